Context: an optimization exercise on an open-source flow, tuned for small area, a short achievable clock period and few clock cycles per item. The choices shown serve that exercise and are no tape-out recipe.
Function was checked by simulation only, so behaviour that the tests miss may differ from the original.
Order is by start time. A run may have started before the one above it ended, and the first run may already hold edits.
Some runs may be left out. An edit can pass the tests and still lose a function that they never use.
Power and IR drop assume default switching activity.

`flow/config.mk`:
```
export PLATFORM = sky130hd
export DESIGN_NAME = cpu_core
export DESIGN_NICKNAME = cpu_core
export VERILOG_FILES = /design/flow/design.v
export SDC_FILE = /design/flow/constraint.sdc
export NUM_CORES = 4
export LEC_CHECK = 0
export CAP_MARGIN = 20
export CORE_MARGIN = 2
export CORE_UTILIZATION = 40
export PLACE_DENSITY = 0.6
export SETUP_SLACK_MARGIN = 0.1
export SLEW_MARGIN = 20
```
`flow/constraint.sdc`:
```
create_clock -name core_clock -period 6.0 [get_ports {clk}]
set_input_delay 1.2000 -clock core_clock [delete_from_list [all_inputs] [get_ports {clk}]]
set_output_delay 1.2000 -clock core_clock [all_outputs]
set_load 0.01 [all_outputs]
```
`flow/design.v`:
```
`default_nettype none
package bus_pkg;
	localparam int WORD_W = 32;
	typedef logic [WORD_W-1:0] word_t;
	localparam int SEL_W = WORD_W / 8;
	localparam logic [SEL_W-1:0] SEL_ALL = '1;
endpackage
`default_nettype wire
`default_nettype none
package isa_pkg;
	localparam int OPC_W = 5;
	localparam int REG_IDX_W = 4;
	localparam int IMM_W = 19;
	typedef logic [REG_IDX_W-1:0] reg_idx_t;
	localparam logic [OPC_W-1:0] OP_LD = 5'd0;
	localparam logic [OPC_W-1:0] OP_LDI = 5'd1;
	localparam logic [OPC_W-1:0] OP_ST = 5'd2;
	localparam logic [OPC_W-1:0] OP_ADD = 5'd3;
	typedef struct packed {
		logic [OPC_W-1:0] opcode;
		reg_idx_t ra;
		reg_idx_t rb;
		logic [IMM_W-1:0] imm;
	} mem_fmt_t;
	typedef struct packed {
		logic [OPC_W-1:0] opcode;
		reg_idx_t ra;
		reg_idx_t rb;
		reg_idx_t rc;
		logic [IMM_W-REG_IDX_W-1:0] unused;
	} reg_fmt_t;
	typedef union packed {
		mem_fmt_t mem_fmt;
		reg_fmt_t reg_fmt;
	} instr_u;
	typedef enum logic [2:0] {
		CLS_NOP, CLS_LOAD, CLS_LOAD_IMM, CLS_STORE, CLS_ADD
	} op_class_e;
endpackage
`default_nettype wire
`timescale 1ns/1ps
`default_nettype none
module cpu_core #(
	parameter int ADDR_W = 9,
	parameter logic [ADDR_W-1:0] RESET_PC = '0
) (
	input wire clk,
	input wire rst_n,
	output logic wb_cyc,
	output logic wb_stb,
	output logic wb_we,
	output logic [ADDR_W-1:0] wb_adr,
	output bus_pkg::word_t wb_dat_o,
	output logic [3:0] wb_sel,
	input wire bus_pkg::word_t wb_dat_i,
	input wire wb_ack
);
	localparam int W = bus_pkg::WORD_W;
	localparam int NR = 16;
	logic run;  
	logic mem_ph;  
	logic fresh;  
	logic [ADDR_W-1:0] pc;
	logic ir_ld, ir_st, ir_ldi, ir_add;
	logic ir_bz;  
	logic [3:0] ir_ra, ir_rb, ir_rx;  
	logic [isa_pkg::IMM_W-1:0] ir_imm;
	logic [NR*W-1:0] rf;
	logic [NR-1:0] rv;
	logic [4:0] opc;
	logic [3:0] ira, irb;
	logic fetch_done;
	logic rf_we;
	bus_pkg::word_t rda, rdb, opb, sum, wdata;
	assign opc = wb_dat_i[31:27];
	assign ira = wb_dat_i[26:23];
	assign irb = wb_dat_i[22:19];
	assign fetch_done = run && wb_ack && !mem_ph;
	always_ff @(posedge clk or negedge rst_n) begin
		if (!rst_n) begin
			run <= 1'b0;
			mem_ph <= 1'b0;
			fresh <= 1'b0;
			pc <= RESET_PC;
		end else begin
			run <= 1'b1;
			fresh <= fetch_done;
			if (run && wb_ack) begin
				if (mem_ph)
					mem_ph <= 1'b0;
				else begin
					mem_ph <= (opc == isa_pkg::OP_LD) || (opc == isa_pkg::OP_ST);
					pc <= pc + 1'b1;
				end
			end
		end
	end
	always_ff @(posedge clk) begin
		if (fetch_done) begin
			ir_ld <= (opc == isa_pkg::OP_LD);
			ir_st <= (opc == isa_pkg::OP_ST);
			ir_ldi <= (opc == isa_pkg::OP_LDI);
			ir_add <= (opc == isa_pkg::OP_ADD);
			ir_bz <= (opc != isa_pkg::OP_ADD) && (irb == 4'd0);
			ir_ra <= ira;
			ir_rb <= irb;
			ir_rx <= (opc == isa_pkg::OP_ADD) ? wb_dat_i[18:15] : ira;
			ir_imm <= wb_dat_i[isa_pkg::IMM_W-1:0];
		end
	end
	assign rda = (rv[ir_rb] && !ir_bz) ? rf[ir_rb*W +: W] : '0;
	assign rdb = rv[ir_rx] ? rf[ir_rx*W +: W] : '0;
	assign opb = ir_add ? rdb : {{(W - isa_pkg::IMM_W){ir_imm[isa_pkg::IMM_W-1]}}, ir_imm};
	assign sum = rda + opb;
	assign rf_we = mem_ph ? (ir_ld && wb_ack) : (fresh && (ir_add || ir_ldi));
	assign wdata = mem_ph ? wb_dat_i : sum;
	always_ff @(posedge clk or negedge rst_n) begin
		if (!rst_n)
			rv <= '0;
		else if (rf_we)
			rv[ir_ra] <= 1'b1;
	end
	for (genvar k = 0; k < NR; k++) begin : g_rf
		always_ff @(posedge clk) begin
			if (rf_we && ir_ra == k)
				rf[k*W +: W] <= wdata;
		end
	end
	assign wb_cyc = run;
	assign wb_stb = run;
	assign wb_we = mem_ph && ir_st;
	assign wb_adr = mem_ph ? sum[ADDR_W-1:0] : pc;
	assign wb_dat_o = rdb;
	assign wb_sel = bus_pkg::SEL_ALL;
endmodule
`default_nettype wire
```
`flow/run.sh`:
```
#!/bin/bash
# synth_recipe.tcl (not shown) runs the flow's synth.tcl, then flattens the netlist and writes it again
# the make line also repeats each setting of config.mk as NAME=value (left out here)
make -C /OpenROAD-flow-scripts/flow DESIGN_CONFIG=/design/flow/config.mk WORK_HOME=/design/flow/orfs CLKGATE_MAP_FILE= SYNTH_SCRIPT=/design/flow/synth_recipe.tcl finish
```
==> results of run 1 <==
## sequential cells by signal, summed over array words and instances, names as in the netlist
signal	cells
fresh	1
ir_add	1
ir_bz	1
ir_imm	19
ir_ld	1
ir_ldi	1
ir_ra	4
ir_rb	4
ir_rx	4
ir_st	1
mem_ph	1
pc	9
rf	512
run	1
rv	16
## cell families (layout without fill, tap and decap cells)
kind of cell,after synthesis,in the layout,synth area share [%]
flops,576,576,59.9
mux,368,368,27.3
simple gates,271,271,4.72
compound gates,144,144,3.38
buf+inv,128,331,2.11
fa+ha+maj,38,38,1.69
xor+xnor,30,30,0.917
other cells,1,6,0.0131
## per-stage QoR
| stage | hold slack (ps) | power, mW | setup WS (ps) |
|---|---|---|---|
| 2_1_floorplan | 439 | 5.68 | 816 |
| 3_3_place_gp | 472 | 6.27 | 339 |
| 3_5_place_dp | 476 | 6.29 | 287 |
| 4_1_cts | 497 | 10.4 | 30.8 |
| 5_1_grt | 514 | 10.7 | 6.95 |
| 6_report | 498 | 10.3 | 170 |
## per-layer routing
metal	share of wire [%]	GRT usage, %
met2	48	36.0
met5	0	0
met3	7.3	3.99
met4	2.9	7.88
met1	42	31.0
## area by class of cell
| type | count | share of cell area, % |
|---|---|---|
| Sequential cell | 576 | 51.2 |
| Multi-Input combinational cell | 856 | 33.1 |
| Timing Repair Buffer | 190 | 5.44 |
| Clock buffer | 86 | 5.40 |
| Tap cell | 950 | 3.55 |
| Clock inverter | 34 | 1.07 |
| Inverter | 21 | 0.235 |
| Antenna cell | 1 | 0.00746 |
## worst min-delay path by stage
| stage | endpoint |
|---|---|
| finish | rv[7] |
| global route | rv[4] |
| CTS | rv[5] |
| detailed placement | rv[5] |
| global placement | pc[8] |
| floorplan | rv[10] |
## worst max-delay path, delay by kind of cell (launching register included)
kind | cells | cell delay [ps]
DFF | 1 | 420
and+or+nand+nor | 2 | 360
muxes | 4 | 1470
buffers and inverters | 4 | 1110
adders and majority gates | 1 | 260
AOI/OAI and AO/OA | 2 | 420
## power by group through the flow
stage | clock network [mW] | logic [mW] | registers, mW
floorplan | 0 | 0.844 | 4.83
global placement | 0 | 1.41 | 4.86
detailed placement | 0 | 1.43 | 4.86
CTS | 4.14 | 1.46 | 4.78
global route | 4.30 | 1.58 | 4.79
finish | 4.07 | 1.46 | 4.78
## layout by cell type (no fill, tap or decap), drive strengths merged, types with 5 or more instances in the layout
cell           synthesis  routed
clkdlybuf4s50          0      74
inv                   21      22
nand4                  6       6
nand3                 14      14
a21oi                 31      31
mux4                 326     326
dfrtp                 28      28
o21ai                 42      42
conb                   1       5
nand2b                 9       9
nand2                 91      91
a211oi                 9       9
clkinv                 0      23
xor2                   8       8
buf                   61     110
nor3                  13      13
mux2i                  7       7
ha                    37      37
nor4                   5       5
mux2                  35      35
o31ai                  5       5
edfxtp               548     548
xnor2                 22      22
and2                   7       7
a21o                  19      19
clkbuf                46      87
o211ai                 5       5
nor2b                 64      64
bufinv                 0       7
nor2                  50      50
## timing repair
action	CTS	global route
setup buffers	12	2
hold buffers	0	0
resized for setup	16	14
cloned	2	0
endpoints found under the setup margin	4	21
pin swaps	3	5
==> results.tsv, run 1 <==
metric	value	unit
cell-internal power	7.77	mW
H-tree Lvls	3	
clock root buffer	clkbuf_16	
starting density of the core	40.2	%
total routed wirelength	81500	microns
CP Launch Type	flip-flop	
placed inst area	31000	sq um
Chip Width	272	microns
register area share after synthesis	59.9	%
Core ar.	71200	sq um
Ports	83	
area fraction of the dominant cell type after synthesis	57.5	%
vias in the first global route	17200	
DR iter-0 viols	1608	
clock latency on the worst-skew pair	610	ps
most numerous cell in the Yosys netlist	edfxtp_1	
GP Congestion	0.830	
Yosys cell types	65	
DR WL/cell	30.0	microns
Worst Reg-to-Reg Cells	18	
HP Class	reg -> reg	
RSZ-0062 raised after global routing	true	
GRT overflow	0	
Synth Warn #	1	
Worst Path Max Fanout	9	
GRT Overall Usage	22.4	%
Synth area leader	edfxtp_1	
layout cell share with drive strength beyond 1	34.8	%
via count	16500	
Sw Share	24.6	%
fin crit period	5830	ps
ys flop type	edfxtp_1	
Clock power frac	39.4	%
Detail Route Antenna Nets	0	
Leak	11.1	nW
first-pass GRT wire length	119000	microns
Hold Crit Start	rv[7]	
crit path launch	ir_rx[0]	
clock skew	24.6	ps
FF+latch area	17200	sq um
slowest stage delay, CP	530	ps
Slowest cell on crit path	mux4_2	
setup_tns	0	ps
initial antenna violation count	0	
Slew headroom	30.7	%
power per cell area	308	nW/um^2
syn avg cell area	18.4	sq um
internal reg-to-reg setup slack	460	ps
Placed Cells	2576	
period utilization	97.2	%
mapped cell area	28600	sq um
clock-pin slew on the worst setup and hold paths	60	ps
final core occ	47.1	%
Yosys reg bits	576	
Remaining DRCs	0	
worst hold stages	1	
Mapped Cells	1556	
combinational power share	14.2	%
Filler cells	5886	
drt pass-1 iters	5	
Setup Crit Path Kind	reg -> out	
final hold vios	0	
maxcap violations	0	
fin cells	2714	
critical path data required time	4800	ps
Worst EP arrival	4630	ps
CTS Sinks	576	
Die H	272	microns
area grow syn2layout	17.1	%
outcome	complete, no violations	
sequential power share	46.4	%
Synth top cells by count	edfxtp_1, mux4_2, nand2_1	
Pins Over Slew Limit	0	
Num CTS Buffers	66	
area of the multi-input gates	11100	sq um
vias per inst	6.08	
FMAX	0.172	GHz
Critical Path End Type	primary output	
worst setup path endpoint	wb_adr[4]	
Critical R2R Launch	ir_rx[0]	
sw power	2.54	mW
Synth area leaders	edfxtp_1, mux4_2, dfrtp_1	
Post-synth ARST share	4.86	%
CTS max path bufs	3	
die area	73800	sq um
Final Setup Violations	0	
CTS tree	done	
VDD IR max	0.000184	V
num rows	98	
largest net degree at the start of global routing	80	
Post-synth EDFFs	548	
fin nets	1784	
port bufs	78	
reg2reg end	rf[346]	
Worst-Margin Slew	1040	ps
CP cell instances	buf_6, bufbuf_16, mux4_2, mux4_2, nor2b_2, mux2_2, ha_4, and2b_1, o31a_1, buf_4, a21oi_4, mux2_2, clkdlybuf4s50_1	
post-route cell area	33500	sq um
DP Wirelength	48300	microns
Testbench counts, summed over its fixed seeds: cycles 7,551, instrs 3,072.
==> inputs of run 2 (changes only) <==
==> flow/design.v (replaced) <==
`default_nettype none
package bus_pkg;
	localparam int WORD_W = 32;
	typedef logic [WORD_W-1:0] word_t;
	localparam int SEL_W = WORD_W / 8;
	localparam logic [SEL_W-1:0] SEL_ALL = '1;
endpackage
`default_nettype wire
`default_nettype none
package isa_pkg;
	localparam int OPC_W = 5;
	localparam int REG_IDX_W = 4;
	localparam int IMM_W = 19;
	typedef logic [REG_IDX_W-1:0] reg_idx_t;
	localparam logic [OPC_W-1:0] OP_LD = 5'd0;
	localparam logic [OPC_W-1:0] OP_LDI = 5'd1;
	localparam logic [OPC_W-1:0] OP_ST = 5'd2;
	localparam logic [OPC_W-1:0] OP_ADD = 5'd3;
	typedef struct packed {
		logic [OPC_W-1:0] opcode;
		reg_idx_t ra;
		reg_idx_t rb;
		logic [IMM_W-1:0] imm;
	} mem_fmt_t;
	typedef struct packed {
		logic [OPC_W-1:0] opcode;
		reg_idx_t ra;
		reg_idx_t rb;
		reg_idx_t rc;
		logic [IMM_W-REG_IDX_W-1:0] unused;
	} reg_fmt_t;
	typedef union packed {
		mem_fmt_t mem_fmt;
		reg_fmt_t reg_fmt;
	} instr_u;
	typedef enum logic [2:0] {
		CLS_NOP, CLS_LOAD, CLS_LOAD_IMM, CLS_STORE, CLS_ADD
	} op_class_e;
endpackage
`default_nettype wire
`timescale 1ns/1ps
`default_nettype none
module cpu_core #(
	parameter int ADDR_W = 9,
	parameter logic [ADDR_W-1:0] RESET_PC = '0
) (
	input wire clk,
	input wire rst_n,
	output logic wb_cyc,
	output logic wb_stb,
	output logic wb_we,
	output logic [ADDR_W-1:0] wb_adr,
	output bus_pkg::word_t wb_dat_o,
	output logic [3:0] wb_sel,
	input wire bus_pkg::word_t wb_dat_i,
	input wire wb_ack
);
	localparam int W = bus_pkg::WORD_W;
	localparam int NR = 16;
	localparam int IW = isa_pkg::IMM_W;
	localparam int AW = ADDR_W;
	logic run;  
	logic mem_ph;  
	logic we;  
	logic exe;  
	logic [AW-1:0] pc;  
	logic [AW-1:0] ma;  
	logic [3:0] ir_ra;
	bus_pkg::word_t op_a, op_b;
	logic [W-1:0] rf [NR];
	logic [NR-1:0] rv;
	logic [4:0] n_opc;
	logic [3:0] n_ra, n_rb, n_rx;
	logic [IW-1:0] n_imm;
	logic n_ld, n_ldi, n_st, n_add, n_mem, n_bz;
	logic fetch_done, accept, rf_we;
	logic uses_b, uses_x, hit;
	logic [NR-1:0] sel_a, sel_b;
	bus_pkg::word_t rd_a, rd_b, nop_a, nop_b, sum, wdata;
	logic [AW-1:0] maddr;
	assign n_opc = wb_dat_i[31:27];
	assign n_ra = wb_dat_i[26:23];
	assign n_rb = wb_dat_i[22:19];
	assign n_imm = wb_dat_i[IW-1:0];
	assign n_ld = (n_opc == isa_pkg::OP_LD);
	assign n_ldi = (n_opc == isa_pkg::OP_LDI);
	assign n_st = (n_opc == isa_pkg::OP_ST);
	assign n_add = (n_opc == isa_pkg::OP_ADD);
	assign n_mem = n_ld || n_st;
	assign n_bz = !n_add && (n_rb == 4'd0);
	assign n_rx = n_add ? wb_dat_i[18:15] : n_ra;  
	assign fetch_done = run && wb_ack && !mem_ph;
	assign uses_b = n_add || ((n_ld || n_ldi || n_st) && !n_bz);
	assign uses_x = n_add || n_st;
	assign hit = exe && ((uses_b && ir_ra == n_rb) || (uses_x && ir_ra == n_rx));
	assign accept = fetch_done && !hit;
	always_comb begin
		for (int k = 0; k < NR; k++) begin
			sel_a[k] = (n_rb == k) && rv[k] && !n_bz;
			sel_b[k] = (n_rx == k) && rv[k];
		end
		rd_a = '0;
		rd_b = '0;
		for (int k = 0; k < NR; k++) begin
			rd_a = rd_a | ({W{sel_a[k]}} & rf[k]);
			rd_b = rd_b | ({W{sel_b[k]}} & rf[k]);
		end
	end
	assign nop_a = rd_a;
	assign nop_b = n_ldi ? {{(W - IW){n_imm[IW-1]}}, n_imm} : rd_b;
	always_comb begin
		logic [AW-1:0] x, y, g, t, p, h, tt, hn, tn;
		x = rd_a[AW-1:0];
		y = n_imm[AW-1:0];
		g = x & y;
		t = x | y;
		p = x ^ y;
		h = g;
		tt = {t[AW-2:0], 1'b1};
		for (int d = 1; d < AW; d = d * 2) begin
			hn = h;
			tn = tt;
			for (int i = 0; i < AW; i++) begin
				if ((i & d) != 0) begin
					hn[i] = h[i] | (tt[i] & h[(i & ~(2 * d - 1)) + d - 1]);
					tn[i] = tt[i] & tt[(i & ~(2 * d - 1)) + d - 1];
				end
			end
			h = hn;
			tt = tn;
		end
		maddr[0] = p[0];
		for (int i = 1; i < AW; i++)
			maddr[i] = h[i-1] ? (p[i] ^ t[i-1]) : p[i];
	end
	assign sum = op_a + op_b;
	always_ff @(posedge clk or negedge rst_n) begin
		if (!rst_n) begin
			run <= 1'b0;
			mem_ph <= 1'b0;
			we <= 1'b0;
			exe <= 1'b0;
			pc <= RESET_PC;
		end else begin
			run <= 1'b1;
			exe <= accept && (n_add || n_ldi);
			if (run && wb_ack && mem_ph) begin
				mem_ph <= 1'b0;
				we <= 1'b0;
			end
			if (accept) begin
				mem_ph <= n_mem;
				we <= n_st;
				pc <= pc + 1'b1;
			end
		end
	end
	always_ff @(posedge clk) begin
		op_a <= nop_a;
		if (accept) begin
			ir_ra <= n_ra;
			op_b <= nop_b;
			ma <= maddr;
		end
	end
	assign rf_we = mem_ph ? !we : exe;
	assign wdata = mem_ph ? wb_dat_i : sum;
	always_ff @(posedge clk or negedge rst_n) begin
		if (!rst_n)
			rv <= '0;
		else if (rf_we)
			rv[ir_ra] <= 1'b1;
	end
	for (genvar k = 0; k < NR; k++) begin : g_rf
		always_ff @(posedge clk) begin
			if (rf_we && ir_ra == k)
				rf[k] <= wdata;
		end
	end
	assign wb_cyc = run;
	assign wb_stb = run;
	assign wb_we = we;
	assign wb_adr = mem_ph ? ma : pc;
	assign wb_dat_o = op_b;
	assign wb_sel = bus_pkg::SEL_ALL;
endmodule
`default_nettype wire
--- a/flow/config.mk
+++ b/flow/config.mk
@@ -6,8 +6,14 @@
 export NUM_CORES = 4
 export LEC_CHECK = 0
 export CAP_MARGIN = 20
+export CELL_PAD_IN_SITES_DETAIL_PLACEMENT = 1
+export CELL_PAD_IN_SITES_GLOBAL_PLACEMENT = 1
 export CORE_MARGIN = 2
-export CORE_UTILIZATION = 40
-export PLACE_DENSITY = 0.6
-export SETUP_SLACK_MARGIN = 0.1
+export CORE_UTILIZATION = 35
+export CTS_BUF_LIST = sky130_fd_sc_hd__clkbuf_8 sky130_fd_sc_hd__clkbuf_16
+export CTS_CLUSTER_DIAMETER = 60
+export CTS_CLUSTER_SIZE = 16
+export PLACE_DENSITY = 0.5
+export SETUP_SLACK_MARGIN = 2.5
 export SLEW_MARGIN = 20
+export TNS_END_PERCENT = 5
==> results.tsv, run 2 <==
metric	value	unit	change
initial antenna violation count	2		+2
Yosys cell types	76		+17%
most frequent cells in the layout	edfxtp_1, a22oi_1, buf_4, nand2_1		
most numerous cell in the Yosys netlist	edfxtp_1		
vias in the first global route	21900		+27%
Critical R2R Launch	op_b[10]		
outcome	complete, no violations		
RSZ-0062 raised after global routing	true		
HP Class	reg -> reg		
largest register by flop count	rf		
Synth area leader	edfxtp_1		
power per cell area	312	nW/um^2	+1.5%
max reg flops	512		unchanged
setup_tns	0	ps	unchanged
maxcap violations	0		unchanged
most common cell after layout, fill and taps aside	edfxtp_1		
DR WL/cell	36.5	microns	+22%
simple-gate share of the synthesized area	8.75	%	+4.0 points
Chip Width	286	microns	+5.2%
Die H	286	microns	+5.2%
Synth Warn #	2		+1
Yosys reg bits	618		+7.3%
adder and majority gate portion of the synthesized area	2.64	%	+0.95 points
via count	21800		+32%
Remaining DRCs	0		unchanged
fin crit period	3540	ps	-2290 ps
Synth top cells by count	edfxtp_1, a22oi_1, clkbuf_1		
FMAX	0.282	GHz	+65%
ys flop type	edfxtp_1		
Detail Route Antenna Nets	0		unchanged
Critical Path End Type	flip-flop		
largest net degree at the start of global routing	53		-34%
GRT overflow	0		unchanged
Filler cells	7908		+34%
Ports	83		unchanged
Slew headroom	34.1	%	+3.4 points
mux contribution to synthesized area	0.711	%	-27 points
final hold vios	0		unchanged
largest family of logic cells by synthesized area	compound AO/OA/AOI/OAI gates		
clock root buffer	clkbuf_16		
Leak	11.4	nW	+3.6%
cts hold-fix bufs	0		unchanged
worst hold stages	1		unchanged
Worst EP arrival	3910	ps	-720 ps
Final Setup Violations	0		unchanged
clock latency on the worst-skew pair	650	ps	+40 ps
Setup Crit Path Kind	reg -> reg		
die area	81700	sq um	+11%
area fraction of the dominant cell type after synthesis	60.2	%	+2.7 points
CTS Sinks	618		+7.3%
placed inst area	30400	sq um	-2.2%
reg2reg end	rf[9][31]		
num rows	103		+5.1%
CP Launch Type	flip-flop		
total routed wirelength	122000	microns	+50%
vias per inst	6.51		+7.1%
drt pass-1 iters	6		+1
DP Wirelength	73800	microns	+53%
VDD IR max	0.000244	V	+32%
starting density of the core	35.3	%	-4.9 points
Hold Crit Start	rf[0][29]		
layout cell share with drive strength beyond 1	17.2	%	-18 points
complex-gate fraction of the synthesized area	18.7	%	+15 points
clock-pin slew on the worst setup and hold paths	70	ps	about the same
critical path data required time	6360	ps	+1560 ps
grt met3 use	4.86	%	+0.88 points
port bufs	78		unchanged
clock skew	33.1	ps	+8.51 ps
Worst Reg-to-Reg Cells	12		-6
met2 Use GR	46.6	%	+11 points
Mapped Cells	2081		+34%
internal reg-to-reg setup slack	2460	ps	+2000 ps
area of the multi-input gates	9490	sq um	-15%
mapped cell area	27800	sq um	-3.0%
GRT busiest layer	met2		
fin nets	2341		+31%
biggest regs	rf (512), op_a (32), op_b (32)		
CTS max path bufs	3		unchanged
H-tree Lvls	2		-1
xor/xnor share of the synthesized area	1.42	%	+0.50 points
syn avg cell area	13.4	sq um	-27%
Num CTS Buffers	59		-11%
Synth area leaders	edfxtp_1, a22oi_1, dfrtp_1		
Pins Over Slew Limit	0		unchanged
area grow syn2layout	20.3	%	
first-pass GRT wire length	171000	microns	+44%
Worst Path Max Fanout	16		+7
post-route cell area	33400	sq um	-0.28%
GP Congestion	0.871		+4.9%
FF+latch area	18100	sq um	+5.5%
met1 usage	40.6	%	+9.6 points
Post-synth EDFFs	557		+1.6%
Post-synth ARST share	4.69	%	-0.17 points
CTS tree	done		
Min-Delay Endpoint	op_a[29]		
GRT Overall Usage	29.4	%	+7.0 points
DR iter-0 viols	3222		+100%
register area share after synthesis	65.1	%	+5.2 points
Worst-Margin Slew	989	ps	-48.8 ps
Core ar.	78700	sq um	+11%
period utilization	59.1	%	-38 points
[run 2: metal layers]
metal  up-vias  routed length, microns
met1     11400                   50800
met3       281                   10500
li1       8828                       -
met2      1344                   56000
met4         0                    5020
met5         -                       0
[run 2: through the flow]
| stage | total power [mW] | worst slack (ps) | cells | utilization [%] | hold slack [ps] |
|---|---|---|---|---|---|
| after floorplan | 5.88 | 2460 | 2085 | - | 430 |
| after global placement | 6.48 | 963 | 3155 | 38.5 | 475 |
| after detailed placement | 6.50 | 856 | 3155 | 38.6 | 468 |
| after CTS | 10.5 | 2320 | 3311 | 42.0 | 496 |
| after global routing | 10.8 | 2390 | 3348 | 42.5 | 526 |
| final | 10.4 | 2460 | 3348 | 42.5 | 503 |
[run 2: logic make-up after synthesis]
group / count (synthesis)
and+or+nand+nor: 470
AOI/OAI and AO/OA: 684
xor gates and xnor gates: 45
muxes: 18
buffers and inverters: 187
adders and majority gates: 58
other: 1
DFF: 618
[run 2: what timing repair did]
action	in CTS	in global routing
pin swaps	16	16
gates resized for setup	62	47
setup endpoints to repair	321	285
setup buffers	46	36
[run 2: worst max-delay path by stage]
stage / slack (ps) / end / depth (start not counted) / from
global route: 2390 / rf[9][31] / 12 / op_b[1]
detailed placement: 860 / ma[8] / 16 / wb_dat_i[27]
global placement: 960 / ma[8] / 16 / wb_dat_i[27]
floorplan: 2460 / exe / 8 / wb_dat_i[31]
finish: 2460 / rf[9][31] / 12 / op_b[10]
CTS: 2320 / ma[8] / 16 / wb_dat_i[22]
[run 2: power breakdown]
part | total, mW | switching (mW) | internal, mW | leakage [nW]
clock | 3.95 | 1.82 | 2.12 | 1.01
combinational | 1.33 | 0.847 | 0.480 | 4.75
sequential | 5.17 | 0.115 | 5.05 | 5.69
total | 10.4 | 2.79 | 7.66 | 11.4
[run 2: area by class of cell]
cell class	instances	share of cell area [%]
inverters	42	0.550
clock buffers	64	4.62
flip-flops and latches	618	54.1
clock inverters	46	1.42
multi-input cells	1280	28.4
well taps	1050	3.93
repair buffers	247	6.96
diodes	1	0.00749
[run 2: worst max-delay path, stage by stage (launching register included)]
cell and delay, ps:
edfxtp_1 490, ha_4 430, and4_1 260, and4_2 250, a211oi_2 40, buf_4 210, o21ai_4 310, a2111oi_4 120
buf_4 180, nor3_2 320, mux2i_1 240, o311ai_1 130, buf_4 240
Testbench counts for the RTL of run 2, summed over its fixed seeds: cycles 7,689, instrs 3,072.
==> inputs of run 3 (changes only) <==
--- a/flow/config.mk
+++ b/flow/config.mk
@@ -14,6 +14,6 @@
 export CTS_CLUSTER_DIAMETER = 60
 export CTS_CLUSTER_SIZE = 16
 export PLACE_DENSITY = 0.5
-export SETUP_SLACK_MARGIN = 2.5
+export SETUP_SLACK_MARGIN = 3.2
 export SLEW_MARGIN = 20
 export TNS_END_PERCENT = 5
==> results.tsv, run 3 <==
metric	value	unit	change
syn avg cell area	13.4	sq um	unchanged
vias in the first global route	22600		+3.5%
Setup Crit Path Kind	reg -> reg		
Placed Cells	3164		+0.29%
simple-gate share of the synthesized area	8.75	%	unchanged
drt pass-1 iters	7		+1
fin cells	3424		+2.3%
Critical Path End Type	flip-flop		
initial antenna violation count	2		unchanged
clock-pin slew on the worst setup and hold paths	80	ps	about the same
Hold Crit Start	pc[8]		
num rows	103		unchanged
complex-gate fraction of the synthesized area	18.7	%	unchanged
crit-path most repeated cell	buf_12		
GP Congestion	0.881		+1.1%
Final Setup Violations	0		unchanged
most common cell after layout, fill and taps aside	edfxtp_1		
combinational power share	13.8	%	+1.1 points
Critical R2R Launch	op_b[5]		
Post-synth ARST share	4.69	%	unchanged
Mapped Cells	2081		unchanged
DP Wirelength	75000	microns	+1.6%
Chip Width	286	microns	unchanged
largest net degree at the start of global routing	41		-23%
cell-internal power	7.80	mW	+1.9%
DR iter-0 viols	3270		+1.5%
GRT overflow	0		unchanged
ANT cells	0		-1
sequential power share	48.2	%	-1.3 points
Slew headroom	23.8	%	-10 points
clock root buffer	clkbuf_16		
Detail Route Antenna Nets	0		unchanged
biggest regs	rf (512), op_a (32), op_b (32)		
Core ar.	78700	sq um	unchanged
mux contribution to synthesized area	0.711	%	unchanged
internal reg-to-reg setup slack	2690	ps	+230 ps
reg2reg end	rf[10][28]		
vias per inst	6.54		+0.34%
area fraction of the dominant cell type after synthesis	60.2	%	unchanged
port bufs	78		unchanged
die area	81700	sq um	unchanged
placed inst area	30400	sq um	+0.25%
Remaining DRCs	0		unchanged
via count	22400		+2.6%
starting density of the core	35.3	%	unchanged
xor/xnor share of the synthesized area	1.42	%	unchanged
Synth Warn #	2		unchanged
Worst Reg-to-Reg Cells	11		-1
Min-Delay Endpoint	pc[8]		
H-tree Lvls	2		unchanged
largest family of logic cells by synthesized area	compound AO/OA/AOI/OAI gates		
mapped cell area	27800	sq um	unchanged
layout cell share with drive strength beyond 1	21.9	%	+4.7 points
CTS max path bufs	3		unchanged
slowest stage delay, CP	510	ps	+20 ps
total routed wirelength	129000	microns	+5.1%
outcome	complete, no violations		
area grow syn2layout	25.0	%	
Worst Path Max Fanout	16		unchanged
Pins Over Slew Limit	0		unchanged
VDD IR max	0.000249	V	+2.1%
Yosys cell types	76		unchanged
CTS Sinks	618		unchanged
fin nets	2417		+3.2%
DR WL/cell	37.5	microns	+2.7%
most frequent cells in the layout	edfxtp_1, a22oi_1, buf_4, nand2_1, nand4_1		
most numerous cell in the Yosys netlist	edfxtp_1		
Die H	286	microns	unchanged
cts hold-fix bufs	0		unchanged
FMAX	0.302	GHz	+7.0%
Ports	83		unchanged
clock skew	26.4	ps	-6.67 ps
CP Launch Type	flip-flop		
largest register by flop count	rf		
Worst-Margin Slew	1140	ps	+155 ps
max reg flops	512		unchanged
Yosys reg bits	618		unchanged
Clock power frac	38.0	%	+0.2 points
HP Class	reg -> reg		
sw power	2.92	mW	+5.0%
post-route cell area	34700	sq um	+3.9%
Synth area leaders	edfxtp_1, a22oi_1, dfrtp_1		
worst hold stages	1		unchanged
CP Buf/Inv Count	2		-1
Slowest cell on crit path	or4b_4		
register area share after synthesis	65.1	%	unchanged
maxcap violations	0		unchanged
Post-synth EDFFs	557		unchanged
Synth area leader	edfxtp_1		
final hold vios	0		unchanged
Synth top cells by count	edfxtp_1, a22oi_1, clkbuf_1		
first-pass GRT wire length	178000	microns	+4.5%
Worst EP arrival	3710	ps	-200 ps
setup_tns	0	ps	unchanged
CP cell instances	ha_4, a21o_1, a211o_1, o21ba_4, or4b_4, a21oi_4, buf_12, o2111ai_2, a211oi_2, a311oi_4, buf_12		
adder and majority gate portion of the synthesized area	2.64	%	unchanged
power per cell area	309	nW/um^2	-1.1%
period utilization	55.2	%	-3.9 points
RSZ-0062 raised after global routing	true		
GRT Overall Usage	30.9	%	+1.5 points
clock latency on the worst-skew pair	660	ps	about the same
critical path data required time	6400	ps	+40 ps
Leak	12.0	nW	+4.4%
ys flop type	edfxtp_1		
fin crit period	3310	ps	-232 ps
Sw Share	27.3	%	+0.59 points
Worst path top cell family by delay	compound AO/OA/AOI/OAI gates		
Num CTS Buffers	61		+3.4%
CTS tree	done		
==> run 3: cell counts after synthesis <==
Identical to the previous run, type by type.
==> run 3: worst max-delay path by stage <==
stage / from / end / cells after the start
global placement: wb_dat_i[22] / ma[8] / 16
floorplan: wb_dat_i[31] / exe / 8
finish: op_b[5] / rf[10][28] / 11
global route: op_b[0] / rf[10][28] / 13
detailed placement: wb_dat_i[22] / ma[8] / 16
CTS: op_b[0] / rf[10][28] / 13
==> run 3: cell type report <==
class	instances	area, sq um
clock inverter	50	543
sequential	618	18100
timing repair buffer	319	3170
timing repair inverter	1	8.76
inverter	42	184
fill	7921	44000
tap	1050	1310
multi-input combinational	1281	9840
clock buffer	63	1570
==> run 3: timing repair <==
item / 4_1_cts / 5_1_grt
setup buffers: 127 / 12
pin swaps: 63 / 21
setup endpoints to repair: 1051 / 785
gates resized for setup: 212 / 44
cloned: 6 / 2
==> run 3: power groups by stage <==
| stage | registers (mW) | clock network [mW] | logic, mW |
|---|---|---|---|
| floorplan | 5.21 | 0 | 0.674 |
| global placement | 5.26 | 0 | 1.22 |
| detailed placement | 5.26 | 0 | 1.25 |
| CTS | 5.16 | 4.13 | 1.45 |
| global route | 5.17 | 4.25 | 1.59 |
| finish | 5.17 | 4.07 | 1.48 |
==> run 3: cell families (layout without fill, tap and decap cells) <==
| family | after synthesis | count (layout) |
|---|---|---|
| mux | 18 | 18 |
| xor+xnor | 45 | 45 |
| compound gates | 684 | 684 |
| simple gates | 470 | 471 |
| buf+inv | 187 | 475 |
| flops | 618 | 618 |
| other cells | 1 | 5 |
| fa+ha+maj | 58 | 58 |
==> run 3: per-layer routing <==
layer	share of wire, %	vias up	GRT usage, %
met5	0	-	0
met2	46	1394	49.5
li1	-	8988	-
met4	3.9	0	11.9
met3	8.7	290	4.99
met1	41	11700	42.1
==> run 3: per-stage QoR <==
| stage | worst slack, ps | utilization (%) | hold slack [ps] | power, mW |
|---|---|---|---|---|
| 3_5_place_dp | 938 | 38.7 | 461 | 6.51 |
| 6_report | 2690 | 44.1 | 471 | 10.7 |
| 4_1_cts | 2740 | 43.8 | 475 | 10.7 |
| 2_1_floorplan | 2460 | - | 430 | 5.89 |
| 5_1_grt | 2610 | 44.1 | 509 | 11.0 |
| 3_3_place_gp | 976 | 38.6 | 460 | 6.49 |
==> inputs of run 4 (changes only) <==
--- a/flow/design.v
+++ b/flow/design.v
@@ -133,7 +133,29 @@
 		for (int i = 1; i < AW; i++)
 			maddr[i] = h[i-1] ? (p[i] ^ t[i-1]) : p[i];
 	end
-	assign sum = op_a + op_b;
+	always_comb begin
+		bus_pkg::word_t g, t, p, h, tt, hn, tn;
+		g = op_a & op_b;
+		t = op_a | op_b;
+		p = op_a ^ op_b;
+		h = g;
+		tt = {t[W-2:0], 1'b1};
+		for (int d = 1; d < W; d = d * 2) begin
+			hn = h;
+			tn = tt;
+			for (int i = 0; i < W; i++) begin
+				if ((i & d) != 0) begin
+					hn[i] = h[i] | (tt[i] & h[(i & ~(2 * d - 1)) + d - 1]);
+					tn[i] = tt[i] & tt[(i & ~(2 * d - 1)) + d - 1];
+				end
+			end
+			h = hn;
+			tt = tn;
+		end
+		sum[0] = p[0];
+		for (int i = 1; i < W; i++)
+			sum[i] = h[i-1] ? (p[i] ^ t[i-1]) : p[i];
+	end
 	always_ff @(posedge clk or negedge rst_n) begin
 		if (!rst_n) begin
 			run <= 1'b0;
--- a/flow/config.mk
+++ b/flow/config.mk
@@ -10,9 +10,9 @@
 export CELL_PAD_IN_SITES_GLOBAL_PLACEMENT = 1
 export CORE_MARGIN = 2
 export CORE_UTILIZATION = 35
-export CTS_BUF_LIST = sky130_fd_sc_hd__clkbuf_8 sky130_fd_sc_hd__clkbuf_16
-export CTS_CLUSTER_DIAMETER = 60
-export CTS_CLUSTER_SIZE = 16
+export CTS_BUF_LIST = sky130_fd_sc_hd__clkbuf_8
+export CTS_CLUSTER_DIAMETER = 50
+export CTS_CLUSTER_SIZE = 12
 export PLACE_DENSITY = 0.5
 export SETUP_SLACK_MARGIN = 3.2
 export SLEW_MARGIN = 20
==> results.tsv, run 4 <==
metric	value	unit	change
outcome	complete, no violations		
worst hold slack	487	ps	+16.1 ps
cell-internal power	7.71	mW	-1.2%
Worst Path Max Fanout	4		-12
Placed Cells	3206		+1.3%
port bufs	78		unchanged
vias in the first global route	23100		+2.0%
Mapped Cells	2114		+1.6%
Critical Path End Type	flip-flop		
CTS Sinks	618		unchanged
FMAX	0.297	GHz	-1.7%
syn avg cell area	13.4	sq um	+0.27%
power per cell area	308	nW/um^2	-0.32%
DR iter-0 viols	3521		+7.7%
Core ar.	80300	sq um	+2.0%
sw power	3.31	mW	+13%
Pins Over Slew Limit	0		unchanged
first-pass GRT wire length	188000	microns	+5.7%
Sw Share	30.1	%	+2.8 points
Synth top cells by count	edfxtp_1, a22oi_1, inv_1		
critical path data required time	6460	ps	+60 ps
GRT overflow	0		unchanged
sequential power share	48.5	%	+0.3 points
ys flop type	edfxtp_1		
CP Launch Type	input port		
final core occ	44.6	%	+0.49 points
Synth area leader	edfxtp_1		
Chip Width	288	microns	+0.91%
CTS tree	done		
Leak	12.7	nW	+6.2%
Post-synth ARST share	4.69	%	unchanged
setup slack after layout	2630	ps	-58.2 ps
combinational power share	17.2	%	+3.4 points
Ports	83		unchanged
DP Worst Slack	480	ps	-459 ps
DR WL/cell	39.2	microns	+4.4%
Synth Warn #	2		unchanged
VDD IR max	0.000162	V	-35%
GP Congestion	0.828		-5.9%
area fraction of the dominant cell type after synthesis	59.1	%	-1.1 points
layout cell share with drive strength beyond 1	23.6	%	+1.7 points
Clock power frac	34.3	%	-3.7 points
crit path launch	wb_dat_i[29]		
Hold Crit Start	rv[0]		
Yosys cell types	68		-11%
total routed wirelength	139000	microns	+8.2%
die area	83200	sq um	+1.8%
most common cell after layout, fill and taps aside	edfxtp_1		
fin nets	2546		+5.3%
Die H	288	microns	+0.91%
starting density of the core	35.3	%	-0.036 points
Detail Route Antenna Nets	0		unchanged
most numerous cell in the Yosys netlist	edfxtp_1		
Worst EP arrival	3830	ps	+120 ps
maxcap violations	0		unchanged
fin cells	3548		+3.6%
clock-pin slew on the worst setup and hold paths	70	ps	about the same
clock root buffer	clkbuf_8		
Final Setup Violations	0		unchanged
final hold vios	0		unchanged
via count	23200		+3.6%
vias per inst	6.54		about the same
Remaining DRCs	0		unchanged
max reg flops	512		unchanged
CTS max path bufs	3		unchanged
most frequent cells in the layout	edfxtp_1, a22oi_1, buf_4, inv_1, clkbuf_8		
num rows	104		+0.97%
period utilization	56.2	%	+0.97 points
initial antenna violation count	8		+6
register area share after synthesis	63.9	%	-1.2 points
RSZ-0062 raised after global routing	true		
largest register by flop count	rf		
internal reg-to-reg setup slack	2710	ps	+20 ps
H-tree Lvls	3		+1
Yosys reg bits	618		unchanged
largest net degree at the start of global routing	48		+17%
clock latency on the worst-skew pair	740	ps	+80 ps
Worst-Margin Slew	1170	ps	+23.3 ps
drt pass-1 iters	9		+2
fin crit period	3370	ps	+58.2 ps
setup_tns	0	ps	unchanged
GRT Overall Usage	33.0	%	+2.1 points
mapped cell area	28300	sq um	+1.9%
Num CTS Buffers	90		+48%
area grow syn2layout	26.5	%	
clock skew	39.9	ps	+13.5 ps
Filler cells	8133		+2.7%
Setup Crit Path Kind	in -> reg		
HP Class	reg -> reg		
Slew headroom	22.2	%	-1.6 points
biggest regs	rf (512), op_a (32), op_b (32)		
DP Wirelength	71400	microns	-4.8%
Critical R2R Launch	mem_ph		
Synth area leaders	edfxtp_1, a22oi_1, ha_1		
Post-synth EDFFs	557		unchanged
run 4: changes by cell type in the layout (fill, tap and decap cells not counted), sizes merged, moves of 18 or more:
cell,previous run,this run
nand2,101,80
inv,66,146
a222oi,64,46
nor3,13,34
clkbuf,70,98
ha,57,103
a22oi,357,409
run 4: final timing paths:
kind | end | cells after the start
max | op_b[13] | 15
max reg2reg | rf[0][27] | 6
max in group asynchronous | mem_ph | 2
min | rv[0] | 1
min in group asynchronous | pc[0] | 2
min reg2reg | rv[0] | 1
run 4: cell type report:
type,count,area [sq um],share of cell area [%]
diodes,3,7.51,0.0210
well taps,1060,1330,3.70
repair buffers,331,3800,10.6
multi-input cells,1259,10200,28.5
flip-flops and latches,618,18100,50.6
clock inverters,73,627,1.75
inverters,108,405,1.13
clock buffers,96,1320,3.69
run 4: metal layers:
metal	GRT usage, %	wire (microns)
met4	13.7	6870
met1	45.0	56600
met2	50.8	61400
met3	7.30	14200
met5	0	57
run 4: cells by family after synthesis:
family,Yosys count,share of synthesized area [%]
AOI/OAI and AO/OA,639,17.6
DFF,618,63.9
and+or+nand+nor,437,8.05
buffers and inverters,246,3.58
adders and majority gates,103,4.55
xor gates and xnor gates,52,1.61
muxes,18,0.707
other,1,0.0132
run 4: metrics by stage:
stage	total power [mW]	area [sq um]
2_1_floorplan	6.23	28400
3_3_place_gp	7.00	30900
3_5_place_dp	7.03	30900
4_1_cts	11.0	35500
5_1_grt	11.4	35800
6_report	11.0	35800
run 4: power by group through the flow:
| stage | Sequential, mW | Clock, mW | Combinational [mW] |
|---|---|---|---|
| after floorplan | 5.39 | 0 | 0.841 |
| after global placement | 5.45 | 0 | 1.56 |
| after detailed placement | 5.45 | 0 | 1.59 |
| after CTS | 5.34 | 3.82 | 1.83 |
| after global routing | 5.36 | 3.98 | 2.02 |
| final | 5.35 | 3.78 | 1.90 |
run 4: timing repair:
action	4_1_cts	5_1_grt
gates cloned	19	1
pin swaps	78	25
hold buffers	0	0
setup buffers	135	15
gates resized for setup	248	43
endpoints found under the setup margin	538	875
run 4: critical path, stage by stage:
cell	delay, ps
buf_12	110
or3_4	490
buf_6	180
buf_4	150
o21ai_4	140
buf_12	150
a221oi_4	80
buf_4	150
buf_12	130
buf_16	140
buf_12	140
a22oi_1	180
nand4_1	120
nor3_1	340
nor2_1	70
Testbench counts for the RTL of run 4, summed over its fixed seeds: cycles 7,689, instrs 3,072.
==> inputs of run 5 (changes only) <==
--- a/flow/design.v
+++ b/flow/design.v
@@ -133,29 +133,7 @@
 		for (int i = 1; i < AW; i++)
 			maddr[i] = h[i-1] ? (p[i] ^ t[i-1]) : p[i];
 	end
-	always_comb begin
-		bus_pkg::word_t g, t, p, h, tt, hn, tn;
-		g = op_a & op_b;
-		t = op_a | op_b;
-		p = op_a ^ op_b;
-		h = g;
-		tt = {t[W-2:0], 1'b1};
-		for (int d = 1; d < W; d = d * 2) begin
-			hn = h;
-			tn = tt;
-			for (int i = 0; i < W; i++) begin
-				if ((i & d) != 0) begin
-					hn[i] = h[i] | (tt[i] & h[(i & ~(2 * d - 1)) + d - 1]);
-					tn[i] = tt[i] & tt[(i & ~(2 * d - 1)) + d - 1];
-				end
-			end
-			h = hn;
-			tt = tn;
-		end
-		sum[0] = p[0];
-		for (int i = 1; i < W; i++)
-			sum[i] = h[i-1] ? (p[i] ^ t[i-1]) : p[i];
-	end
+	assign sum = op_a + op_b;
 	always_ff @(posedge clk or negedge rst_n) begin
 		if (!rst_n) begin
 			run <= 1'b0;
--- a/flow/config.mk
+++ b/flow/config.mk
@@ -14,6 +14,6 @@
 export CTS_CLUSTER_DIAMETER = 50
 export CTS_CLUSTER_SIZE = 12
 export PLACE_DENSITY = 0.5
-export SETUP_SLACK_MARGIN = 3.2
+export SETUP_SLACK_MARGIN = 4.0
 export SLEW_MARGIN = 20
 export TNS_END_PERCENT = 5
==> results.tsv, run 5 <==
metric	value	unit	change
H-tree Lvls	3		unchanged
maxcap violations	0		unchanged
Yosys cell types	76		+12%
most common cell after layout, fill and taps aside	edfxtp_1		
power per cell area	308	nW/um^2	+0.16%
DP Wirelength	73900	microns	+3.5%
Synth area leaders	edfxtp_1, a22oi_1, dfrtp_1		
clock root buffer	clkbuf_8		
Die H	286	microns	-0.90%
die area	81700	sq um	-1.8%
fin crit period	3370	ps	-3.35 ps
period utilization	56.1	%	about the same
outcome	complete, no violations		
Chip Width	286	microns	-0.90%
Synth top cells by count	edfxtp_1, a22oi_1, clkbuf_1		
CTS tree	done		
Slew headroom	33.1	%	+11 points
vias per inst	6.42		-1.8%
vias in the first global route	22800		-0.91%
syn avg cell area	13.4	sq um	-0.27%
Worst EP arrival	3920	ps	+90 ps
RSZ-0062 raised after global routing	true		
ys flop type	edfxtp_1		
CTS max path bufs	3		unchanged
Placed Cells	3162		-1.4%
setup_tns	0	ps	unchanged
starting density of the core	35.3	%	+0.036 points
VDD IR max	0.000181	V	+12%
mapped cell area	27800	sq um	-1.8%
cts hold-fix bufs	0		unchanged
Worst-Margin Slew	997	ps	-170 ps
Yosys reg bits	618		unchanged
Post-synth EDFFs	557		unchanged
clock latency on the worst-skew pair	710	ps	-30 ps
most frequent cells in the layout	edfxtp_1, a22oi_1, buf_4, nand2_1, clkbuf_8		
total routed wirelength	129000	microns	-7.3%
Synth area leader	edfxtp_1		
Mapped Cells	2081		-1.6%
DR WL/cell	37.1	microns	-5.3%
GRT Overall Usage	31.0	%	-2.0 points
HP Class	reg -> reg		
critical path data required time	6550	ps	+90 ps
Pins Over Slew Limit	0		unchanged
Detail Route Antenna Nets	0		unchanged
fin cells	3473		-2.1%
via count	22300		-3.9%
Worst Path Max Fanout	8		+4
Synth Warn #	2		unchanged
Num CTS Buffers	89		-1.1%
Ports	83		unchanged
DR iter-0 viols	3160		-10%
area grow syn2layout	24.3	%	
layout cell share with drive strength beyond 1	23.5	%	-0.078 points
FMAX	0.297	GHz	about the same
fin nets	2438		-4.2%
initial antenna violation count	4		-4
largest register by flop count	rf		
largest net degree at the start of global routing	42		-13%
clock skew	40.2	ps	+0.339 ps
GP Congestion	0.863		+4.1%
CTS Sinks	618		unchanged
area fraction of the dominant cell type after synthesis	60.2	%	+1.1 points
Remaining DRCs	0		unchanged
drt pass-1 iters	6		-3
final core occ	43.9	%	-0.72 points
Final Setup Violations	0		unchanged
first-pass GRT wire length	178000	microns	-5.3%
final hold vios	0		unchanged
register area share after synthesis	65.1	%	+1.2 points
Critical Path End Type	flip-flop		
most numerous cell in the Yosys netlist	edfxtp_1		
biggest regs	rf (512), op_a (32), op_b (32)		
port bufs	78		unchanged
Post-synth ARST share	4.69	%	unchanged
Setup Crit Path Kind	reg -> reg		
num rows	103		-0.96%
Core ar.	78700	sq um	-1.9%
GRT overflow	0		unchanged
clock-pin slew on the worst setup and hold paths	80	ps	about the same
CP Launch Type	flip-flop		
max reg flops	512		unchanged
worst hold slack	505	ps	+18.7 ps
Leak	11.9	nW	-6.5%
total power	10.7	mW	-3.4%
==> run 5: cell types whose count changed in the layout (fill, tap and decap cells not counted), sizes merged, moves of 11 or more <==
cell,before,now
inv,146,70
a22oi,409,357
ha,103,57
buf,258,237
nand2,80,101
nor3,34,13
a222oi,46,64
nand4,72,89
a21o,4,19
a21boi,1,12
==> run 5: layout make-up <==
class	count	area, sq um
Antenna cell	2	5.00
Clock buffer	94	1290
Clock inverter	73	803
Fill cell	7940	44200
Inverter	42	184
Multi-Input combinational cell	1282	9960
Sequential cell	618	18100
Tap cell	1050	1310
Timing Repair Buffer	311	2870
Timing Repair inverter	1	8.76
==> run 5: repair_timing <==
action	4_1_cts	5_1_grt
setup endpoints to repair	1144	1145
cloned	3	3
gates resized for setup	137	84
pin swaps	53	28
setup buffers	111	25
==> run 5: final timing paths <==
kind / startpoint / endpoint / slack [ps] / depth (start not counted)
worst max-delay path: op_b[8] / rf[11][23] / 2630 / 14
worst min-delay path: rf[0][21] / op_a[21] / 510 / 1
worst max register to register: op_b[8] / rf[11][23] / 2630 / 14
worst min register to register: rf[0][21] / op_a[21] / 510 / 1
max in group asynchronous: rst_n / mem_ph / 4790 / 2
min in group asynchronous: rst_n / rv[12] / 890 / 2
==> run 5: through the flow <==
stage,instance area (sq um),worst slack [ps]
final,34500,2630
after global routing,34500,2580
after CTS,34000,2710
after detailed placement,30500,1040
after global placement,30500,1040
after floorplan,28200,2460
==> run 5: power by group <==
part / switching, mW / internal, mW
combinational: 0.905 / 0.549
sequential: 0.128 / 5.05
clock: 1.92 / 2.10
total: 2.95 / 7.70
==> run 5: cells by family (layout without fill, tap and decap cells) <==
logic type	Yosys count	in the layout	synth area share (%)
xor+xnor	45	45	1.42
flops	618	618	65.1
fa+ha+maj	58	58	2.64
mux	18	18	0.711
buf+inv	187	521	2.69
simple gates	470	472	8.75
compound gates	684	684	18.7
other cells	1	7	0.0135
==> run 5: worst max-delay path, cell delays in order, from the launching register on <==
cell,delay [ps]
edfxtp_1,540
ha_4,310
buf_6,120
a21oi_4,170
o2bb2ai_4,90
a211oi_4,250
buf_12,170
o21ai_4,60
buf_12,150
a2111oi_4,360
buf_4,200
nor2_4,40
xnor2_2,170
o21ai_4,260
clkdlybuf4s15_2,340
==> run 5: layer usage <==
| metal | up-vias | wire length (microns) | GRT usage [%] |
|---|---|---|---|
| li1 | 9036 | - | - |
| met1 | 11500 | 52000 | 40.8 |
| met2 | 1360 | 59700 | 50.0 |
| met3 | 403 | 10300 | 5.55 |
| met4 | 0 | 6880 | 13.8 |
| met5 | - | 0 | 0 |
Testbench counts for the RTL of run 5, summed over its fixed seeds: cycles 7,689, instrs 3,072.
==> inputs of run 6 (changes only) <==
--- a/flow/config.mk
+++ b/flow/config.mk
@@ -14,6 +14,6 @@
 export CTS_CLUSTER_DIAMETER = 50
 export CTS_CLUSTER_SIZE = 12
 export PLACE_DENSITY = 0.5
-export SETUP_SLACK_MARGIN = 4.0
+export SETUP_SLACK_MARGIN = 3.2
 export SLEW_MARGIN = 20
 export TNS_END_PERCENT = 5
==> results.tsv, run 6 <==
metric	value	unit	change
final core occ	44.3	%	+0.40 points
Setup Crit Path Kind	reg -> reg		
cts hold-fix bufs	0		unchanged
largest family of logic cells by synthesized area	compound AO/OA/AOI/OAI gates		
area grow syn2layout	25.4	%	
DR WL/cell	37.5	microns	+1.2%
Yosys cell types	76		unchanged
vias in the first global route	22800		-0.39%
starting density of the core	35.3	%	unchanged
CP Buf/Inv Count	3		-2
slowest stage delay, CP	580	ps	+40 ps
CP Launch Type	flip-flop		
clock skew	48.0	ps	+7.80 ps
CP cell instances	ha_4, buf_4, a21oi_2, nor2b_1, or4b_4, a21oi_4, buf_12, o2111ai_4, a211oi_4, a311oi_4, clkbuf_16		
Core ar.	78700	sq um	unchanged
RSZ-0062 raised after global routing	true		
Hold Crit Start	pc[8]		
Synth area leaders	edfxtp_1, a22oi_1, dfrtp_1		
DR iter-0 viols	3130		-0.95%
Yosys reg bits	618		unchanged
CTS tree	done		
post-route cell area	34800	sq um	+0.90%
fin crit period	3310	ps	-58.5 ps
total routed wirelength	131000	microns	+1.6%
drt pass-1 iters	6		unchanged
clock-pin slew on the worst setup and hold paths	80	ps	about the same
largest net degree at the start of global routing	41		-2.4%
vias per inst	6.49		+1.1%
biggest regs	rf (512), op_a (32), op_b (32)		
most common cell after layout, fill and taps aside	edfxtp_1		
area fraction of the dominant cell type after synthesis	60.2	%	unchanged
Slowest cell on crit path	or4b_4		
Remaining DRCs	0		unchanged
fin nets	2455		+0.70%
register area share after synthesis	65.1	%	unchanged
mux contribution to synthesized area	0.711	%	unchanged
setup_tns	0	ps	unchanged
clock latency on the worst-skew pair	730	ps	+20 ps
syn avg cell area	13.4	sq um	unchanged
initial antenna violation count	7		+3
Placed Cells	3164		+0.063%
Die H	286	microns	unchanged
Mapped Cells	2081		unchanged
CTS max path bufs	3		unchanged
H-tree Lvls	3		unchanged
Num CTS Buffers	92		+3.4%
adder and majority gate portion of the synthesized area	2.64	%	unchanged
Ports	83		unchanged
crit path launch	op_b[9]		
Synth top cells by count	edfxtp_1, a22oi_1, clkbuf_1		
mapped cell area	27800	sq um	unchanged
Leak	12.0	nW	+1.3%
most frequent cells in the layout	edfxtp_1, a22oi_1, buf_4, nand2_1, clkbuf_8		
final hold vios	0		unchanged
total power	10.6	mW	-0.38%
power per cell area	305	nW/um^2	-1.3%
Worst EP arrival	3790	ps	-130 ps
Post-synth ARST share	4.69	%	unchanged
critical path data required time	6490	ps	-60 ps
Detail Route Antenna Nets	0		unchanged
Final Setup Violations	0		unchanged
Slew headroom	23.1	%	-10 points
FMAX	0.302	GHz	+1.8%
CTS Sinks	618		unchanged
maxcap violations	0		unchanged
GRT overflow	0		unchanged
clock root buffer	clkbuf_8		
Synth Warn #	2		unchanged
layout cell share with drive strength beyond 1	24.4	%	+0.83 points
complex-gate fraction of the synthesized area	18.7	%	unchanged
placed inst area	30400	sq um	-0.17%
period utilization	55.1	%	-0.98 points
Worst path top cell family by delay	compound AO/OA/AOI/OAI gates		
Pins Over Slew Limit	0		unchanged
port bufs	78		unchanged
max reg flops	512		unchanged
Worst Path Max Fanout	8		unchanged
ys flop type	edfxtp_1		
Synth area leader	edfxtp_1		
fin cells	3488		+0.43%
num rows	103		unchanged
Critical R2R Launch	op_b[9]		
first-pass GRT wire length	180000	microns	+0.66%
outcome	complete, no violations		
GP Congestion	0.881		+2.1%
simple-gate share of the synthesized area	8.75	%	unchanged
Critical Path End Type	flip-flop		
Post-synth EDFFs	557		unchanged
largest register by flop count	rf		
HP Class	reg -> reg		
VDD IR max	0.000171	V	-5.4%
most numerous cell in the Yosys netlist	edfxtp_1		
via count	22600		+1.5%
GRT Overall Usage	31.1	%	+0.16 points
die area	81700	sq um	unchanged
Worst-Margin Slew	1150	ps	+157 ps
xor/xnor share of the synthesized area	1.42	%	unchanged
Chip Width	286	microns	unchanged
DP Wirelength	75000	microns	+1.4%
run 6: worst register-to-register path, cell delays in order, from the launching register on:
cell       delay (ps)
edfxtp_1          440
ha_4              290
buf_4             170
a21oi_2           240
nor2b_1           210
or4b_4            580
a21oi_4           180
buf_12            150
o2111ai_4         160
a211oi_4          350
a311oi_4           90
clkbuf_16         220
run 6: layer usage:
layer | share of wire [%] | GRT usage [%]
met1 | 41 | 42.5
met2 | 46 | 49.3
met3 | 8.8 | 5.93
met4 | 4.2 | 11.6
met5 | 0.020 | 0
run 6: layout make-up:
class | count | area, sq um
Timing Repair inverter | 1 | 8.76
Timing Repair Buffer | 325 | 3220
Sequential cell | 618 | 18100
Multi-Input combinational cell | 1282 | 9980
Fill cell | 7967 | 43900
Antenna cell | 1 | 2.50
Tap cell | 1050 | 1310
Clock inverter | 73 | 717
Inverter | 42 | 186
Clock buffer | 96 | 1320
run 6: final timing paths:
check	end	slack, ps	cells after the start
hold / removal	pc[8]	470	1
min in group asynchronous	pc[7]	910	2
max in group asynchronous	mem_ph	4760	2
hold reg to reg	pc[8]	470	1
setup / recovery	rf[11][28]	2690	11
setup reg to reg	rf[11][28]	2690	11
run 6: kinds of logic after synthesis:
| family | Yosys count |
|---|---|
| adder cells (fa/ha/maj) | 58 |
| AND/OR/NAND/NOR | 470 |
| XOR/XNOR | 45 |
| other | 1 |
| flip-flops | 618 |
| buffers and inverters | 187 |
| multiplexers | 18 |
| AO/OA/AOI/OAI | 684 |
run 6: power breakdown:
part / switching [mW] / leakage (nW) / internal (mW) / total (mW)
combinational: 0.937 / 5.29 / 0.594 / 1.53
clock: 1.95 / 1.06 / 1.97 / 3.91
sequential: 0.115 / 5.69 / 5.05 / 5.17
total: 3.00 / 12.0 / 7.61 / 10.6
run 6: what timing repair did:
item                                    in CTS  in global routing
endpoints found under the setup margin    1057                809
setup buffers                              109                 35
pin swaps                                   50                 44
cloned                                       6                  4
resized for setup                          178                127
run 6: per-stage QoR:
stage | setup slack [ps] | hold WS [ps]
3_3_place_gp | 976 | 460
2_1_floorplan | 2460 | 430
4_1_cts | 2720 | 476
3_5_place_dp | 938 | 461
6_report | 2690 | 474
5_1_grt | 2580 | 513
==> inputs of run 7 (changes only) <==
--- a/flow/design.v
+++ b/flow/design.v
@@ -66,7 +66,7 @@
 	logic [AW-1:0] pc;  
 	logic [AW-1:0] ma;  
 	logic [3:0] ir_ra;
-	bus_pkg::word_t op_a, op_b;
+	bus_pkg::word_t op_a, op_b, sd;
 	logic [W-1:0] rf [NR];
 	logic [NR-1:0] rv;
 	logic [4:0] n_opc;
@@ -157,9 +157,10 @@
 	end
 	always_ff @(posedge clk) begin
 		op_a <= nop_a;
+		op_b <= nop_b;
 		if (accept) begin
 			ir_ra <= n_ra;
-			op_b <= nop_b;
+			sd <= rd_b;
 			ma <= maddr;
 		end
 	end
@@ -181,7 +182,7 @@
 	assign wb_stb = run;
 	assign wb_we = we;
 	assign wb_adr = mem_ph ? ma : pc;
-	assign wb_dat_o = op_b;
+	assign wb_dat_o = sd;
 	assign wb_sel = bus_pkg::SEL_ALL;
 endmodule
 `default_nettype wire
==> results.tsv, run 7 <==
metric	value	unit	change
outcome	complete, no violations		
Worst EP arrival	3790	ps	about the same
FF+latch area	18700	sq um	+3.6%
Critical Path End Type	flip-flop		
HP Class	reg -> reg		
die area	84200	sq um	+3.1%
setup_tns	0	ps	unchanged
initial antenna violation count	6		-1
combinational power share	14.9	%	+0.5 points
layout cell share with drive strength beyond 1	26.1	%	+1.7 points
DP Wirelength	77800	microns	+3.7%
crit-path most repeated cell	buf_12		
vias per inst	6.60		+1.7%
Post-synth ARST share	4.46	%	-0.23 points
Synth Warn #	2		unchanged
Filler cells	8099		+1.7%
most common cell after layout, fill and taps aside	edfxtp_1		
area grow syn2layout	24.9	%	
critical path data required time	6570	ps	+80 ps
CTS tree	done		
DR WL/cell	38.1	microns	+1.6%
Remaining DRCs	0		unchanged
sw power	3.05	mW	+1.8%
slowest stage delay, CP	510	ps	-70 ps
Sw Share	28.8	%	+0.58 points
largest register by flop count	rf		
most frequent cells in the layout	edfxtp_1, a22oi_1, buf_4, nand2_1, clkbuf_8		
cts hold-fix bufs	0		unchanged
largest net degree at the start of global routing	34		-17%
internal reg-to-reg setup slack	2780	ps	+90 ps
CTS max path bufs	3		unchanged
Synth area leader	edfxtp_1		
Core ar.	80800	sq um	+2.6%
ys flop type	edfxtp_1		
placed inst area	31200	sq um	+2.6%
clock root buffer	clkbuf_8		
Yosys reg bits	650		+5.2%
Worst Path Max Fanout	8		unchanged
DR iter-0 viols	3599		+15%
Die H	290	microns	+1.5%
CP cell instances	ha_4, a21o_1, a211o_1, o21ba_4, or4b_4, a21oi_4, buf_6, o21ai_2, a2111oi_4, nand3b_1, buf_12, buf_12		
Pins Over Slew Limit	0		unchanged
GRT Overall Usage	30.9	%	-0.21 points
Slowest cell on crit path	or4b_4		
CTS Sinks	650		+5.2%
sequential power share	51.6	%	+2.9 points
Setup Crit Path Kind	reg -> reg		
syn avg cell area	13.8	sq um	+3.0%
fin nets	2468		+0.53%
Post-synth EDFFs	557		unchanged
area fraction of the dominant cell type after synthesis	58.4	%	-1.8 points
Synth area leaders	edfxtp_1, a22oi_1, dfxtp_1		
post-route cell area	35800	sq um	+2.7%
area of the multi-input gates	10400	sq um	+4.6%
Clock power frac	33.5	%	-3.4 points
drt pass-1 iters	9		+3
Worst path top cell family by delay	compound AO/OA/AOI/OAI gates		
Final Setup Violations	0		unchanged
Chip Width	290	microns	+1.5%
num rows	104		+0.97%
VDD IR max	0.000139	V	-19%
GP Congestion	0.914		+3.8%
CP Buf/Inv Count	3		unchanged
RSZ-0062 raised after global routing	true		
Slew headroom	37.3	%	+14 points
most numerous cell in the Yosys netlist	edfxtp_1		
mapped cell area	28700	sq um	+3.1%
clock latency on the worst-skew pair	730	ps	about the same
vias in the first global route	23100		+1.6%
clock-pin slew on the worst setup and hold paths	80	ps	about the same
register area share after synthesis	65.4	%	+0.25 points
Num CTS Buffers	86		-6.5%
period utilization	53.6	%	-1.5 points
worst hold slack	486	ps	+12.2 ps
maxcap violations	0		unchanged
starting density of the core	35.5	%	+0.18 points
CP Launch Type	flip-flop		
final core occ	44.3	%	about the same
max reg flops	512		unchanged
first-pass GRT wire length	184000	microns	+2.6%
via count	23100		+2.2%
fin cells	3506		+0.52%
GRT overflow	0		unchanged
FMAX	0.311	GHz	+2.7%
Synth top cells by count	edfxtp_1, a22oi_1, nand2_1		
power per cell area	296	nW/um^2	-2.8%
clock skew	48.7	ps	+0.707 ps
Ports	83		unchanged
Mapped Cells	2084		+0.14%
Worst-Margin Slew	941	ps	-213 ps
Leak	12.5	nW	+3.7%
Placed Cells	3189		+0.79%
H-tree Lvls	3		unchanged
Yosys cell types	70		-7.9%
total routed wirelength	134000	microns	+2.1%
fin crit period	3220	ps	-88.3 ps
final hold vios	0		unchanged
Detail Route Antenna Nets	0		unchanged
port bufs	78		unchanged
cell-internal power	7.54	mW	-1.0%
==> run 7: changes by cell type after synthesis, sizes merged, moves of 13 or more <==
cell and change:
a22oi -91, nand4 -58, a22o +48, a221oi +45, nor2 -43, dfxtp +32, o21a +30, a21oi -29
and4 +27, clkbuf -26, buf +25, nand3 +17, mux2 +15, nor4 +13
==> run 7: layout make-up <==
type	count	share of cell area, %
antenna	6	0.0420
clock buffer	92	3.54
clock inverter	61	1.41
inverter	37	0.388
multi-input combinational	1264	29.2
sequential	650	52.4
tap	1060	3.71
timing repair buffer	336	9.38
==> run 7: worst paths after layout <==
kind                             end  cells past startpoint    start
hold / removal                 pc[8]                      1    pc[8]
hold reg to reg                pc[8]                      1    pc[8]
setup / recovery           rf[0][24]                     12  op_b[5]
min in group asynchronous      pc[5]                      1    rst_n
setup reg to reg           rf[0][24]                     12  op_b[5]
max in group asynchronous     mem_ph                      1    rst_n
==> run 7: repair_timing <==
| item | in CTS | in global routing |
|---|---|---|
| endpoints found under the setup margin | 1076 | 845 |
| cloned | 9 | 2 |
| gates resized for setup | 318 | 35 |
| pin swaps | 83 | 20 |
| setup buffers | 142 | 5 |
==> run 7: logic make-up (layout without fill, tap and decap cells) <==
group	Yosys count	count (layout)	synth area share [%]
flops	650	650	65.4
mux	33	33	1.28
simple gates	433	435	8.06
buf+inv	181	526	2.74
other cells	1	11	0.0131
compound gates	684	689	18.6
fa+ha+maj	58	58	2.56
xor+xnor	44	44	1.34
==> run 7: routing by layer <==
layer	share of wire, %	track usage, %
met1	42	43.5
met2	43	46.6
met3	11	7.23
met4	3.8	11.0
met5	0.034	0
==> run 7: stage by stage <==
stage          worst slack [ps]  power [mW]
2_1_floorplan              2280        6.17
3_3_place_gp                812        6.84
3_5_place_dp                738        6.86
4_1_cts                    2800        10.6
5_1_grt                    2690        10.9
6_report                   2780        10.6
==> run 7: power groups by stage <==
| stage | Clock [mW] | Sequential [mW] | Combinational (mW) |
|---|---|---|---|
| 3_5_place_dp | 0 | 5.54 | 1.32 |
| 3_3_place_gp | 0 | 5.54 | 1.30 |
| 2_1_floorplan | 0 | 5.48 | 0.689 |
| 4_1_cts | 3.61 | 5.45 | 1.51 |
| 6_report | 3.55 | 5.46 | 1.58 |
| 5_1_grt | 3.77 | 5.47 | 1.68 |
Testbench counts for the RTL of run 7, summed over its fixed seeds: cycles 7,689, instrs 3,072.
==> inputs of run 8 (changes only) <==
--- a/flow/design.v
+++ b/flow/design.v
@@ -66,7 +66,7 @@
 	logic [AW-1:0] pc;  
 	logic [AW-1:0] ma;  
 	logic [3:0] ir_ra;
-	bus_pkg::word_t op_a, op_b, sd;
+	bus_pkg::word_t op_a, op_b;
 	logic [W-1:0] rf [NR];
 	logic [NR-1:0] rv;
 	logic [4:0] n_opc;
@@ -157,10 +157,9 @@
 	end
 	always_ff @(posedge clk) begin
 		op_a <= nop_a;
-		op_b <= nop_b;
 		if (accept) begin
 			ir_ra <= n_ra;
-			sd <= rd_b;
+			op_b <= nop_b;
 			ma <= maddr;
 		end
 	end
@@ -182,7 +181,7 @@
 	assign wb_stb = run;
 	assign wb_we = we;
 	assign wb_adr = mem_ph ? ma : pc;
-	assign wb_dat_o = sd;
+	assign wb_dat_o = op_b;
 	assign wb_sel = bus_pkg::SEL_ALL;
 endmodule
 `default_nettype wire
--- a/flow/config.mk
+++ b/flow/config.mk
@@ -9,11 +9,11 @@
 export CELL_PAD_IN_SITES_DETAIL_PLACEMENT = 1
 export CELL_PAD_IN_SITES_GLOBAL_PLACEMENT = 1
 export CORE_MARGIN = 2
-export CORE_UTILIZATION = 35
+export CORE_UTILIZATION = 45
 export CTS_BUF_LIST = sky130_fd_sc_hd__clkbuf_8
 export CTS_CLUSTER_DIAMETER = 50
 export CTS_CLUSTER_SIZE = 12
-export PLACE_DENSITY = 0.5
+export PLACE_DENSITY = 0.6
 export SETUP_SLACK_MARGIN = 3.2
 export SLEW_MARGIN = 20
 export TNS_END_PERCENT = 5
==> results.tsv, run 8 <==
metric	value	unit	change
cell-internal power	7.01	mW	-7.0%
sequential power share	53.4	%	+1.8 points
Critical Path End Type	flip-flop		
total routed wirelength	121000	microns	-9.7%
outcome	complete, no violations		
max reg flops	512		unchanged
Slew headroom	18.6	%	-19 points
fin nets	2401		-2.7%
mapped cell area	27800	sq um	-3.1%
Yosys reg bits	618		-4.9%
initial antenna violation count	4		-2
clock latency on the worst-skew pair	700	ps	-30 ps
first-pass GRT wire length	168000	microns	-8.7%
Post-synth EDFFs	557		unchanged
Sw Share	27.5	%	-1.3 points
Worst EP arrival	3880	ps	+90 ps
area fraction of the dominant cell type after synthesis	60.2	%	+1.8 points
DP Wirelength	70500	microns	-9.3%
Leak	11.5	nW	-8.2%
biggest regs	rf (512), op_a (32), op_b (32)		
Clock power frac	31.9	%	-1.6 points
Hold Crit Start	pc[8]		
GP Congestion	0.924		+1.2%
FMAX	0.296	GHz	-4.7%
Filler cells	5929		-27%
ys flop type	edfxtp_1		
Final Setup Violations	0		unchanged
critical path data required time	6500	ps	-70 ps
clock-pin slew on the worst setup and hold paths	90	ps	about the same
internal reg-to-reg setup slack	2650	ps	-130 ps
area grow syn2layout	19.4	%	
Critical R2R Launch	op_b[0]		
reg2reg end	rf[0][30]		
Synth area leaders	edfxtp_1, a22oi_1, dfrtp_1		
vias in the first global route	22700		-1.7%
most frequent cells in the layout	edfxtp_1, a22oi_1, buf_4, nand2_1, nor2_1		
layout cell share with drive strength beyond 1	19.9	%	-6.2 points
DP Worst Slack	903	ps	+165 ps
CP Launch Type	input port		
setup slack after layout	2620	ps	-159 ps
GRT overflow	0		unchanged
Min-Delay Endpoint	pc[8]		
DR WL/cell	38.2	microns	+0.25%
clock root buffer	clkbuf_8		
Worst Path Max Fanout	14		+6
Chip Width	252	microns	-13%
syn avg cell area	13.4	sq um	-2.9%
fin cells	3159		-9.9%
GRT Overall Usage	37.6	%	+6.7 points
Die H	252	microns	-13%
fin crit period	3380	ps	+159 ps
post-route cell area	33200	sq um	-7.3%
RSZ-0062 raised after global routing	true		
most common cell after layout, fill and taps aside	edfxtp_1		
Detail Route Antenna Nets	0		unchanged
HP Class	reg -> reg		
clock skew	49.0	ps	+0.217 ps
Placed Cells	2904		-8.9%
Mapped Cells	2081		-0.14%
DR iter-0 viols	3649		+1.4%
maxcap violations	0		unchanged
period utilization	56.3	%	+2.7 points
Yosys cell types	76		+8.6%
via count	22600		-2.5%
placed inst area	30000	sq um	-3.8%
largest register by flop count	rf		
Worst Reg-to-Reg Cells	14		+2
power per cell area	292	nW/um^2	-1.4%
port bufs	78		unchanged
H-tree Lvls	3		unchanged
setup_tns	0	ps	unchanged
Synth area leader	edfxtp_1		
worst hold stages	1		unchanged
Ports	83		unchanged
CTS Sinks	618		-4.9%
register area share after synthesis	65.1	%	-0.25 points
Synth top cells by count	edfxtp_1, a22oi_1, clkbuf_1		
most numerous cell in the Yosys netlist	edfxtp_1		
starting density of the core	45.3	%	+9.8 points
combinational power share	14.7	%	-0.2 points
Setup Crit Path Kind	in -> reg		
num rows	91		-13%
CTS tree	done		
Remaining DRCs	0		unchanged
Pins Over Slew Limit	0		unchanged
final hold vios	0		unchanged
total power	9.68	mW	-8.6%
largest net degree at the start of global routing	35		+2.9%
cts hold-fix bufs	0		unchanged
Synth Warn #	2		unchanged
VDD IR max	0.000208	V	+50%
Post-synth ARST share	4.69	%	+0.23 points
Core ar.	61400	sq um	-24%
drt pass-1 iters	8		-1
sw power	2.67	mW	-13%
vias per inst	7.14		+8.2%
die area	63800	sq um	-24%
Worst-Margin Slew	1220	ps	+281 ps
CTS max path bufs	3		unchanged
Num CTS Buffers	74		-14%
==> run 8: metrics by stage <==
step                      hold slack [ps]  utilization, %
after floorplan                       430               -
after global placement                454            49.0
after detailed placement              457            49.0
after CTS                             471            53.8
after global routing                  483            54.1
final                                 465            54.1
==> run 8: metal layers <==
metal	track usage, %	up-vias	wire (microns)
li1	-	8937	-
met5	0	-	0
met1	50.3	11600	46900
met2	58.6	1655	54900
met3	8.30	374	12900
met4	17.4	0	6070
==> run 8: power groups by stage <==
stage	combinational, mW	clock (mW)	sequential [mW]
finish	1.42	3.09	5.16
floorplan	0.674	0	5.21
global route	1.52	3.27	5.17
detailed placement	1.23	0	5.25
global placement	1.19	0	5.25
CTS	1.37	3.13	5.16
==> run 8: worst max path at each step <==
| stage | from | endpoint | slack, ps |
|---|---|---|---|
| after global placement | wb_dat_i[21] | ma[8] | 980 |
| final | wb_dat_i[25] | op_b[14] | 2620 |
| after CTS | op_b[0] | rf[14][28] | 2680 |
| after global routing | op_b[9] | rf[8][31] | 2580 |
| after detailed placement | wb_dat_i[20] | ma[8] | 900 |
| after floorplan | wb_dat_i[31] | exe | 2460 |
==> run 8: logic make-up after synthesis <==
logic type	synth area share [%]
adders and majority gates	2.64
buffers and inverters	2.69
xor gates and xnor gates	1.42
other	0.0135
and+or+nand+nor	8.75
muxes	0.711
AOI/OAI and AO/OA	18.7
DFF	65.1
==> run 8: cell type report <==
type	instances	area [sq um]	share of cell area (%)
clock buffer	82	1130	3.40
antenna	4	10.0	0.0302
tap	790	988	2.98
inverter	42	184	0.554
sequential	618	18100	54.5
clock inverter	51	369	1.11
timing repair buffer	290	2720	8.21
multi-input combinational	1281	9670	29.2
timing repair inverter	1	8.76	0.0264
==> run 8: what timing repair did <==
action | in CTS | in global routing
resized for setup | 153 | 18
pin swaps | 53 | 9
endpoints found under the setup margin | 1021 | 701
setup buffers | 106 | 6
gates cloned | 5 | 1
==> run 8: critical path, cell delays in order <==
cell and delay (ps):
dlygate4sd2_1 530, nor2b_1 420, mux2_2 240, and3_2 510, buf_4 420, a22oi_1 120
nand4_1 110, nor2_1 40, a21oi_1 250
Testbench counts for the RTL of run 8, summed over its fixed seeds: cycles 7,689, instrs 3,072.
==> inputs of run 9 (changes only) <==
--- a/flow/config.mk
+++ b/flow/config.mk
@@ -9,11 +9,11 @@
 export CELL_PAD_IN_SITES_DETAIL_PLACEMENT = 1
 export CELL_PAD_IN_SITES_GLOBAL_PLACEMENT = 1
 export CORE_MARGIN = 2
-export CORE_UTILIZATION = 45
+export CORE_UTILIZATION = 35
 export CTS_BUF_LIST = sky130_fd_sc_hd__clkbuf_8
-export CTS_CLUSTER_DIAMETER = 50
-export CTS_CLUSTER_SIZE = 12
-export PLACE_DENSITY = 0.6
+export CTS_CLUSTER_DIAMETER = 60
+export CTS_CLUSTER_SIZE = 16
+export PLACE_DENSITY = 0.5
 export SETUP_SLACK_MARGIN = 3.2
 export SLEW_MARGIN = 20
 export TNS_END_PERCENT = 5
==> results.tsv, run 9 <==
metric	value	unit	change
outcome	complete, no violations		
largest family of logic cells by synthesized area	compound AO/OA/AOI/OAI gates		
DR iter-0 viols	3060		-16%
Slowest cell on crit path	edfxtp_1		
Die H	286	microns	+13%
clock-pin slew on the worst setup and hold paths	110	ps	+20 ps
total routed wirelength	129000	microns	+7.2%
Slew headroom	22.2	%	+3.6 points
most common cell after layout, fill and taps aside	edfxtp_1		
FMAX	0.290	GHz	-2.1%
Mapped Cells	2081		unchanged
register area share after synthesis	65.1	%	unchanged
VDD IR max	0.000175	V	-16%
mapped cell area	27800	sq um	unchanged
clock skew	46.9	ps	-2.09 ps
Post-synth EDFFs	557		unchanged
starting density of the core	35.3	%	-10 points
biggest regs	rf (512), op_a (32), op_b (32)		
Worst Path Max Fanout	8		-6
mux contribution to synthesized area	0.711	%	unchanged
final hold vios	0		unchanged
CTS max path bufs	3		unchanged
Ports	83		unchanged
Clock power frac	31.4	%	-0.5 points
GRT overflow	0		unchanged
Filler cells	8005		+35%
most numerous cell in the Yosys netlist	edfxtp_1		
total power	9.70	mW	+0.26%
sequential power share	53.2	%	-0.2 points
power per cell area	285	nW/um^2	-2.1%
die area	81700	sq um	+28%
DR WL/cell	37.8	microns	-1.0%
num rows	103		+13%
fin crit period	3450	ps	+72.2 ps
GP Congestion	0.881		-4.7%
most frequent cells in the layout	edfxtp_1, a22oi_1, buf_4, nand2_1, nand4_1		
Synth Warn #	2		unchanged
Worst-Margin Slew	1170	ps	-53.7 ps
clock latency on the worst-skew pair	760	ps	+60 ps
Yosys cell types	76		unchanged
via count	22400		-0.70%
area grow syn2layout	22.3	%	
CP Launch Type	flip-flop		
simple-gate share of the synthesized area	8.75	%	unchanged
complex-gate fraction of the synthesized area	18.7	%	unchanged
combinational power share	15.4	%	+0.7 points
syn avg cell area	13.4	sq um	unchanged
Core ar.	78700	sq um	+28%
area of the multi-input gates	9900	sq um	+2.4%
Post-synth ARST share	4.69	%	unchanged
layout cell share with drive strength beyond 1	22.2	%	+2.3 points
GRT Overall Usage	30.8	%	-6.8 points
CP cell instances	ha_1, a21oi_4, o211ai_1, a211oi_4, buf_12, o21ai_4, buf_6, a2111oi_4, buf_6, nor3_4, mux2i_2, o311ai_4, buf_6		
clock root buffer	clkbuf_8		
ys flop type	edfxtp_1		
Detail Route Antenna Nets	0		unchanged
Synth top cells by count	edfxtp_1, a22oi_1, clkbuf_1		
Remaining DRCs	0		unchanged
largest net degree at the start of global routing	41		+17%
FF+latch area	18100	sq um	unchanged
HP Class	reg -> reg		
Final Setup Violations	0		unchanged
Synth area leaders	edfxtp_1, a22oi_1, dfrtp_1		
period utilization	57.5	%	+1.2 points
DP Wirelength	75000	microns	+6.4%
vias per inst	6.55		-8.3%
post-route cell area	34000	sq um	+2.4%
Pins Over Slew Limit	0		unchanged
sw power	2.80	mW	+4.9%
adder and majority gate portion of the synthesized area	2.64	%	unchanged
initial antenna violation count	4		unchanged
port bufs	78		unchanged
fin nets	2413		+0.50%
vias in the first global route	22400		-1.5%
Worst EP arrival	3940	ps	+60 ps
CTS tree	done		
Leak	11.6	nW	+1.5%
placed inst area	30400	sq um	+1.3%
drt pass-1 iters	6		-2
Yosys reg bits	618		unchanged
Setup Crit Path Kind	reg -> reg		
critical path data required time	6490	ps	about the same
H-tree Lvls	2		-1
largest register by flop count	rf		
crit-path most repeated cell	buf_6		
xor/xnor share of the synthesized area	1.42	%	unchanged
slowest stage delay, CP	400	ps	-130 ps
RSZ-0062 raised after global routing	true		
Synth area leader	edfxtp_1		
first-pass GRT wire length	178000	microns	+5.7%
Chip Width	286	microns	+13%
setup_tns	0	ps	unchanged
Critical Path End Type	flip-flop		
final core occ	43.2	%	-11 points
Num CTS Buffers	61		-18%
area fraction of the dominant cell type after synthesis	60.2	%	unchanged
Sw Share	28.8	%	+1.3 points
maxcap violations	0		unchanged
max reg flops	512		unchanged
CTS Sinks	618		unchanged
cell-internal power	6.91	mW	-1.5%
## run 9: cell counts after synthesis
Identical to the previous run, type by type.
## run 9: critical path, delay by kind of cell, from the launching register on
family | cells | cell delay [ps]
compound gates | 6 | 1400
buf+inv | 4 | 720
mux | 1 | 280
fa+ha+maj | 1 | 330
flops | 1 | 400
simple gates | 1 | 50
## run 9: layout make-up
| type | instances | share of cell area, % |
|---|---|---|
| flip-flops and latches | 618 | 53.2 |
| multi-input cells | 1281 | 29.1 |
| repair buffers | 315 | 9.08 |
| well taps | 1050 | 3.87 |
| clock buffers | 63 | 2.55 |
| clock inverters | 50 | 1.55 |
| inverters | 42 | 0.541 |
| repair inverters | 1 | 0.0258 |
| diodes | 2 | 0.0147 |
## run 9: repair_timing
item | in CTS | in global routing
pin swaps | 54 | 42
setup endpoints to repair | 1058 | 839
setup buffers | 100 | 33
resized for setup | 162 | 111
gates cloned | 6 | 4
hold buffers | 0 | 0
## run 9: cells by family (layout without fill, tap and decap cells)
family,Yosys count,after routing
compound gates,684,684
flops,618,618
simple gates,470,471
buf+inv,187,471
fa+ha+maj,58,58
xor+xnor,45,45
mux,18,18
other cells,1,7
## run 9: layer usage
metal  share of wire, %  wire [microns]  vias to the layer above  GRT usage [%]
met5              0.034              44                        -              0
met4                4.2            5500                        6           12.6
met3                9.8           12600                      307           5.17
met2                 46           59400                     1521           48.8
met1                 40           51900                    11600           41.9
li1                   -               -                     8949              -
## run 9: power by group through the flow
stage          Combinational (mW)  Sequential (mW)  Clock [mW]
2_1_floorplan               0.674             5.21           0
3_3_place_gp                 1.22             5.26           0
3_5_place_dp                 1.25             5.26           0
4_1_cts                      1.43             5.16        3.10
5_1_grt                      1.60             5.17        3.23
6_report                     1.50             5.16        3.04
## run 9: metrics by stage
stage / hold slack, ps / std cells / setup WS [ps]
finish: 474 / 3422 / 2550
global route: 516 / 3421 / 2490
CTS: 479 / 3383 / 2640
detailed placement: 461 / 3164 / 938
global placement: 460 / 3164 / 976
floorplan: 430 / 2085 / 2460
## run 9: final timing paths
check / startpoint / to / slack, ps / cells past startpoint
setup reg to reg: op_b[1] / rf[10][31] / 2550 / 13
hold / removal: pc[8] / pc[8] / 470 / 1
max in group asynchronous: rst_n / mem_ph / 4820 / 2
min in group asynchronous: rst_n / pc[6] / 860 / 2
setup / recovery: op_b[1] / rf[10][31] / 2550 / 13
hold reg to reg: pc[8] / pc[8] / 470 / 1
==> inputs of run 10 (changes only) <==
--- a/flow/design.v
+++ b/flow/design.v
@@ -66,7 +66,7 @@
 	logic [AW-1:0] pc;  
 	logic [AW-1:0] ma;  
 	logic [3:0] ir_ra;
-	bus_pkg::word_t op_a, op_b;
+	bus_pkg::word_t op_a, op_b, sd;
 	logic [W-1:0] rf [NR];
 	logic [NR-1:0] rv;
 	logic [4:0] n_opc;
@@ -157,9 +157,10 @@
 	end
 	always_ff @(posedge clk) begin
 		op_a <= nop_a;
+		op_b <= nop_b;
 		if (accept) begin
 			ir_ra <= n_ra;
-			op_b <= nop_b;
+			sd <= rd_b;
 			ma <= maddr;
 		end
 	end
@@ -181,7 +182,7 @@
 	assign wb_stb = run;
 	assign wb_we = we;
 	assign wb_adr = mem_ph ? ma : pc;
-	assign wb_dat_o = op_b;
+	assign wb_dat_o = sd;
 	assign wb_sel = bus_pkg::SEL_ALL;
 endmodule
 `default_nettype wire
--- a/flow/config.mk
+++ b/flow/config.mk
@@ -9,11 +9,11 @@
 export CELL_PAD_IN_SITES_DETAIL_PLACEMENT = 1
 export CELL_PAD_IN_SITES_GLOBAL_PLACEMENT = 1
 export CORE_MARGIN = 2
-export CORE_UTILIZATION = 35
+export CORE_UTILIZATION = 45
 export CTS_BUF_LIST = sky130_fd_sc_hd__clkbuf_8
-export CTS_CLUSTER_DIAMETER = 60
-export CTS_CLUSTER_SIZE = 16
-export PLACE_DENSITY = 0.5
+export CTS_CLUSTER_DIAMETER = 50
+export CTS_CLUSTER_SIZE = 12
+export PLACE_DENSITY = 0.6
 export SETUP_SLACK_MARGIN = 3.2
 export SLEW_MARGIN = 20
 export TNS_END_PERCENT = 5
==> results.tsv, run 10 <==
metric	value	unit	change
vias per inst	7.20		+9.9%
layout cell share with drive strength beyond 1	25.4	%	+3.2 points
outcome	complete, no violations		
Min-Delay Endpoint	op_a[22]		
Yosys reg bits	650		+5.2%
via count	23600		+5.2%
largest register by flop count	rf		
FMAX	0.309	GHz	+6.5%
most numerous cell in the Yosys netlist	edfxtp_1		
die area	65700	sq um	-20%
period utilization	54.0	%	-3.5 points
Remaining DRCs	0		unchanged
Die H	256	microns	-10%
vias in the first global route	23400		+4.7%
Critical R2R Launch	op_b[0]		
Critical Path End Type	flip-flop		
Leak	12.4	nW	+6.9%
DR WL/cell	39.6	microns	+4.7%
clock skew	48.7	ps	+1.83 ps
post-route cell area	35600	sq um	+4.8%
register area share after synthesis	65.4	%	+0.25 points
Num CTS Buffers	83		+36%
Mapped Cells	2084		+0.14%
Worst-Margin Slew	1280	ps	+117 ps
combinational power share	15.2	%	-0.2 points
Worst Reg-to-Reg Cells	13		unchanged
largest net degree at the start of global routing	42		+2.4%
GP Congestion	0.887		+0.77%
internal reg-to-reg setup slack	2800	ps	+250 ps
Core ar.	63000	sq um	-20%
Synth top cells by count	edfxtp_1, a22oi_1, nand2_1		
Hold Crit Start	rf[0][22]		
num rows	92		-11%
power per cell area	300	nW/um^2	+5.1%
Yosys cell types	70		-7.9%
sw power	3.04	mW	+8.5%
Sw Share	28.4	%	-0.43 points
fin nets	2454		+1.7%
clock-pin slew on the worst setup and hold paths	80	ps	-30 ps
Final Setup Violations	0		unchanged
RSZ-0062 raised after global routing	true		
clock latency on the worst-skew pair	730	ps	-30 ps
port bufs	78		unchanged
CTS tree	done		
DR iter-0 viols	4303		+41%
Slew headroom	14.3	%	-7.8 points
Synth area leader	edfxtp_1		
first-pass GRT wire length	180000	microns	+0.99%
Clock power frac	34.0	%	+2.6 points
area grow syn2layout	24.3	%	
starting density of the core	45.5	%	+10 points
Worst Path Max Fanout	20		+12
CP Launch Type	input port		
maxcap violations	0		unchanged
total routed wirelength	130000	microns	+0.14%
placed inst area	30900	sq um	+1.4%
H-tree Lvls	3		+1
Post-synth EDFFs	557		unchanged
setup_tns	0	ps	unchanged
area fraction of the dominant cell type after synthesis	58.4	%	-1.8 points
GRT overflow	0		unchanged
initial antenna violation count	7		+3
Setup Crit Path Kind	in -> reg		
syn avg cell area	13.8	sq um	+3.0%
sequential power share	50.9	%	-2.3 points
Post-synth ARST share	4.46	%	-0.23 points
most common cell after layout, fill and taps aside	edfxtp_1		
Ports	83		unchanged
drt pass-1 iters	7		+1
worst hold slack	487	ps	+13.1 ps
CTS max path bufs	3		unchanged
Worst EP arrival	3690	ps	-250 ps
critical path data required time	6450	ps	-40 ps
Chip Width	256	microns	-10%
VDD IR max	0.000248	V	+41%
Synth Warn #	2		unchanged
HP Class	reg -> reg		
Pins Over Slew Limit	0		unchanged
clock root buffer	clkbuf_8		
CTS Sinks	650		+5.2%
DP Wirelength	71400	microns	-4.9%
max reg flops	512		unchanged
final hold vios	0		unchanged
GRT Overall Usage	38.6	%	+7.8 points
Detail Route Antenna Nets	0		unchanged
cell-internal power	7.65	mW	+11%
Synth area leaders	edfxtp_1, a22oi_1, dfxtp_1		
worst hold stages	1		unchanged
ys flop type	edfxtp_1		
most frequent cells in the layout	edfxtp_1, a22oi_1, buf_4, nand2_1, clkbuf_8		
mapped cell area	28700	sq um	+3.1%
reg2reg end	rf[0][30]		
fin crit period	3240	ps	-211 ps
==> run 10: changes by cell type in the layout (fill, tap and decap cells not counted), moves of 12 or more <==
cell	previous run	this run
a21oi_1	57	26
dfxtp_1	32	57
nand4_1	89	31
and4_1	9	32
o21a_4	0	14
a22o_1	15	63
buf_12	28	40
a221oi_1	13	50
nor4_1	1	13
clkbuf_8	64	88
nor2_1	85	44
o21a_1	7	23
a22oi_1	355	263
==> run 10: cell families (layout without fill, tap and decap cells) <==
group | Yosys count | in the layout | share of synthesized area [%]
compound gates | 684 | 688 | 18.6
flops | 650 | 650 | 65.4
simple gates | 433 | 436 | 8.06
buf+inv | 181 | 508 | 2.74
fa+ha+maj | 58 | 58 | 2.56
xor+xnor | 44 | 44 | 1.34
mux | 33 | 33 | 1.28
other cells | 1 | 10 | 0.0131
==> run 10: power groups by stage <==
stage	Combinational (mW)	Clock, mW	Sequential (mW)
finish	1.62	3.63	5.44
global route	1.69	3.83	5.45
CTS	1.51	3.65	5.43
floorplan	0.689	0	5.48
detailed placement	1.31	0	5.52
global placement	1.27	0	5.52
==> run 10: per-stage QoR <==
| step | cells | total power [mW] | worst slack (ps) | utilization [%] |
|---|---|---|---|---|
| 2_1_floorplan | 2088 | 6.17 | 2280 | - |
| 3_3_place_gp | 2962 | 6.79 | 901 | 49.0 |
| 3_5_place_dp | 2962 | 6.83 | 824 | 49.0 |
| 4_1_cts | 3258 | 10.6 | 2830 | 56.2 |
| 5_1_grt | 3269 | 11.0 | 2730 | 56.6 |
| 6_report | 3273 | 10.7 | 2760 | 56.6 |
==> run 10: metal layers <==
layer | wire [microns] | part of all wire, % | GRT usage, % | vias to the layer above
met5 | 30 | 0.023 | 0 | -
met3 | 19300 | 15 | 13.3 | 418
li1 | - | - | - | 9123
met2 | 54300 | 42 | 55.6 | 1938
met4 | 5580 | 4.3 | 14.3 | 6
met1 | 50400 | 39 | 53.9 | 12100
==> run 10: worst max path at each step <==
stage	startpoint	depth (start not counted)	end
6_report	wb_dat_i[29]	8	sd[24]
4_1_cts	op_b[0]	13	rf[0][30]
5_1_grt	wb_dat_i[22]	16	ma[8]
3_5_place_dp	wb_dat_i[28]	14	ma[8]
2_1_floorplan	wb_dat_i[30]	9	pc[4]
3_3_place_gp	wb_dat_i[28]	14	ma[8]
==> run 10: critical path, stage by stage <==
cell and delay (ps):
buf_2 130, or3_4 520, nor4_1 380, o21a_2 370
bufbuf_16 430, a22oi_1 110, and4_1 210, nand3_1 310
==> run 10: area by class of cell <==
type                       instances  area (sq um)
tap                              846          1060
clock buffer                      88          1210
clock inverter                    58           566
antenna                            5          12.5
timing repair buffer             325          3500
fill                            6067         27300
multi-input combinational       1264         10400
inverter                          37           139
sequential                       650         18700
==> run 10: timing repair <==
item	CTS	global route
resized for setup	350	40
cloned	16	1
pin swaps	93	34
hold buffers	0	0
endpoints found under the setup margin	977	909
setup buffers	134	9
Testbench counts for the RTL of run 10, summed over its fixed seeds: cycles 7,689, instrs 3,072.
==> inputs of run 11 (changes only) <==
--- a/flow/design.v
+++ b/flow/design.v
@@ -158,7 +158,7 @@
 	always_ff @(posedge clk) begin
 		op_a <= nop_a;
 		op_b <= nop_b;
-		if (accept) begin
+		if (fetch_done) begin
 			ir_ra <= n_ra;
 			sd <= rd_b;
 			ma <= maddr;
--- a/flow/config.mk
+++ b/flow/config.mk
@@ -9,11 +9,11 @@
 export CELL_PAD_IN_SITES_DETAIL_PLACEMENT = 1
 export CELL_PAD_IN_SITES_GLOBAL_PLACEMENT = 1
 export CORE_MARGIN = 2
-export CORE_UTILIZATION = 45
+export CORE_UTILIZATION = 35
 export CTS_BUF_LIST = sky130_fd_sc_hd__clkbuf_8
 export CTS_CLUSTER_DIAMETER = 50
 export CTS_CLUSTER_SIZE = 12
-export PLACE_DENSITY = 0.6
+export PLACE_DENSITY = 0.5
 export SETUP_SLACK_MARGIN = 3.2
 export SLEW_MARGIN = 20
 export TNS_END_PERCENT = 5
==> results.tsv, run 11 <==
metric	value	unit	change
Hold Crit Start	rf[0][13]		
Die H	291	microns	+13%
ys flop type	edfxtp_1		
reg2reg end	rf[11][29]		
placed inst area	31500	sq um	+2.0%
most common cell after layout, fill and taps aside	edfxtp_1		
Synth area leaders	edfxtp_1, a22oi_1, dfxtp_1		
Core ar.	81700	sq um	+30%
Critical Path End Type	flip-flop		
via count	23100		-2.0%
met2 Use GR	48.9	%	-6.6 points
initial antenna violation count	14		+7
port bufs	78		unchanged
num rows	105		+14%
DP Wirelength	79600	microns	+12%
maxcap violations	0		unchanged
GRT busiest layer	met2		
fin cells	3512		+7.3%
final hold vios	0		unchanged
Worst path top cell family by delay	simple AND/OR/NAND/NOR gates		
total routed wirelength	139000	microns	+6.9%
internal reg-to-reg setup slack	2750	ps	-50 ps
Yosys reg bits	650		unchanged
Mapped Cells	2074		-0.48%
slowest stage delay, CP	500	ps	-20 ps
die area	84500	sq um	+29%
Placed Cells	3171		+7.1%
Yosys cell types	69		-1.4%
drt pass-1 iters	7		unchanged
Synth area leader	edfxtp_1		
grt met3 use	8.00	%	-5.3 points
vias per inst	6.57		-8.6%
worst hold slack	505	ps	+17.4 ps
clock-pin slew on the worst setup and hold paths	80	ps	about the same
GP Congestion	0.886		-0.16%
Synth top cells by count	edfxtp_1, a22oi_1, clkbuf_1		
GRT Overall Usage	32.0	%	-6.6 points
critical path data required time	6610	ps	+160 ps
FMAX	0.302	GHz	-2.1%
crit-path most repeated cell	buf_4		
Synth Warn #	2		unchanged
CP cell instances	buf_6, or3_4, nor2_4, buf_4, mux2_2, xor2_1, o41ai_4, a311oi_2, buf_4, mux2_1		
clock root buffer	clkbuf_8		
Worst EP arrival	3920	ps	+230 ps
DR WL/cell	39.4	microns	-0.41%
Setup Crit Path Kind	in -> reg		
most numerous cell in the Yosys netlist	edfxtp_1		
worst hold stages	1		unchanged
period utilization	55.1	%	+1.2 points
VDD IR max	0.000156	V	-37%
Leak	12.9	nW	+3.7%
CTS max path bufs	3		unchanged
mapped cell area	28800	sq um	+0.35%
met1 usage	43.4	%	-10 points
fin crit period	3310	ps	+70.0 ps
clock skew	53.7	ps	+4.99 ps
starting density of the core	35.2	%	-10 points
most frequent cells in the layout	edfxtp_1, a22oi_1, buf_4, clkbuf_8, nand2_1		
CTS Sinks	650		unchanged
clock latency on the worst-skew pair	750	ps	+20 ps
Final Setup Violations	0		unchanged
Detail Route Antenna Nets	0		unchanged
largest register by flop count	rf		
Ports	83		unchanged
post-route cell area	36000	sq um	+1.1%
DR iter-0 viols	3657		-15%
setup_tns	0	ps	unchanged
Post-synth ARST share	4.46	%	unchanged
Num CTS Buffers	85		+2.4%
syn avg cell area	13.9	sq um	+0.84%
Worst-Margin Slew	1010	ps	-270 ps
crit path launch	wb_dat_i[29]		
Chip Width	291	microns	+13%
CP Buf/Inv Count	3		+1
Min-Delay Endpoint	op_a[13]		
fin nets	2462		+0.33%
layout cell share with drive strength beyond 1	26.3	%	+0.89 points
first-pass GRT wire length	188000	microns	+4.8%
Post-synth EDFFs	557		unchanged
Slew headroom	32.2	%	+18 points
register area share after synthesis	65.1	%	-0.23 points
total power	11.0	mW	+2.6%
Worst Path Max Fanout	6		-70%
CTS tree	done		
Remaining DRCs	0		unchanged
vias in the first global route	22900		-2.1%
GRT overflow	0		unchanged
Slowest cell on crit path	or3_4		
largest net degree at the start of global routing	52		+24%
power per cell area	305	nW/um^2	+1.5%
RSZ-0062 raised after global routing	true		
H-tree Lvls	3		unchanged
CP Launch Type	input port		
HP Class	reg -> reg		
Worst Reg-to-Reg Cells	12		-1
max reg flops	512		unchanged
Critical R2R Launch	op_b[1]		
area fraction of the dominant cell type after synthesis	58.2	%	-0.21 points
Pins Over Slew Limit	0		unchanged
area grow syn2layout	25.2	%	
outcome	complete, no violations		
==> run 11: cell count changes in the layout (fill, tap and decap cells not counted), moves of 13 or more <==
cell / delta
nor4_1: -13
nand4_1: +25
a22o_1: +14
a222oi_1: -30
a221oi_1: -21
nand2_1: -18
mux2_2: +21
a21boi_4: +14
and4_1: -22
buf_4: +29
a22oi_1: +31
a221o_1: +40
o21a_1: -18
==> run 11: kinds of logic after synthesis <==
kind of cell / after synthesis / share of synthesized area (%)
adder cells (fa/ha/maj): 58 / 2.55
flip-flops: 650 / 65.1
XOR/XNOR: 44 / 1.34
AO/OA/AOI/OAI: 692 / 18.9
other: 1 / 0.0130
AND/OR/NAND/NOR: 395 / 7.41
multiplexers: 49 / 1.92
buffers and inverters: 185 / 2.75
==> run 11: layer usage <==
metal / share of wire, % / vias to the layer above
li1: - / 9120
met1: 40 / 11900
met2: 44 / 1687
met3: 12 / 353
met4: 4.4 / 6
met5: 0.026 / -
==> run 11: metrics by stage <==
step | worst slack (ps) | util [%]
after floorplan | 2440 | -
after global placement | 855 | 38.4
after detailed placement | 841 | 38.5
after CTS | 2760 | 43.6
after global routing | 2670 | 44.1
final | 2690 | 44.1
==> run 11: where the power goes <==
group          leakage [nW]  switching, mW  total (mW)  internal [mW]
sequential             6.03          0.142        5.45           5.30
combinational          5.85           1.08        1.70          0.622
clock                  1.02           1.96        3.82           1.86
==> run 11: worst max-delay path by stage <==
stage / endpoint / slack (ps) / cells after the start
after floorplan: op_b[29] / 2440 / 10
after global placement: op_b[6] / 850 / 9
after detailed placement: ma[8] / 840 / 16
after CTS: rf[12][10] / 2760 / 10
after global routing: ma[8] / 2670 / 19
final: pc[1] / 2690 / 10
==> run 11: layout make-up <==
class	count	area (sq um)
Antenna cell	3	7.51
Clock buffer	90	1240
Clock inverter	67	677
Fill cell	8127	45700
Inverter	38	143
Multi-Input combinational cell	1250	10400
Sequential cell	650	18700
Tap cell	1070	1340
Timing Repair Buffer	344	3420
==> run 11: timing repair <==
action | CTS | global route
gates resized for setup | 251 | 55
hold buffers | 0 | 0
setup buffers | 154 | 11
endpoints found under the setup margin | 608 | 749
gates cloned | 11 | 5
pin swaps | 68 | 21
endpoints found under the hold margin | 0 | 0
Testbench counts for the RTL of run 11, summed over its fixed seeds: cycles 7,689, instrs 3,072.
==> inputs of run 12 (changes only) <==
--- a/flow/config.mk
+++ b/flow/config.mk
@@ -16,4 +16,4 @@
 export PLACE_DENSITY = 0.5
 export SETUP_SLACK_MARGIN = 3.2
 export SLEW_MARGIN = 20
-export TNS_END_PERCENT = 5
+export TNS_END_PERCENT = 1
==> results.tsv, run 12 <==
metric	value	unit	change
outcome	complete, no violations		
FMAX	0.303	GHz	+0.23%
Final Setup Violations	0		unchanged
CTS Sinks	650		unchanged
RSZ-0062 raised after global routing	true		
critical path data required time	6610	ps	about the same
Synth area leader	edfxtp_1		
fin cells	3502		-0.28%
Mapped Cells	2074		unchanged
most numerous cell in the Yosys netlist	edfxtp_1		
fin crit period	3300	ps	-7.43 ps
CP Launch Type	input port		
complex-gate fraction of the synthesized area	18.9	%	unchanged
simple-gate share of the synthesized area	7.41	%	unchanged
port bufs	78		unchanged
crit path launch	wb_dat_i[29]		
register area share after synthesis	65.1	%	unchanged
Chip Width	291	microns	unchanged
vias in the first global route	22900		+0.039%
Clock power frac	36.8	%	+2.0 points
initial antenna violation count	9		-5
most common cell after layout, fill and taps aside	edfxtp_1		
DR WL/cell	39.5	microns	+0.22%
Die H	291	microns	unchanged
Synth top cells by count	edfxtp_1, a22oi_1, clkbuf_1		
power per cell area	314	nW/um^2	+3.2%
worst hold stages	1		unchanged
worst hold slack	501	ps	-3.35 ps
maxcap violations	0		unchanged
reg2reg end	rf[8][30]		
syn avg cell area	13.9	sq um	unchanged
area grow syn2layout	24.0	%	
Worst path top cell family by delay	simple AND/OR/NAND/NOR gates		
via count	22900		-0.64%
slowest stage delay, CP	610	ps	+110 ps
Post-synth ARST share	4.46	%	unchanged
first-pass GRT wire length	189000	microns	+0.17%
clock root buffer	clkbuf_8		
largest net degree at the start of global routing	56		+7.7%
Sw Share	28.6	%	-0.33 points
DR iter-0 viols	3476		-4.9%
Detail Route Antenna Nets	0		unchanged
Num CTS Buffers	93		+9.4%
Yosys reg bits	650		unchanged
combinational power share	14.4	%	-1.1 points
Synth Warn #	2		unchanged
clock latency on the worst-skew pair	720	ps	-30 ps
mapped cell area	28800	sq um	unchanged
cell-internal power	8.00	mW	+2.7%
Filler cells	8230		+1.3%
CP Buf/Inv Count	3		unchanged
Pins Over Slew Limit	0		unchanged
layout cell share with drive strength beyond 1	25.8	%	-0.47 points
CTS max path bufs	3		unchanged
Core ar.	81700	sq um	unchanged
Setup Crit Path Kind	in -> reg		
Critical Path End Type	flip-flop		
xor/xnor share of the synthesized area	1.34	%	unchanged
clock skew	37.0	ps	-16.7 ps
Post-synth EDFFs	557		unchanged
Critical R2R Launch	op_a[0]		
GRT Overall Usage	32.0	%	+0.058 points
CTS tree	done		
HP Class	reg -> reg		
fin nets	2446		-0.65%
total routed wirelength	138000	microns	about the same
largest family of logic cells by synthesized area	compound AO/OA/AOI/OAI gates		
most frequent cells in the layout	edfxtp_1, a22oi_1, buf_4, clkbuf_8, nand2_1		
Worst Path Max Fanout	6		unchanged
crit-path most repeated cell	buf_12		
FF+latch area	18700	sq um	about the same
Worst Reg-to-Reg Cells	15		+3
Slew headroom	35.1	%	+2.9 points
num rows	105		unchanged
drt pass-1 iters	7		unchanged
ys flop type	edfxtp_1		
final core occ	43.6	%	-0.43 points
period utilization	55.0	%	-0.12 points
mux contribution to synthesized area	1.92	%	unchanged
cts hold-fix bufs	0		unchanged
CP cell instances	buf_12, or3_4, o211ai_1, a21boi_4, buf_12, buf_12, a22o_1, a221o_1, or4_4, mux2_4		
Remaining DRCs	0		unchanged
GP Congestion	0.875		-1.2%
CP Depth	10		unchanged
clock-pin slew on the worst setup and hold paths	80	ps	about the same
DP Wirelength	84700	microns	+6.4%
Synth area leaders	edfxtp_1, a22oi_1, dfxtp_1		
Hold Crit Start	pc[8]		
Min-Delay Endpoint	pc[8]		
Ports	83		unchanged
area fraction of the dominant cell type after synthesis	58.2	%	unchanged
Worst EP arrival	3910	ps	about the same
sequential power share	48.8	%	-0.9 points
max reg flops	512		unchanged
vias per inst	6.55		-0.36%
Slowest cell on crit path	or4_4		
internal reg-to-reg setup slack	2760	ps	about the same
setup_tns	0	ps	unchanged
starting density of the core	35.2	%	unchanged
area of the multi-input gates	10200	sq um	-2.1%
adder and majority gate portion of the synthesized area	2.55	%	unchanged
Leak	12.8	nW	-1.1%
VDD IR max	0.000161	V	+3.0%
Worst-Margin Slew	973	ps	-41.5 ps
Yosys cell types	69		unchanged
sw power	3.21	mW	+1.0%
die area	84500	sq um	unchanged
largest register by flop count	rf		
final hold vios	0		unchanged
H-tree Lvls	3		unchanged
GRT overflow	0		unchanged
Placed Cells	3195		+0.76%
## run 12: final cells by class
class,count,area share [%]
well taps,1070,3.75
clock buffers,101,3.90
multi-input cells,1245,28.7
diodes,3,0.0211
flip-flops and latches,650,52.6
clock inverters,70,2.11
inverters,38,0.400
repair buffers,325,8.58
## run 12: power groups by stage
stage,registers (mW),logic (mW),clock network [mW]
CTS,5.45,1.53,4.18
detailed placement,5.55,1.38,0
floorplan,5.48,0.675,0
global route,5.47,1.68,4.38
finish,5.47,1.61,4.13
global placement,5.55,1.35,0
## run 12: how the worst max path moves through the flow
stage	to
floorplan	op_b[29]
global placement	ma[8]
detailed placement	ma[8]
CTS	rf[0][27]
global route	rf[13][30]
finish	op_b[7]
## run 12: worst register-to-register path, stage by stage, from the launching register on
cell and delay (ps):
dfxtp_1 340, ha_2 190, inv_1 50, fa_2 350
nand2b_4 170, a21oi_4 230, o21bai_4 130, a211oi_2 220
buf_4 160, buf_4 140, o31ai_4 80, o211ai_1 290
buf_4 180, o311ai_4 100, buf_4 200, buf_6 140
## run 12: what timing repair did
item	CTS	global route
gates resized for setup	234	41
setup buffers	112	15
gates cloned	6	0
pin swaps	62	27
setup endpoints to repair	549	753
## run 12: layer usage
layer / part of all wire [%] / up-vias / GRT usage, %
met5: 0.039 / - / 0
met2: 44 / 1613 / 47.9
met1: 41 / 11900 / 43.6
met4: 3.9 / 8 / 12.7
met3: 12 / 336 / 9.55
li1: - / 9064 / -
## run 12: through the flow
step / setup slack [ps] / area (sq um) / total power [mW]
2_1_floorplan: 2440 / 29100 / 6.15
3_3_place_gp: 977 / 31500 / 6.91
3_5_place_dp: 978 / 31600 / 6.93
4_1_cts: 2780 / 35400 / 11.2
5_1_grt: 2690 / 35700 / 11.5
6_report: 2700 / 35700 / 11.2
## run 12: kinds of logic (layout without fill, tap and decap cells)
group,after synthesis,after routing
adders and majority gates,58,58
other,1,8
DFF,650,650
AOI/OAI and AO/OA,692,693
and+or+nand+nor,395,396
buffers and inverters,185,534
xor gates and xnor gates,44,44
muxes,49,49

## what the ideal ports hide
The results above use ideal ports. As a check the final layouts listed here were re-extracted and re-timed, cells and wires unchanged.
Step 1, drivers: a clkbuf_16 drives clk and a buf_2 each remaining input, both assumed.
Step 2 also shifts input and output timing later by t, the mid clock arrival at the registers, as if the neighbouring blocks saw the same clock.
a / b / c = no drivers / after step 1 / after step 2; a / b = the first two.
| run | t (ns) | setup slack, ns | clock arrival spread, ns |
|---|---|---|---|
| run 1 | 0.659 | 0.170 / 0.105 / 0.457 | 0.025 / 0.025 |
| run 2 | 0.700 | 2.457 / 2.457 / 1.796 | 0.033 / 0.033 |
| run 3 | 0.718 | 2.689 / 2.689 / 2.070 | 0.029 / 0.029 |
| run 4 | 0.782 | 2.631 / 2.645 / 1.864 | 0.041 / 0.041 |
| run 5 | 0.758 | 2.634 / 2.634 / 2.159 | 0.040 / 0.041 |
| run 6 | 0.768 | 2.693 / 2.693 / 2.116 | 0.049 / 0.049 |
| run 7 | 0.766 | 2.781 / 2.781 / 2.037 | 0.048 / 0.049 |
| run 8 | 0.744 | 2.622 / 2.649 / 1.920 | 0.049 / 0.049 |
| run 9 | 0.796 | 2.550 / 2.550 / 2.047 | 0.047 / 0.047 |
| run 10 | 0.770 | 2.761 / 2.797 / 2.031 | 0.056 / 0.056 |
| run 11 | 0.786 | 2.691 / 2.716 / 1.929 | 0.054 / 0.055 |
| run 12 | 0.774 | 2.699 / 2.718 / 1.944 | 0.037 / 0.038 |
After both steps setup and hold are still met in every run listed. For run 4, which loses most, drivers alone change the setup slack by +0.014 ns; drivers and shift together by -0.767 ns.
